This is an optimization exercise on Yosys and OpenROAD, whose aim is small area and few clock cycles per item, not a production implementation.
Function was checked by simulation only, so behaviour that the tests miss may differ from the original.
Runs are listed by start time; runs that overlapped did not see each other's results, and the first one shown may already differ from the original design.
The series may have gaps, and a smaller design here may also do less where the tests do not look.
Power figures rest on the tool's default switching activity, not on a simulated workload.

===== flow/constraint.sdc =====
create_clock -name core_clock -period 3.0 [get_ports {clk}]
set_input_delay 0.6000 -clock core_clock [delete_from_list [all_inputs] [get_ports {clk}]]
set_output_delay 0.6000 -clock core_clock [all_outputs]
set_load 0.01 [all_outputs]

===== flow/config.mk =====
export PLATFORM = sky130hd
export DESIGN_NAME = instr_mem_pipe
export DESIGN_NICKNAME = instr_mem_pipe
export VERILOG_FILES = /design/flow/design.v
export SDC_FILE = /design/flow/constraint.sdc
export NUM_CORES = 4
export LEC_CHECK = 0
export CAP_MARGIN = 20
export CORE_MARGIN = 2
export CORE_UTILIZATION = 40
export SLEW_MARGIN = 20

===== flow/design.v =====
module instr_mem_pipe #(
    parameter int          DEPTH     = 64,
    parameter int          READ_LAT  = 1,
    parameter logic [31:0] NOP       = 32'h00000013,
    localparam int         AW        = $clog2(DEPTH)
) (
    input  logic          clk,
    input  logic          rst_n,
    input  logic          req_valid,
    output logic          req_ready,
    input  logic [31:0]   req_pc,
    output logic          rsp_valid,
    input  logic          rsp_ready,
    output logic [31:0]   rsp_instr,
    output logic [31:0]   rsp_pc,
    output logic [1:0]    rsp_fault,
    input  logic          flush,
    input  logic          prog_we,
    input  logic [AW-1:0] prog_addr,
    input  logic [31:0]   prog_wdata
);
    localparam int QD = READ_LAT + 1;
    localparam int PW = $clog2(QD);
    localparam int CW = $clog2(QD + 1);
    logic [31:0] mem [0:DEPTH-1];
    logic [READ_LAT:1] st_v;
    logic [31:0]       st_pc  [1:READ_LAT];
    logic [31:0]       st_dat [1:READ_LAT];
    logic [1:0]        st_flt [1:READ_LAT];
    logic [31:0] q_pc  [0:QD-1];
    logic [31:0] q_dat [0:QD-1];
    logic [1:0]  q_flt [0:QD-1];
    logic [PW-1:0] wptr, rptr;
    logic [CW-1:0] cnt, cred;
    logic        mis, oor, accept, pop, push, q_pop, q_empty;
    logic [31:0] rd_word;
    function automatic logic [PW-1:0] inc(input logic [PW-1:0] p);
        if (p == PW'(QD - 1)) inc = '0;
        else                  inc = p + 1'b1;
    endfunction
    always_ff @(posedge clk) begin
        if (prog_we && 32'(prog_addr) < 32'(DEPTH))
            mem[prog_addr] <= prog_wdata;
    end
    assign mis = |req_pc[1:0];
    assign oor = req_pc[31:2] >= 30'(DEPTH);
    always_comb begin
        rd_word = NOP;
        if (!(mis | oor))
            rd_word = mem[req_pc[AW+1:2]];
    end
    assign q_empty   = (cnt == '0);
    assign rsp_valid = q_empty ? st_v[READ_LAT] : 1'b1;
    assign rsp_instr = q_empty ? st_dat[READ_LAT] : q_dat[rptr];
    assign rsp_pc    = q_empty ? st_pc[READ_LAT] : q_pc[rptr];
    assign rsp_fault = q_empty ? st_flt[READ_LAT] : q_flt[rptr];
    assign pop       = rsp_valid & rsp_ready;
    assign q_pop     = pop & !q_empty;
    assign push      = st_v[READ_LAT] & !(q_empty & rsp_ready);
    assign req_ready = !flush & ((cred < CW'(QD)) | pop);
    assign accept    = req_valid & req_ready;
    always_ff @(posedge clk) begin
        if (push) begin
            q_pc[wptr]  <= st_pc[READ_LAT];
            q_dat[wptr] <= st_dat[READ_LAT];
            q_flt[wptr] <= st_flt[READ_LAT];
        end
    end
    always_ff @(posedge clk or negedge rst_n) begin
        if (!rst_n) begin
            st_v <= '0;
            for (int k = 1; k <= READ_LAT; k++) begin
                st_pc[k]  <= '0;
                st_dat[k] <= NOP;
                st_flt[k] <= '0;
            end
            wptr <= '0;
            rptr <= '0;
            cnt  <= '0;
            cred <= '0;
        end else begin
            st_pc[1]  <= req_pc;
            st_dat[1] <= rd_word;
            st_flt[1] <= {oor, mis};
            for (int k = 2; k <= READ_LAT; k++) begin
                st_pc[k]  <= st_pc[k-1];
                st_dat[k] <= st_dat[k-1];
                st_flt[k] <= st_flt[k-1];
            end
            if (flush) begin
                st_v <= '0;
                wptr <= '0;
                rptr <= '0;
                cnt  <= '0;
                cred <= '0;
            end else begin
                st_v[1] <= accept;
                for (int k = 2; k <= READ_LAT; k++)
                    st_v[k] <= st_v[k-1];
                if (push)
                    wptr <= inc(wptr);
                if (q_pop)
                    rptr <= inc(rptr);
                cnt  <= cnt + CW'(push) - CW'(q_pop);
                cred <= cred + CW'(accept) - CW'(pop);
            end
        end
    end
endmodule

===== flow/run.sh =====
#!/bin/bash
# synth_recipe.tcl (not shown) runs the flow's synth.tcl, then flattens the netlist and writes it again
# the make line also repeats each setting of config.mk as NAME=value (left out here)
make -C /OpenROAD-flow-scripts/flow DESIGN_CONFIG=/design/flow/config.mk WORK_HOME=/design/flow/orfs CLKGATE_MAP_FILE= SYNTH_SCRIPT=/design/flow/synth_recipe.tcl finish

==> reports/results.ini, run 1 <==
[floorplanning]
initial_core_util=0.402
die-area_sq_mm=0.219
core_sq_mm=0.214
fp-row-count=170
io_pins=144
die_x_um=468
die_h_um=468

[critical_path]
r2r_cells=11
regToRegEndpoint=cnt[1]
reg2reg_slack_ns=0.65
critPathBufInv=3
crit_arrival_ns=2.33
r2r_start=cnt[1]
critical_path.endpoint_type=output port
cp_max_fo=9
worstPathCellList=or2_4, buf_8, clkbuf_16, nor2_4, a21oi_4, clkdlybuf4s15_2
crit_type=flop to output port
slowest_delay_ns=0.46
critPathTopFamily=buffers and inverters
crit_required_ns=2.40
cp-start-kind=flop
slowest_stage=dfrtp_2

[synthesis]
synth_area_leaders=edfxtp_1 76%, mux4_2 13%, mux2i_1 2.2%
synthesis.area_sq_mm=0.0861
synth.distinct_cells=64
yosysSeqAreaShare=0.782
yosysTopAreaCellShare=0.760
synthFlopType=edfxtp_1
yosysWarningCount=4
synthCells=3914
syn-num-nets=3994
synth_most_common_cell=edfxtp_1
ys_ff_latch=2253
synth_top_cells_by_count=2,180 x edfxtp_1, 514 x mux4_2, 191 x mux2i_1, 180 x nor2_1, 132 x nand2_1
synth_edf_count=2180
synth_area_per_cell_sq_um=22.0
async_reset_ff_frac=0.0324
yosys.area.top_type=edfxtp_1

[hold_path]
whs_endpoint=st_pc[1][3]
holdPathStages=2
min_from=req_pc[3]
worst_hold_path_type=input pin to flop

[sta]
period_share=0.977
tightest_slew_ns=0.906
slew_violations=0
max_freq_ghz=0.341
hold_viol=0
period_minus_slack_ns=2.93
final-setup-viol-count=0
fin_skew_ns=0.0567
fin_ws_ns=0.0704
rsz0062_at_grt=yes
max_slew_margin=0.396

[outcome]
status=timing/DRC/antenna clean

[cells_and_area]
design_area_sq_mm=0.103
fin_nets=4575
drive_above_1_share=0.313
syn2layout_area_growth_pct=19.1

[drt]
drt-total-wl_um=239000
drt_iter0_drc=5545
vias_per_cell=5.82
vias=43800
ant_nets=0
wire_per_inst_um=31.8
drc_errors=0
dr.pass1.iters=7

[clocking]
worst_skew_pair.late_latency_ns=0.88
cts_buffer_depth=3
clockRootBuffer=clkbuf_16
clock_sinks=2253
cts_buffers=220
cts.clk_slew.worst_paths_ns=0.06
h-tree-depth=4
cts_tree=built

[grt]
grt_use_total=0.218
overflow=0
grt_max_degree=65
grt_pass1_wl_um=335000
antenna_found_initial=24
grt_pass1_vias=43200

[place]
hpwl_um=145000
io_buffer_count=143
placed_cell_area_sq_mm=0.0951
gp_congestion=0.810
dpl_worst_slack_ns=-0.462

[pwr]
p_leak_nw=33.0
pwr_density_cell_mw_per_mm2=675
ir_drop_mv=0.671

[job]
drv_cap=0

==> state kept, by name, indices dropped and copies added, names as in the netlist <==
name    cells
mem      2048
q_flt       4
wptr        1
st_pc      32
cred        2
rptr        1
st_dat     32
st_v        1
q_pc       64
st_flt      2
cnt         2
q_dat      64
==> layout by cell type, fill, tap and decap left out, types with 13 or more instances in the layout <==
master	Yosys	routed
nand4_1	18	18
clkbuf_16	0	223
clkinv_2	0	38
edfxtp_1	2180	2180
nand3_1	26	26
nor2_4	0	71
mux2i_1	191	191
dfrtp_1	70	67
dlygate4sd2_1	0	20
clkinv_1	2	39
bufinv_16	0	22
a32oi_1	14	14
o22ai_1	16	16
mux2_2	17	17
o21ai_0	13	13
mux4_2	514	514
buf_12	0	141
buf_4	62	280
a221oi_1	13	13
clkbuf_1	74	56
nor2_1	180	105
a21oi_1	94	80
a22oi_1	52	52
nand2b_1	15	15
clkdlybuf4s50_1	0	37
buf_2	47	61
nand2_1	132	132
==> stage by stage <==
stage / util / power (mW) / TNS (ns) / cells / hold WS (ns)
2_1_floorplan: - / 38.8 / -71.50 / 3914 / 0.304
3_5_place_dp: 0.444 / 42.1 / -0.803 / 7090 / 0.452
3_3_place_gp: 0.444 / 42.1 / -0.508 / 7090 / 0.451
6_report: 0.479 / 69.3 / 0 / 7528 / 0.146
5_1_grt: 0.479 / 71.4 / -0.00702 / 7524 / 0.118
4_1_cts: 0.478 / 69.4 / -0.742 / 7517 / 0.0934
==> where the power goes <==
part / internal, mW / leakage [nW] / switching, mW / total (mW)
Sequential: 34.9 / 20.6 / 0.135 / 35.0
Combinational: 2.76 / 8.87 / 3.89 / 6.64
Clock: 15.8 / 3.52 / 11.8 / 27.6
==> worst register-to-register path: cells and delay by family (launching register included) <==
kind / cells / cell delay, ns
XOR/XNOR: 2 / 0.32
AO/OA/AOI/OAI: 1 / 0.15
flip-flops: 1 / 0.46
adder cells (fa/ha/maj): 2 / 0.37
buffers and inverters: 4 / 0.56
AND/OR/NAND/NOR: 2 / 0.39
==> layer usage <==
layer,part of all wire,GRT usage
met2,0.47,0.341
met5,0.00054,0
met3,0.094,0.0482
met4,0.021,0.0506
met1,0.41,0.312
==> area by class of cell <==
class / count / area, sq um
fillers: 17300 / 112000
flip-flops and latches: 2253 / 67300
multi-input cells: 1437 / 18300
repair buffers: 570 / 6160
clock buffers: 288 / 5890
well taps: 2838 / 3550
clock inverters: 124 / 1350
inverters: 13 / 53.8
diodes: 5 / 12.5
==> cells by family (layout without fill, tap and decap cells) <==
group	Yosys count	in the layout	share of synthesized area
multiplexers	722	722	0.159
buffers and inverters	226	995	0.0147
flip-flops	2253	2253	0.782
AO/OA/AOI/OAI	274	274	0.0217
AND/OR/NAND/NOR	429	431	0.0219
adder cells (fa/ha/maj)	4	4	0.000581
XOR/XNOR	6	6	0.000610
other	0	5	0
==> worst max-delay path by stage <==
stage | to | slack, ns | from | depth (start not counted)
global placement | st_dat[1][30] | -0.40 | req_pc[14] | 8
floorplan | mem[34][0] | -0.22 | prog_addr[3] | 4
CTS | rsp_instr[11] | -0.09 | cnt[0] | 5
finish | rsp_instr[11] | 0.07 | cnt[1] | 6
detailed placement | st_dat[1][30] | -0.46 | req_pc[14] | 8
global route | rsp_pc[3] | -0.005 | cnt[0] | 4
==> repair_timing <==
action / 4_1_cts / 5_1_grt
setup buffers: 10 / 3
gates resized for setup: 191 / 43
pin swaps: 1 / 2
hold endpoints to repair: 34 / 0
endpoints found under the setup margin: 66 / 18
gates cloned: 2 / 3
hold buffers: 3 / 0
Testbench counts, summed over its fixed seeds: cycles 17,877, items 16,000.
==> run 2, diff against run 1 <==
==> flow/design.v (replaced) <==
module imp_wcell (
    input  logic q,
    input  logic ld,
    input  logic ld_n,
    input  logic c,
    output logic d
);
    assign d = (q & ld_n) | (ld & c);
endmodule
module imp_rcell (
    input  logic d0,
    input  logic s0_n,
    input  logic d1,
    input  logic s1_n,
    output logic y
);
    assign y = ~((d0 | s0_n) & (d1 | s1_n));
endmodule
module instr_mem_pipe (
    input  logic          clk,
    input  logic          rst_n,
    input  logic          req_valid,
    output logic          req_ready,
    input  logic [31:0]   req_pc,
    output logic          rsp_valid,
    input  logic          rsp_ready,
    output logic [31:0]   rsp_instr,
    output logic [31:0]   rsp_pc,
    output logic [1:0]    rsp_fault,
    input  logic          flush,
    input  logic          prog_we,
    input  logic [5:0]    prog_addr,
    input  logic [31:0]   prog_wdata
);
    localparam logic [31:0] NOP = 32'h00000013;
    logic [63:0][31:0] mem;
    logic [63:0][31:0] mem_d;
    logic [63:0]       wr, wr_n;
    always_comb begin
        for (int i = 0; i < 64; i++) begin
            wr[i]   = prog_we & (prog_addr == 6'(i));
            wr_n[i] = ~wr[i];
        end
    end
    for (genvar i = 0; i < 64; i++) begin : g_row
        for (genvar b = 0; b < 32; b++) begin : g_bit
            imp_wcell u_w (
                .q(mem[i][b]), .ld(wr[i]), .ld_n(wr_n[i]), .c(prog_wdata[b]),
                .d(mem_d[i][b])
            );
        end
    end
    always_ff @(posedge clk) begin
        mem <= mem_d;
    end
    logic        mis, oor, ok;
    logic [63:0] sel_n;
    logic [31:0][31:0] ry;
    logic [31:0] rd_word;
    assign mis = |req_pc[1:0];
    assign oor = |req_pc[31:8];
    assign ok  = ~(mis | oor);
    always_comb begin
        for (int i = 0; i < 64; i++)
            sel_n[i] = ~(ok & (req_pc[7:2] == 6'(i)));
    end
    for (genvar b = 0; b < 32; b++) begin : g_col
        for (genvar j = 0; j < 32; j++) begin : g_pair
            imp_rcell u_r (
                .d0(mem[2*j][b]),   .s0_n(sel_n[2*j]),
                .d1(mem[2*j+1][b]), .s1_n(sel_n[2*j+1]),
                .y(ry[b][j])
            );
        end
        assign rd_word[b] = ok ? ~(|ry[b]) : NOP[b];
    end
    logic        v, ld, ld_n;
    logic [31:0] pc_q, ins_q;
    logic [1:0]  flt_q;
    logic [65:0] out_q, out_in, out_d;
    assign ld        = ~v | rsp_ready;
    assign ld_n      = ~ld;
    assign req_ready = ~flush & ld;
    assign rsp_valid = v;
    always_ff @(posedge clk or negedge rst_n) begin
        if (!rst_n)
            v <= 1'b0;
        else
            v <= ~flush & ((req_valid & ld) | ld_n);
    end
    assign out_in = {oor, mis, rd_word, req_pc};
    for (genvar k = 0; k < 66; k++) begin : g_out
        imp_wcell u_w (
            .q(out_q[k]), .ld(ld), .ld_n(ld_n), .c(out_in[k]), .d(out_d[k])
        );
    end
    always_ff @(posedge clk) begin
        out_q <= out_d;
    end
    assign rsp_pc    = out_q[31:0];
    assign rsp_instr = out_q[63:32];
    assign rsp_fault = out_q[65:64];
endmodule
--- a/flow/config.mk
+++ b/flow/config.mk
@@ -10,2 +10,3 @@
 export CORE_UTILIZATION = 40
 export SLEW_MARGIN = 20
+export SYNTH_HIERARCHICAL = 1
==> run 2 against run 1 <==
- the layout now fails its checks (setup timing)
- via count up 48%
- cell count up 28%
- combinational power down 18%
- power down 3.4%
- routed wire length up 28%
- sequential power down 3%
- worst setup slack worse by 0.099 ns
- hold slack worse by 0.13 ns
- clock power about the same
- largest power group unchanged
==> reports/results.ini, run 2 <==
[outcome]
status=complete, but fails checks
violatedChecks=setup timing

[hold_path]
holdPathStages=2
worst_hold_path_type=input pin to flop

[clocking]
cts_buffers=208
cts.clk_slew.worst_paths_ns=0.06
cts_buffer_depth=3
clock_sinks=2115
cts_tree=built
worst_skew_pair.late_latency_ns=0.88
clockRootBuffer=clkbuf_16
h-tree-depth=4

[drt]
dr.pass1.iters=6
ant_nets=0
drc_errors=0
vias_per_cell=6.77
wire_per_inst_um=31.8
drt-total-wl_um=306000
drt_iter0_drc=8210
vias=65000

[sta]
whs_ns=0.0127
tightest_slew_ns=1.17
max_slew_margin=0.218
hold_viol=0
period_share=1.01
fin_ws_ns=-0.0286
final-setup-viol-count=2
fin_skew_ns=0.0352
period_minus_slack_ns=3.03
max_freq_ghz=0.330
slew_violations=0

[cells_and_area]
top_regs=mem x2048, out_q x66, v x1
fin_nets=7143
design_area_sq_mm=0.0945
final_cell_mix=2,114 x a22o_1, 2,114 x dfxtp_1, 988 x o22ai_1, 511 x buf_4, 248 x buf_12
regMostFlops=mem
syn2layout_area_growth_pct=32.5
drive_above_1_share=0.203
largest_reg_flops=2048

[floorplanning]
core_sq_mm=0.178
fp-row-count=155
die_x_um=426
initial_core_util=0.401
io_pins=144
die-area_sq_mm=0.182
die_h_um=426

[synthesis]
yosys.area.top_type=dfxtp_1
yosysWarningCount=7
yosysTopAreaCellShare=0.593
synth_area_leaders=dfxtp_1 59%, a22o_1 26%, o22ai_1 9.0%
synthFlopType=dfxtp_1
synth.distinct_cells=34
syn-num-nets=6077
synth_area_per_cell_sq_um=11.9
synthesis.area_sq_mm=0.0714
synthCells=6001
async_reset_ff_frac=0.000473
ys_ff_latch=2115
yosysSeqAreaShare=0.593
synth_top_cells_by_count=2,114 x a22o_1, 2,114 x dfxtp_1, 1,024 x o22ai_1, 280 x nor4_1, 141 x nor2_1
synth_edf_count=0

[grt]
grt_pass1_vias=61700
grt_max_degree=65
grt_use_total=0.325
antenna_found_initial=18
grt_pass1_wl_um=441000
overflow=0

[critical_path]
slowest_stage=nand4_1
crit_arrival_ns=3.84
crit_type=input pin to flop
worstPathCellList=clkdlybuf4s50_1, buf_12, or4bb_1, buf_4, nor2_2, nand3_4, buf_12, o22ai_2, nor4_4, nand4_1, buf_4, nor4_4, a22o_1
cp_max_fo=17
crit_required_ns=3.81
r2r_cells=6
slowest_delay_ns=0.52
critical_path.endpoint_type=flop
cp-start-kind=input pin

[place]
placed_cell_area_sq_mm=0.0849
hpwl_um=196000
io_buffer_count=143
gp_congestion=1.00

[pwr]
pwr_density_cell_mw_per_mm2=708
p_leak_nw=38.1
ir_drop_mv=0.609

[job]
drv_cap=0

run 2: cell families (layout without fill, tap and decap cells):
group           count (synthesis)  count (layout)  share of synthesized area
simple gates                  689             689                     0.0538
flops                        2115            2115                      0.593
other cells                     0               6                          0
compound gates               3141            3141                      0.350
buf+inv                        56            1300                    0.00323
run 2: layout make-up:
type	count	area [sq um]
Antenna cell	6	15.0
Clock buffer	297	5990
Clock inverter	91	1230
Fill cell	15200	83300
Inverter	7	27.5
Multi-Input combinational cell	3830	31400
Sequential cell	2115	42300
Tap cell	2355	2950
Timing Repair Buffer	905	10500
run 2: metal layers:
| metal | up-vias | share of wire | GRT usage |
|---|---|---|---|
| met2 | 3573 | 0.42 | 0.469 |
| li1 | 27700 | - | - |
| met1 | 33000 | 0.42 | 0.449 |
| met3 | 625 | 0.11 | 0.0786 |
| met5 | - | 0.00012 | 0 |
| met4 | 6 | 0.054 | 0.168 |
run 2: power breakdown:
group	total (mW)	internal (mW)	switching, mW
registers	34.1	31.9	2.15
clock network	27.3	15.6	11.8
logic	5.47	3.55	1.93
run 2: through the flow:
stage	total power [mW]	setup slack [ns]	setup TNS (ns)	utilization	std cells
5_1_grt	69.0	-0.00925	-0.0114	0.531	9604
3_5_place_dp	39.9	-1.51	-36.11	0.478	9144
6_report	66.9	-0.0286	-0.0309	0.531	9606
4_1_cts	66.9	0.00462	0	0.527	9571
2_1_floorplan	37.8	-0.349	-22.33	-	6001
3_3_place_gp	39.6	-1.90	-40.14	0.477	9139
run 2: modules after synthesis (local to each module, per instance):
module | copies in the design | cell area (sq um) | flip-flops and latches | cells
imp_wcell | 2114 | 8.76 | 0 | 1
instr_mem_pipe | 1 | 46400 | 2115 | 2863
imp_rcell | 1024 | 6.26 | 0 | 1
run 2: final timing paths:
path	start	endpoint	slack, ns
max in group asynchronous	rst_n	v	2.48
setup / recovery	req_pc[3]	out_q[42]	-0.03
hold reg to reg	out_q[1]	out_q[1]	0.48
hold / removal	req_pc[24]	out_q[24]	0.01
setup reg to reg	mem[522]	out_q[42]	0.78
min in group asynchronous	rst_n	v	0.42
run 2: timing repair:
action,in CTS,in global routing
pin swaps,16,18
endpoints found under the hold margin,1,1
setup buffers,30,26
gates resized for setup,159,93
cloned,8,2
hold buffers,1,1
setup endpoints to repair,32,31
run 2: worst max-delay path, delay by kind of cell:
kind	cells	cell delay, ns
simple gates	6	1.56
compound gates	2	0.27
buf+inv	5	1.36
Testbench counts for the RTL of run 2, summed over its fixed seeds: cycles 17,876, items 16,000.
==> run 3, diff against run 2 <==
--- a/flow/design.v
+++ b/flow/design.v
@@ -63,5 +63,5 @@
     always_comb begin
         for (int i = 0; i < 64; i++)
-            sel_n[i] = ~(ok & (req_pc[7:2] == 6'(i)));
+            sel_n[i] = ~(req_pc[7:2] == 6'(i));
     end
     for (genvar b = 0; b < 32; b++) begin : g_col
@@ -76,6 +76,4 @@
     end
     logic        v, ld, ld_n;
-    logic [31:0] pc_q, ins_q;
-    logic [1:0]  flt_q;
     logic [65:0] out_q, out_in, out_d;
     assign ld        = ~v | rsp_ready;
--- a/flow/config.mk
+++ b/flow/config.mk
@@ -8,5 +8,7 @@
 export CAP_MARGIN = 20
 export CORE_MARGIN = 2
-export CORE_UTILIZATION = 40
+export CORE_UTILIZATION = 55
+export CTS_BUF_LIST = sky130_fd_sc_hd__clkbuf_8
+export CTS_CLUSTER_SIZE = 30
 export SLEW_MARGIN = 20
 export SYNTH_HIERARCHICAL = 1
==> run 3 against run 2 <==
- still fails the layout checks on setup timing
- synthesized cell count decreased by 1.3%
- design area fell by 3.8%
- clock skew is 0.032 ns higher
- power down 1.6%
==> reports/results.ini, run 3 <==
[outcome]
status=complete, but fails checks
violatedChecks=setup timing

[grt]
grt_max_degree=68
grt_use_total=0.441
antenna_found_initial=11
overflow=0
grt_pass1_wl_um=433000
grt_pass1_vias=63600

[place]
placedCellCount=8518
hpwl_um=192000
io_buffer_count=143
gp_congestion=0.987

[sta]
fin_skew_ns=0.0668
hold_viol=0
period_share=1.05
max_slew_margin=0.167
rsz0062_at_grt=no
tightest_slew_ns=1.25
slew_violations=0
period_minus_slack_ns=3.14
fin_ws_ns=-0.135
final-setup-viol-count=5
max_freq_ghz=0.319

[floorplanning]
core_sq_mm=0.128
die_x_um=363
fp-row-count=131
die_h_um=363
die-area_sq_mm=0.132
initial_core_util=0.556
io_pins=144

[critical_path]
r2r_cells=5
slowest_stage=nor4_1
critPathTopFamily=simple AND/OR/NAND/NOR gates
crit_required_ns=3.93
cp_max_fo=13
worstPathCellList=clkdlybuf4s50_1, buf_4, nand2b_2, nor3_1, buf_4, nand2_1, buf_4, buf_6, o22ai_1, nor4_1, nand4_1, nor4_2, a22o_1
crit_cells=13
cp-start-kind=input pin
critical_path.endpoint_type=flop
crit_arrival_ns=4.07
slowest_delay_ns=0.62
crit_top_cell=buf_4
crit_type=input pin to flop
critPathBufInv=5

[pwr]
ir_drop_mv=0.610
p_leak_nw=37.7
pwr_density_cell_mw_per_mm2=724

[drt]
wire_per_inst_um=33.0
drt_iter0_drc=7975
drc_errors=0
drt-total-wl_um=301000
ant_nets=0
vias_per_cell=7.27
dr.pass1.iters=8
vias=66100

[cells_and_area]
fin_nets=7276
seqCellArea_sq_mm=0.0423
drive_above_1_share=0.198
final_cells=9095
multi_input_area_sq_mm=0.0292
syn2layout_area_growth_pct=27.9
final_cell_mix=2,114 x a22o_1, 2,114 x dfxtp_1, 1,024 x o22ai_1, 580 x buf_4, 422 x clkbuf_8
top_regs=mem x2048, out_q x66, v x1
fin_util=0.711
largest_reg_flops=2048
fill_cells=9431
regMostFlops=mem

[clocking]
clock_sinks=2115
clockRootBuffer=clkbuf_8
h-tree-depth=5
cts_tree=built
cts_buffer_depth=4
worst_skew_pair.late_latency_ns=1.03
cts.clk_slew.worst_paths_ns=0.07
cts_buffers=342

[synthesis]
synthesis.area_sq_mm=0.0711
synth_area_per_cell_sq_um=12.0
synth_edf_count=0
async_reset_ff_frac=0.000473
synth_area_leaders=dfxtp_1 60%, a22o_1 26%, o22ai_1 9.0%
synthCells=5921
ys_ff_latch=2115
synthFlopType=dfxtp_1
yosysWarningCount=7
yosysTopAreaCellShare=0.595
yosysSeqAreaShare=0.596
syn-num-nets=5997
yosys.area.top_type=dfxtp_1
synth.distinct_cells=31
synth_top_cells_by_count=2,114 x a22o_1, 2,114 x dfxtp_1, 1,024 x o22ai_1, 261 x nor4_1, 140 x nand2_1

[hold_path]
holdPathStages=2
worst_hold_path_type=input pin to flop

[job]
drv_cap=0

run 3: repair_timing:
| action | CTS | global route |
|---|---|---|
| setup buffers | 0 | 0 |
| hold buffers | 1 | 0 |
| endpoints found under the hold margin | 1 | 0 |
| setup endpoints to repair | 27 | 26 |
| pin swaps | 2 | 11 |
| gates resized for setup | 22 | 23 |
run 3: per-module statistics from Yosys (local to each module, per instance):
| module | flip-flops and latches | copies in the design | cells | area [sq um] |
|---|---|---|---|---|
| imp_wcell | 0 | 2114 | 1 | 8.76 |
| imp_rcell | 0 | 1024 | 1 | 6.26 |
| instr_mem_pipe | 2115 | 1 | 2783 | 46200 |
run 3: power by group:
| group | leakage, nW | internal [mW] | switching, mW |
|---|---|---|---|
| clock | 3.85 | 13.3 | 11.3 |
| combinational | 16.4 | 4.19 | 2.95 |
| sequential | 17.4 | 31.9 | 2.13 |
run 3: cells by family (layout without fill, tap and decap cells):
kind of cell | after synthesis | count (layout) | share of synthesized area
other | 0 | 3 | 0
buffers and inverters | 36 | 1545 | 0.00248
flip-flops | 2115 | 2115 | 0.596
AO/OA/AOI/OAI | 3141 | 3141 | 0.351
AND/OR/NAND/NOR | 629 | 629 | 0.0507
run 3: layer usage:
metal,vias to the layer above,track usage,part of all wire
met4,6,0.343,0.088
li1,27900,-,-
met1,32800,0.563,0.38
met5,-,0,0.00014
met2,4415,0.638,0.42
met3,1018,0.112,0.11
run 3: final timing paths:
kind	slack (ns)	start	to
setup / recovery	-0.14	req_pc[3]	out_q[37]
hold / removal	0.10	prog_wdata[11]	mem[1323]
setup reg to reg	0.71	mem[815]	out_q[47]
hold reg to reg	0.48	mem[914]	mem[914]
max in group asynchronous	2.59	rst_n	v
min in group asynchronous	0.31	rst_n	v
run 3: final cells by class:
| type | instances | share of cell area |
|---|---|---|
| Timing Repair Buffer | 964 | 0.117 |
| Antenna cell | 3 | 0.0000826 |
| Clock buffer | 422 | 0.0639 |
| Sequential cell | 2115 | 0.466 |
| Clock inverter | 152 | 0.00926 |
| Multi-Input combinational cell | 3770 | 0.321 |
| Inverter | 7 | 0.000289 |
| Tap cell | 1662 | 0.0229 |
run 3: stage by stage:
stage / power (mW) / cell area, sq um / TNS, ns / hold WS [ns] / setup slack, ns
6_report: 65.8 / 90900 / -0.250 / 0.104 / -0.135
3_5_place_dp: 41.5 / 84000 / -37.08 / 0.469 / -1.40
5_1_grt: 67.8 / 90900 / 0 / 0.0695 / 0.0241
4_1_cts: 65.6 / 90800 / 0 / 0.0338 / 0.00571
2_1_floorplan: 38.2 / 71100 / -13.63 / 0.304 / -0.213
3_3_place_gp: 41.1 / 83900 / -45.56 / 0.466 / -2.20
Testbench counts for the RTL of run 3, summed over its fixed seeds: cycles 17,876, items 16,000.
==> run 4, diff against run 3 <==
--- a/flow/design.v
+++ b/flow/design.v
@@ -55,6 +55,8 @@
     end
     logic        mis, oor, ok;
-    logic [63:0] sel_n;
-    logic [31:0][31:0] ry;
+    logic [7:0]  lo_n, hi_n;
+    logic [31:0][31:0] ry;       
+    logic [31:0][7:0]  gz;       
+    logic [31:0][3:0]  hy;       
     logic [31:0] rd_word;
     assign mis = |req_pc[1:0];
@@ -62,16 +64,28 @@
     assign ok  = ~(mis | oor);
     always_comb begin
-        for (int i = 0; i < 64; i++)
-            sel_n[i] = ~(req_pc[7:2] == 6'(i));
+        for (int k = 0; k < 8; k++) begin
+            lo_n[k] = ~(req_pc[4:2] == 3'(k));
+            hi_n[k] = ~(req_pc[7:5] == 3'(k));
+        end
     end
     for (genvar b = 0; b < 32; b++) begin : g_col
-        for (genvar j = 0; j < 32; j++) begin : g_pair
-            imp_rcell u_r (
-                .d0(mem[2*j][b]),   .s0_n(sel_n[2*j]),
-                .d1(mem[2*j+1][b]), .s1_n(sel_n[2*j+1]),
-                .y(ry[b][j])
+        for (genvar g = 0; g < 8; g++) begin : g_grp
+            for (genvar j = 0; j < 4; j++) begin : g_pair
+                imp_rcell u_r (
+                    .d0(mem[8*g+2*j][b]),   .s0_n(lo_n[2*j]),
+                    .d1(mem[8*g+2*j+1][b]), .s1_n(lo_n[2*j+1]),
+                    .y(ry[b][4*g+j])
+                );
+            end
+            assign gz[b][g] = ~(|ry[b][4*g+3:4*g]);
+        end
+        for (genvar j = 0; j < 4; j++) begin : g_hpair
+            imp_rcell u_h (
+                .d0(gz[b][2*j]),   .s0_n(hi_n[2*j]),
+                .d1(gz[b][2*j+1]), .s1_n(hi_n[2*j+1]),
+                .y(hy[b][j])
             );
         end
-        assign rd_word[b] = ok ? ~(|ry[b]) : NOP[b];
+        assign rd_word[b] = ok ? ~(|hy[b]) : NOP[b];
     end
     logic        v, ld, ld_n;
==> flow/flow/run.sh (new file) <==
#!/bin/bash
# Standard ORFS flow (standard.sh, unchanged synthesis), with:
# - clock tree synthesis from clkbuf_16 only, with sink clusters of up to 25
#   registers per buffer and no dummy loads;
# - a plain buffer (buf_2) on every input and output port.
set -euo pipefail
CTS="-sink_clustering_enable -repair_clock_nets"
CTS="$CTS -buf_list sky130_fd_sc_hd__clkbuf_16"
CTS="$CTS -sink_clustering_size 25 -sink_clustering_max_diameter 60"
CTS="$CTS -sink_buffer_max_cap_derate 0.05 -dont_use_dummy_load"
bash standard.sh "CTS_ARGS=$CTS" \
    "BUFFER_PORTS_ARGS=-buffer_cell sky130_fd_sc_hd__buf_2" finish > make.log 2>&1
==> flow/standard.sh (new file) <==
#!/bin/bash
# synth_recipe.tcl (not shown) runs the flow's synth.tcl, then flattens the netlist and writes it again
# the make line also repeats each setting of config.mk as NAME=value (left out here)
make -C /OpenROAD-flow-scripts/flow DESIGN_CONFIG=/design/flow/config.mk WORK_HOME=/design/flow/orfs CLKGATE_MAP_FILE= SYNTH_SCRIPT=/design/flow/synth_recipe.tcl "${@:-finish}"
--- a/flow/config.mk
+++ b/flow/config.mk
@@ -9,6 +9,5 @@
 export CORE_MARGIN = 2
 export CORE_UTILIZATION = 55
-export CTS_BUF_LIST = sky130_fd_sc_hd__clkbuf_8
-export CTS_CLUSTER_SIZE = 30
+export SETUP_SLACK_MARGIN = 0.3
 export SLEW_MARGIN = 20
 export SYNTH_HIERARCHICAL = 1
removed: flow/run.sh
==> run 4 against run 3 <==
- now clean on timing, DRC and antenna
- highest routed layer unchanged
- hold slack got worse by 0.061 ns
- critical endpoint is now out_q[42]
- flip-flop and latch count unchanged
- non-clock buffer count is 146 lower
- via count fell by 2.4%
- core utilization shrank 4.2 points
- largest power group unchanged
- sequential share of layout area is 2.9 points higher
==> reports/results.ini, run 4 <==
[cells_and_area]
fin_nets=6954
largest_reg_flops=2048
top_regs=mem x2048, out_q x66, v x1
syn2layout_area_growth_pct=20.3
drive_above_1_share=0.159
regMostFlops=mem
final_cells=8616
final_cell_mix=2,114 x a22o_1, 2,114 x dfxtp_1, 1,138 x o22ai_1, 512 x buf_4, 254 x nor4_1

[place]
gp_congestion=0.936
hpwl_um=176000
placedCellCount=8442
io_buffer_count=143

[floorplanning]
core_sq_mm=0.128
io_pins=144
fp-row-count=131
initial_core_util=0.556
die-area_sq_mm=0.132
die_h_um=364
die_x_um=364

[synthesis]
yosysTopAreaCellShare=0.595
ys_ff_latch=2115
synthFlopType=dfxtp_1
synthesis.area_sq_mm=0.0712
synthCells=5941
yosysSeqAreaShare=0.595
async_reset_ff_frac=0.000473
yosysWarningCount=7
syn-num-nets=6017
synth.distinct_cells=25
yosys.area.top_type=dfxtp_1
synth_top_cells_by_count=2,114 x a22o_1, 2,114 x dfxtp_1, 1,152 x o22ai_1, 295 x nor4_1, 78 x nor2_1
synth_edf_count=0
synth_area_per_cell_sq_um=12.0
synth_area_leaders=dfxtp_1 59%, a22o_1 26%, o22ai_1 10%

[sta]
max_slew_margin=0.272
max_freq_ghz=0.365
period_minus_slack_ns=2.74
hold_viol=0
slew_violations=0
fin_skew_ns=0.0544
rsz0062_at_grt=yes
final-setup-viol-count=0
period_share=0.914
tightest_slew_ns=1.09

[drt]
wl_met2_um=121000
drt_iter0_drc=7971
drc_errors=0
wl_met3_um=34500
drt-total-wl_um=290000
wl_met1_um=117000
wire_per_inst_um=33.7
vias_per_cell=7.49
highest_layer=met5
vias=64500
dr.pass1.iters=6
ant_nets=0

[critical_path]
cp_max_fo=16
cp-startpoint=req_pc[3]
crit_type=input pin to flop
r2r_start=mem[878]
crit_end=out_q[42]
critical_path.endpoint_type=flop
crit_required_ns=3.73
regToRegEndpoint=out_q[46]
reg2reg_slack_ns=0.69
r2r_cells=7
cp-start-kind=input pin
crit_arrival_ns=3.47

[grt]
antenna_found_initial=22
grt_max_degree=67
grt_pass1_wl_um=418000
grt_use_total=0.422
grt_pass1_vias=60900
overflow=0

[job]
drv_cap=0

[clocking]
worst_skew_pair.late_latency_ns=0.80
clock_sinks=2115
cts_tree=built
cts_buffer_depth=3
clockRootBuffer=clkbuf_16
cts_buffers=143
cts.clk_slew.worst_paths_ns=0.07
h-tree-depth=4

[pwr]
power_mw=60.3
pwr_density_cell_mw_per_mm2=705
ir_drop_mv=0.546
p_leak_nw=34.0

[outcome]
status=timing/DRC/antenna clean

[hold_path]
worst_hold_path_type=input pin to flop

==> run 4: final cells by class <==
class	instances	area, sq um
well taps	1729	2160
fillers	9869	42400
diodes	11	27.5
multi-input cells	3793	29600
flip-flops and latches	2115	42300
repair buffers	818	7840
inverters	7	41.3
clock buffers	143	3580
==> run 4: worst min-delay path by stage <==
stage / depth (start not counted) / start / slack [ns] / endpoint
floorplan: 0 / rst_n / 0.30 / v
global placement: 1 / rst_n / 0.37 / v
detailed placement: 1 / rst_n / 0.38 / v
CTS: 2 / req_pc[0] / 0.007 / out_q[0]
global route: 2 / req_pc[23] / 0.04 / out_q[23]
finish: 2 / req_pc[0] / 0.04 / out_q[0]
==> run 4: cells by family after synthesis <==
group | synth area share
and+or+nand+nor | 0.0416
buffers and inverters | 0.00193
DFF | 0.595
AOI/OAI and AO/OA | 0.361
==> run 4: per-module statistics from Yosys (local to each module, per instance) <==
module          times used  cell area (sq um)
instr_mem_pipe           1              45400
imp_wcell             2114               8.76
imp_rcell             1152               6.26
==> run 4: through the flow <==
stage	setup TNS [ns]	cell area, sq um	utilization	setup WS [ns]	hold slack (ns)
2_1_floorplan	-124.26	71200	-	-3.98	0.304
3_3_place_gp	-15.82	81200	0.635	-0.867	0.375
3_5_place_dp	-16.33	81200	0.635	-0.901	0.381
4_1_cts	0	85000	0.664	0.215	0.00713
5_1_grt	0	85600	0.668	0.242	0.0389
6_report	0	85600	0.669	0.259	0.0432
==> run 4: critical path: stages <==
cell	delay [ns]
buf_4	0.17
or3b_4	0.35
buf_4	0.15
buf_12	0.17
buf_4	0.20
o22ai_1	0.13
nor4_2	0.40
o22ai_1	0.14
buf_4	0.20
or4_1	0.42
nor4_2	0.29
a22o_1	0.18
==> run 4: power by group <==
part / internal (mW) / total (mW) / switching, mW
clock: 8.44 / 17.8 / 9.36
combinational: 4.81 / 8.59 / 3.78
sequential: 31.9 / 33.9 / 2.05
total: 45.1 / 60.3 / 15.2
==> run 4: metal layers <==
metal,track usage,up-vias
li1,-,27300
met1,0.577,32200
met2,0.609,4210
met3,0.106,795
met4,0.237,22
met5,0,-
==> run 4: timing repair <==
| item | 4_1_cts | 5_1_grt |
|---|---|---|
| pin swaps | 1 | 15 |
| setup buffers | 2 | 9 |
| hold endpoints to repair | 4 | 0 |
| cloned | 1 | 4 |
| setup endpoints to repair | 13 | 31 |
| gates resized for setup | 14 | 62 |
| hold buffers | 4 | 0 |
Testbench counts for the RTL of run 4, summed over its fixed seeds: cycles 17,876, items 16,000.
==> run 5, diff against run 4 <==
--- a/flow/design.v
+++ b/flow/design.v
@@ -55,8 +55,6 @@
     end
     logic        mis, oor, ok;
-    logic [7:0]  lo_n, hi_n;
-    logic [31:0][31:0] ry;       
-    logic [31:0][7:0]  gz;       
-    logic [31:0][3:0]  hy;       
+    logic [63:0] sel_n;
+    logic [31:0][31:0] ry;
     logic [31:0] rd_word;
     assign mis = |req_pc[1:0];
@@ -64,28 +62,16 @@
     assign ok  = ~(mis | oor);
     always_comb begin
-        for (int k = 0; k < 8; k++) begin
-            lo_n[k] = ~(req_pc[4:2] == 3'(k));
-            hi_n[k] = ~(req_pc[7:5] == 3'(k));
-        end
+        for (int i = 0; i < 64; i++)
+            sel_n[i] = ~(req_pc[7:2] == 6'(i));
     end
     for (genvar b = 0; b < 32; b++) begin : g_col
-        for (genvar g = 0; g < 8; g++) begin : g_grp
-            for (genvar j = 0; j < 4; j++) begin : g_pair
-                imp_rcell u_r (
-                    .d0(mem[8*g+2*j][b]),   .s0_n(lo_n[2*j]),
-                    .d1(mem[8*g+2*j+1][b]), .s1_n(lo_n[2*j+1]),
-                    .y(ry[b][4*g+j])
-                );
-            end
-            assign gz[b][g] = ~(|ry[b][4*g+3:4*g]);
-        end
-        for (genvar j = 0; j < 4; j++) begin : g_hpair
-            imp_rcell u_h (
-                .d0(gz[b][2*j]),   .s0_n(hi_n[2*j]),
-                .d1(gz[b][2*j+1]), .s1_n(hi_n[2*j+1]),
-                .y(hy[b][j])
+        for (genvar j = 0; j < 32; j++) begin : g_pair
+            imp_rcell u_r (
+                .d0(mem[2*j][b]),   .s0_n(sel_n[2*j]),
+                .d1(mem[2*j+1][b]), .s1_n(sel_n[2*j+1]),
+                .y(ry[b][j])
             );
         end
-        assign rd_word[b] = ok ? ~(|hy[b]) : NOP[b];
+        assign rd_word[b] = ok ? ~(|ry[b]) : NOP[b];
     end
     logic        v, ld, ld_n;
==> run 5 against run 4 <==
- still clean
- power decreased by 2.8%
- design area increased by 1.5%
- global-route usage increased by 1.3 points
- sequential power about the same
- sequential share of layout area decreased by 0.72 points
- synthesized cell count decreased by 0.34%
- via count increased by 0.24%
- count of clock-buffer cells in the layout decreased by 4
- hold slack got worse by 0.0035 ns
- clock power about the same
- routed wire length increased by 2.4%
- clock skew increased by 0.0077 ns
- critical endpoint is now out_q[60]
- largest power group unchanged
==> reports/results.ini, run 5 <==
[synthesis]
async_reset_ff_frac=0.000473
ys_ff_latch=2115
synthFlopType=dfxtp_1
syn-num-nets=5997
synth_compound_area_frac=0.351
synth_top_cells_by_count=2,114 x a22o_1, 2,114 x dfxtp_1, 1,024 x o22ai_1, 261 x nor4_1, 140 x nand2_1
synth_area_per_cell_sq_um=12.0
synthesis.area_sq_mm=0.0711
synth-simple-area-share=0.0507
yosys.area.top_type=dfxtp_1
synthCells=5921
yosysTopAreaCellShare=0.595
synth-adder-area-share=0
synth_comb_area_leader=compound AO/OA/AOI/OAI gates
synth_edf_count=0
yosysWarningCount=7
synth_xor_area_frac=0
yosysSeqAreaShare=0.596
synth_area_leaders=dfxtp_1 60%, a22o_1 26%, o22ai_1 9.0%
synthMuxAreaShare=0
synth.distinct_cells=31

[sta]
fin_skew_ns=0.0621
max_slew_margin=0.116
final-setup-viol-count=0
period_share=0.948
rsz0062_at_grt=yes
slew_violations=0
tightest_slew_ns=1.31
hold_viol=0
whs_ns=0.0398
max_freq_ghz=0.352
period_minus_slack_ns=2.84

[cells_and_area]
final_cells=8681
final_cell_mix=2,114 x a22o_1, 2,114 x dfxtp_1, 1,021 x o22ai_1, 653 x buf_4, 211 x nor4_1
fin_nets=7095
drive_above_1_share=0.187
syn2layout_area_growth_pct=22.2
regMostFlops=mem
fill_cells=9838
top_regs=mem x2048, out_q x66, v x1
largest_reg_flops=2048

[drt]
vias_per_cell=7.45
vias=64700
wire_per_inst_um=34.2
drc_errors=0
drt-total-wl_um=297000
ant_nets=0
drt_iter0_drc=7877
dr.pass1.iters=6

[clocking]
cts_buffer_depth=3
worst_skew_pair.late_latency_ns=0.80
clock_sinks=2115
cts.clk_slew.worst_paths_ns=0.08
clockRootBuffer=clkbuf_16
cts_tree=built
h-tree-depth=4
cts_buffers=139

[floorplanning]
initial_core_util=0.556
die_x_um=363
fp-row-count=131
core_sq_mm=0.128
die_h_um=363
io_pins=144
die-area_sq_mm=0.132

[critical_path]
cp_max_fo=11
crit_required_ns=3.68
reg2reg_slack_ns=0.64
crit_arrival_ns=3.53
critical_path.endpoint_type=flop
r2r_cells=6
cp-start-kind=input pin
crit_type=input pin to flop

[place]
placedCellCount=8511
io_buffer_count=143
gp_congestion=1.00
hpwl_um=190000

[grt]
grt_max_degree=66
grt_pass1_wl_um=428000
overflow=0
antenna_found_initial=10
grt_pass1_vias=60700
grt_use_total=0.435

[pwr]
p_leak_nw=35.5
ir_drop_mv=0.526
pwr_density_cell_mw_per_mm2=675

[job]
drv_cap=0

[hold_path]
worst_hold_path_type=input pin to flop
holdPathStages=2

[outcome]
status=timing/DRC/antenna clean

## run 5: repair_timing
action,4_1_cts,5_1_grt
gates cloned,0,2
hold endpoints to repair,2,0
hold buffers,2,0
pin swaps,12,24
gates resized for setup,40,57
setup buffers,2,23
setup endpoints to repair,19,23
## run 5: power by group
group / internal (mW) / switching (mW)
sequential: 31.9 / 2.13
combinational: 4.12 / 2.99
clock: 8.21 / 9.29
total: 44.2 / 14.4
## run 5: cell families (layout without fill, tap and decap cells)
logic type	Yosys count	count (layout)
simple gates	629	629
compound gates	3141	3141
other cells	0	2
flops	2115	2115
buf+inv	36	1132
## run 5: metal layers
layer / vias to the layer above / track usage / share of wire
met5: - / 0 / 0.00071
met4: 10 / 0.305 / 0.082
met3: 846 / 0.0937 / 0.11
met2: 4228 / 0.625 / 0.42
met1: 32300 / 0.583 / 0.39
li1: 27300 / - / -
## run 5: path summary, 6_finish.rpt
kind,startpoint,end
max in group asynchronous,rst_n,v
hold / removal,req_pc[28],out_q[28]
setup reg to reg,mem[1542],out_q[38]
setup / recovery,req_pc[3],out_q[60]
min in group asynchronous,rst_n,v
hold reg to reg,out_q[30],out_q[30]
## run 5: worst max-delay path, stage by stage
cell	delay [ns]
buf_6	0.12
nand2b_1	0.15
nor3_1	0.74
nand2_1	0.28
buf_12	0.22
buf_4	0.19
o22ai_1	0.25
nor4_1	0.11
buf_4	0.14
nand4_1	0.29
buf_4	0.19
nor4_2	0.04
a22o_1	0.19
## run 5: area by class of cell
cell class	instances	area [sq um]	share of cell area
Antenna cell	2	5.00	0.0000576
Sequential cell	2115	42300	0.488
Timing Repair Buffer	986	9490	0.109
Inverter	7	37.5	0.000432
Clock buffer	139	3480	0.0401
Tap cell	1662	2080	0.0239
Multi-Input combinational cell	3770	29400	0.339
## run 5: stage by stage
step | TNS, ns | worst slack [ns] | util | instance area (sq um) | power [mW]
floorplan | -13.63 | -0.213 | - | 71100 | 38.2
global placement | -23.81 | -1.64 | 0.645 | 82500 | 41.1
detailed placement | -19.19 | -1.42 | 0.646 | 82600 | 41.4
CTS | 0 | 0.120 | 0.675 | 86300 | 58.3
global route | 0 | 0.206 | 0.679 | 86800 | 60.3
finish | 0 | 0.157 | 0.679 | 86800 | 58.6
## run 5: Yosys stat by module, one instance, submodules excluded
module | flip-flops and latches | cell area (sq um) | cells
imp_wcell | 0 | 8.76 | 1
imp_rcell | 0 | 6.26 | 1
instr_mem_pipe | 2115 | 46200 | 2783
Testbench counts for the RTL of run 5, summed over its fixed seeds: cycles 17,876, items 16,000.
==> run 6, diff against run 5 <==
--- a/flow/design.v
+++ b/flow/design.v
@@ -55,6 +55,8 @@
     end
     logic        mis, oor, ok;
-    logic [63:0] sel_n;
-    logic [31:0][31:0] ry;
+    logic [7:0]  lo_n, hi_n;
+    logic [31:0][31:0] ry;       
+    logic [31:0][7:0]  gz;       
+    logic [31:0][3:0]  hy;       
     logic [31:0] rd_word;
     assign mis = |req_pc[1:0];
@@ -62,16 +64,28 @@
     assign ok  = ~(mis | oor);
     always_comb begin
-        for (int i = 0; i < 64; i++)
-            sel_n[i] = ~(req_pc[7:2] == 6'(i));
+        for (int k = 0; k < 8; k++) begin
+            lo_n[k] = ~(req_pc[4:2] == 3'(k));
+            hi_n[k] = ~(req_pc[7:5] == 3'(k));
+        end
     end
     for (genvar b = 0; b < 32; b++) begin : g_col
-        for (genvar j = 0; j < 32; j++) begin : g_pair
-            imp_rcell u_r (
-                .d0(mem[2*j][b]),   .s0_n(sel_n[2*j]),
-                .d1(mem[2*j+1][b]), .s1_n(sel_n[2*j+1]),
-                .y(ry[b][j])
+        for (genvar g = 0; g < 8; g++) begin : g_grp
+            for (genvar j = 0; j < 4; j++) begin : g_pair
+                imp_rcell u_r (
+                    .d0(mem[8*g+2*j][b]),   .s0_n(lo_n[2*j]),
+                    .d1(mem[8*g+2*j+1][b]), .s1_n(lo_n[2*j+1]),
+                    .y(ry[b][4*g+j])
+                );
+            end
+            assign gz[b][g] = ~(|ry[b][4*g+3:4*g]);
+        end
+        for (genvar j = 0; j < 4; j++) begin : g_hpair
+            imp_rcell u_h (
+                .d0(gz[b][2*j]),   .s0_n(hi_n[2*j]),
+                .d1(gz[b][2*j+1]), .s1_n(hi_n[2*j+1]),
+                .y(hy[b][j])
             );
         end
-        assign rd_word[b] = ok ? ~(|ry[b]) : NOP[b];
+        assign rd_word[b] = ok ? ~(|hy[b]) : NOP[b];
     end
     logic        v, ld, ld_n;
==> flow/flow/run.sh (replaced) <==
#!/bin/bash
# Standard ORFS flow (standard.sh, unchanged synthesis), with:
# - clock tree synthesis from clkbuf_16 only, with sink clusters of up to 30
#   registers per buffer and no dummy loads;
# - a plain buffer (buf_2) on every input and output port.
set -euo pipefail
CTS="-sink_clustering_enable -repair_clock_nets"
CTS="$CTS -buf_list sky130_fd_sc_hd__clkbuf_16"
CTS="$CTS -sink_clustering_size 30 -sink_clustering_max_diameter 65"
CTS="$CTS -sink_buffer_max_cap_derate 0.06 -dont_use_dummy_load"
bash standard.sh "CTS_ARGS=$CTS" \
    "BUFFER_PORTS_ARGS=-buffer_cell sky130_fd_sc_hd__buf_2" finish > make.log 2>&1
--- a/flow/config.mk
+++ b/flow/config.mk
@@ -9,4 +9,5 @@
 export CORE_MARGIN = 2
 export CORE_UTILIZATION = 55
+export PLACE_DENSITY = 0.72
 export SETUP_SLACK_MARGIN = 0.3
 export SLEW_MARGIN = 20
==> run 6 against run 5 <==
- still clean on timing, DRC and antenna
- synthesized area rose by 0.12%
- clock power fell by 9%
- sequential share of layout area rose by 0.99 points
- via count rose by 0.37%
- power barely moved
- core utilization fell by 1.4 points
- first-iteration DRC count rose by 12%
- largest power group unchanged
==> reports/results.ini, run 6 <==
[synthesis]
synth_area_leaders=dfxtp_1 59%, a22o_1 26%, o22ai_1 10%
synth.distinct_cells=25
async_reset_ff_frac=0.000473
yosysWarningCount=7
synth_area_per_cell_sq_um=12.0
ys_ff_latch=2115
synthesis.area_sq_mm=0.0712
yosysSeqAreaShare=0.595
yosys.area.top_type=dfxtp_1
syn-num-nets=6017
synthFlopType=dfxtp_1
synthCells=5941
synth_edf_count=0
yosysTopAreaCellShare=0.595
synth_top_cells_by_count=2,114 x a22o_1, 2,114 x dfxtp_1, 1,152 x o22ai_1, 295 x nor4_1, 78 x nor2_1

[critical_path]
crit_top_cell=buf_4
crit_type=input pin to flop
crit_cells=13
reg2reg_slack_ns=0.64
cp_max_fo=12
cp-start-kind=input pin
crit_required_ns=3.73
critical_path.endpoint_type=flop
slowest_delay_ns=0.60
worstPathCellList=buf_2, buf_4, nand2_4, buf_12, buf_4, buf_4, o22ai_1, nor4_2, buf_4, o22ai_1, or4_1, nor4_2, a22o_1
r2r_start=mem[879]
crit_arrival_ns=3.51
slowest_stage=or4_1
cp-startpoint=req_pc[4]
critPathTopFamily=simple AND/OR/NAND/NOR gates
regToRegEndpoint=out_q[47]
r2r_cells=7
critPathBufInv=6

[drt]
vias=64900
vias_per_cell=7.52
drt_iter0_drc=8807
ant_nets=0
drt-total-wl_um=281000
dr.pass1.iters=6
wire_per_inst_um=32.6
drc_errors=0

[cells_and_area]
fin_nets=6966
syn2layout_area_growth_pct=19.6
final_cell_mix=2,114 x a22o_1, 2,114 x dfxtp_1, 1,130 x o22ai_1, 553 x buf_4, 257 x nor4_1
drive_above_1_share=0.161
top_regs=mem x2048, out_q x66, v x1
design_area_sq_mm=0.0851
regMostFlops=mem
seqCellArea_sq_mm=0.0423
largest_reg_flops=2048
fill_cells=9887
multi_input_area_sq_mm=0.0295

[pwr]
power_switching_share=0.253
pwr-share-clk=0.274
p_switching_mw=14.8
ir_drop_mv=0.524
power.internal_mw=43.8
pwr-share-comb=0.147
pwr_density_cell_mw_per_mm2=688
p_leak_nw=33.9
sequentialPowerShare=0.580

[clocking]
h-tree-depth=3
worst_skew_pair.late_latency_ns=0.79
cts_tree=built
cts_buffer_depth=3
clockRootBuffer=clkbuf_16
clock_sinks=2115
cts_buffers=120
cts.clk_slew.worst_paths_ns=0.08

[grt]
grt_pass1_wl_um=407000
overflow=0
grt_pass1_vias=61300
grt_use_total=0.405
grt_max_degree=68
antenna_found_initial=30

[hold_path]
whs_endpoint=out_q[1]
worst_hold_path_type=input pin to flop
min_from=req_pc[1]
holdPathStages=2

[floorplanning]
die_x_um=364
die_h_um=364
io_pins=144
initial_core_util=0.556
fp-row-count=131
core_sq_mm=0.128
die-area_sq_mm=0.132

[sta]
max_slew_margin=0.314
max_freq_ghz=0.360
final-setup-viol-count=0
tightest_slew_ns=1.03
hold_viol=0
period_share=0.926
period_minus_slack_ns=2.78
fin_tns_setup_ns=0
fin_skew_ns=0.0821
rsz0062_at_grt=yes
slew_violations=0

[place]
placed_cell_area_sq_mm=0.0809
io_buffer_count=143
hpwl_um=173000
gp_congestion=0.984

[job]
drv_cap=0

[outcome]
status=timing/DRC/antenna clean

## run 6: power groups by stage
stage	logic (mW)	registers (mW)	clock network, mW
5_1_grt	8.98	34.4	17.0
6_report	8.59	34.0	16.0
3_5_place_dp	8.14	34.5	0
2_1_floorplan	5.22	34.0	0
3_3_place_gp	7.93	34.4	0
4_1_cts	8.19	33.9	16.0
## run 6: worst max-delay path by stage
| stage | to | slack, ns |
|---|---|---|
| 5_1_grt | out_q[38] | 0.24 |
| 3_5_place_dp | out_q[41] | -0.82 |
| 3_3_place_gp | out_q[41] | -0.80 |
| 6_report | out_q[47] | 0.22 |
| 4_1_cts | out_q[41] | 0.21 |
| 2_1_floorplan | out_q[34] | -3.98 |
## run 6: modules after synthesis, one instance, submodules excluded
module          cells  copies in the design  flops+latches  area [sq um]
instr_mem_pipe   2675                     1           2115         45400
imp_rcell           1                  1152              0          6.26
imp_wcell           1                  2114              0          8.76
## run 6: cell families (layout without fill, tap and decap cells)
family	Yosys count	after routing	share of synthesized area
AO/OA/AOI/OAI	3266	3266	0.361
buffers and inverters	33	980	0.00193
flip-flops	2115	2115	0.595
other	0	17	0
AND/OR/NAND/NOR	527	527	0.0416
## run 6: repair_timing
action / 4_1_cts / 5_1_grt
resized for setup: 16 / 78
cloned: 0 / 10
hold buffers: 2 / 0
pin swaps: 0 / 18
setup endpoints to repair: 13 / 28
setup buffers: 0 / 28
hold endpoints to repair: 2 / 0
## run 6: metrics by stage
stage	util	hold WS [ns]	setup slack [ns]	total power, mW	std cells
after CTS	0.657	0.0179	0.209	58.1	8579
after detailed placement	0.632	0.378	-0.822	42.6	8457
after floorplan	-	0.304	-3.98	39.2	5941
after global routing	0.665	0.0428	0.238	60.3	8618
final	0.665	0.0576	0.221	58.6	8634
after global placement	0.632	0.376	-0.799	42.3	8457
## run 6: cell type report
class / instances / area share
Antenna cell: 17 / 0.000500
Clock buffer: 120 / 0.0353
Inverter: 7 / 0.000485
Multi-Input combinational cell: 3793 / 0.347
Sequential cell: 2115 / 0.498
Tap cell: 1729 / 0.0254
Timing Repair Buffer: 853 / 0.0941
## run 6: per-layer routing
layer  up-vias  track usage  part of all wire
li1      27300            -                 -
met1     32200        0.525              0.38
met2      4535        0.589              0.42
met3       888        0.134              0.13
met4        34        0.234             0.065
met5         -            0            0.0013
Testbench counts for the RTL of run 6, summed over its fixed seeds: cycles 17,876, items 16,000.
==> run 7, diff against run 6 <==
--- a/flow/config.mk
+++ b/flow/config.mk
@@ -8,6 +8,6 @@
 export CAP_MARGIN = 20
 export CORE_MARGIN = 2
-export CORE_UTILIZATION = 55
-export PLACE_DENSITY = 0.72
+export CORE_UTILIZATION = 68
+export PLACE_DENSITY = 0.82
 export SETUP_SLACK_MARGIN = 0.3
 export SLEW_MARGIN = 20
==> run 7 against run 6 <==
- power is 1.5% lower
- cell count fell by 5.0%
- flip-flop and latch count unchanged
- non-clock buffer count shrank 62
- worst setup slack got worse by 0.024 ns
- clock power is 6% lower
- design area down 2.0%
- largest cell class unchanged
- global-route usage increased by 9.4 points
- sequential share of layout area up 1.0 points
==> reports/results.ini, run 7 <==
[synthesis]
synth.distinct_cells=25
synth_area_leaders=dfxtp_1 59%, a22o_1 26%, o22ai_1 10%
synth_area_per_cell_sq_um=12.0
ys_ff_latch=2115
yosysSeqAreaShare=0.595
async_reset_ff_frac=0.000473
yosysTopAreaCellShare=0.595
synth_top_cells_by_count=2,114 x a22o_1, 2,114 x dfxtp_1, 1,152 x o22ai_1, 295 x nor4_1, 78 x nor2_1
syn-num-nets=6017
synth_edf_count=0
yosys.area.top_type=dfxtp_1
synthFlopType=dfxtp_1
synthesis.area_sq_mm=0.0712
yosysWarningCount=7
synthCells=5941

[grt]
grt_pass1_wl_um=408000
overflow=0
grt_pass1_vias=63800
antenna_found_initial=29
grt_max_degree=67
grt_use_total=0.499

[sta]
tightest_slew_ns=1.03
period_minus_slack_ns=2.80
final-setup-viol-count=0
fin_skew_ns=0.0590
max_freq_ghz=0.357
hold_viol=0
max_slew_margin=0.314
slew_violations=0
period_share=0.934
whs_ns=0.0443
rsz0062_at_grt=yes

[floorplanning]
core_sq_mm=0.104
die_x_um=328
initial_core_util=0.687
io_pins=144
die_h_um=328
die-area_sq_mm=0.107
fp-row-count=118

[outcome]
status=timing/DRC/antenna clean

[critical_path]
critical_path.endpoint_type=flop
regToRegEndpoint=out_q[58]
r2r_cells=6
crit_arrival_ns=3.49
cp-startpoint=req_pc[4]
crit_required_ns=3.69
r2r_start=mem[794]
cp_max_fo=13
crit_end=out_q[58]
crit_type=input pin to flop
reg2reg_slack_ns=0.64
cp-start-kind=input pin

[clocking]
clock_sinks=2115
cts_buffer_depth=3
h-tree-depth=3
clockRootBuffer=clkbuf_16
cts_tree=built
cts.clk_slew.worst_paths_ns=0.11
worst_skew_pair.late_latency_ns=0.76
cts_buffers=108

[cells_and_area]
fin_nets=6892
final_cell_mix=2,114 x a22o_1, 2,114 x dfxtp_1, 1,128 x o22ai_1, 519 x buf_4, 257 x nor4_1
largest_reg_flops=2048
fill_cells=6483
drive_above_1_share=0.152
top_regs=mem x2048, out_q x66, v x1
regMostFlops=mem
syn2layout_area_growth_pct=17.2

[drt]
dr.pass1.iters=6
vias=66500
drt_iter0_drc=10100
ant_nets=0
drc_errors=0
vias_per_cell=8.11
wire_per_inst_um=34.0
drt-total-wl_um=279000

[pwr]
pwr_density_cell_mw_per_mm2=692
p_leak_nw=33.2
ir_drop_mv=0.649
power_mw=57.7

[job]
drv_cap=0

[place]
hpwl_um=172000
gp_congestion=1.01
io_buffer_count=143

[hold_path]
worst_hold_path_type=input pin to flop

-- run 7: cell types whose count changed in the layout (fill, tap and decap cells not counted), sizes merged --
cell         before  now
dlygate4sd3       2    1
buf             841  787
diode            17   10
clkbuf          130  111
-- run 7: worst min-delay path by stage --
stage               startpoint  to  depth (start not counted)  slack [ns]
floorplan                rst_n   v                          0        0.30
global placement         rst_n   v                          1        0.37
detailed placement       rst_n   v                          1        0.38
CTS                      flush   v                          2        0.04
global route             flush   v                          2        0.04
finish                   flush   v                          2        0.04
-- run 7: where the power goes --
part	switching [mW]	internal, mW
registers	2.16	31.9
logic	3.80	4.74
clock network	8.74	6.39
-- run 7: cells by family after synthesis --
kind of cell,count (synthesis),share of synthesized area
AOI/OAI and AO/OA,3266,0.361
and+or+nand+nor,527,0.0416
DFF,2115,0.595
buffers and inverters,33,0.00193
-- run 7: area by class of cell --
class,instances,area [sq um],area share
sequential,2115,42300,0.508
multi-input combinational,3793,29400,0.352
timing repair buffer,791,7180,0.0861
clock buffer,108,2700,0.0324
tap,1380,1730,0.0207
inverter,7,41.3,0.000495
antenna,10,25.0,0.000300
-- run 7: metal layers --
metal  share of wire  GRT usage  vias up  wire (um)
met5         0.00086          0        -        240
met4           0.085      0.350       24      23800
met3            0.16      0.187     1368      45200
met2            0.40      0.704     5895     112000
met1            0.35      0.629    32200      97400
li1                -          -    27100          -
-- run 7: timing repair --
item / CTS / global route
hold buffers: 1 / 0
setup endpoints to repair: 9 / 27
endpoints found under the hold margin: 1 / 0
pin swaps: 0 / 8
setup buffers: 0 / 2
gates resized for setup: 10 / 63
-- run 7: worst max-delay path, stage by stage --
cell and delay [ns]:
clkbuf_4 0.20, or3_4 0.24, buf_4 0.27, buf_4 0.20, o22ai_1 0.12, nor4_2 0.56
o22ai_1 0.33, or4_1 0.57, nor4_1 0.19, a22o_1 0.17
-- run 7: modules after synthesis (local to each module, per instance) --
module	cell area, sq um	flops+latches	copies in the design	cells
imp_rcell	6.26	0	1152	1
imp_wcell	8.76	0	2114	1
instr_mem_pipe	45400	2115	1	2675
-- run 7: stage by stage --
stage / worst slack (ns) / util / TNS (ns) / instances / cell area [sq um]
4_1_cts: 0.273 / 0.800 / 0 / 8192 / 83000
5_1_grt: 0.228 / 0.804 / 0 / 8195 / 83400
6_report: 0.197 / 0.805 / 0 / 8204 / 83400
2_1_floorplan: -3.98 / - / -124.26 / 5941 / 71200
3_3_place_gp: -0.770 / 0.774 / -11.22 / 8083 / 80200
3_5_place_dp: -0.707 / 0.774 / -12.38 / 8083 / 80200
==> run 8, diff against run 7 <==
--- a/flow/design.v
+++ b/flow/design.v
@@ -34,4 +34,5 @@
 );
     localparam logic [31:0] NOP = 32'h00000013;
+    localparam logic [31:0] INV = ~NOP;
     logic [63:0][31:0] mem;
     logic [63:0][31:0] mem_d;
@@ -46,5 +47,5 @@
         for (genvar b = 0; b < 32; b++) begin : g_bit
             imp_wcell u_w (
-                .q(mem[i][b]), .ld(wr[i]), .ld_n(wr_n[i]), .c(prog_wdata[b]),
+                .q(mem[i][b]), .ld(wr[i]), .ld_n(wr_n[i]), .c(prog_wdata[b] ^ INV[b]),
                 .d(mem_d[i][b])
             );
@@ -66,5 +67,5 @@
         for (int k = 0; k < 8; k++) begin
             lo_n[k] = ~(req_pc[4:2] == 3'(k));
-            hi_n[k] = ~(req_pc[7:5] == 3'(k));
+            hi_n[k] = ~(ok & (req_pc[7:5] == 3'(k)));
         end
     end
@@ -87,5 +88,5 @@
             );
         end
-        assign rd_word[b] = ok ? ~(|hy[b]) : NOP[b];
+        assign rd_word[b] = ~(|hy[b]) ^ INV[b];
     end
     logic        v, ld, ld_n;
==> run 8 against run 7 <==
- still clean
- cell count hardly changed
- synthesized cell count is 0.12% lower
- die area hardly changed
- design area is 0.53% lower
- synthesized area hardly changed
- power is 1.0% lower
- critical path depth is 1 lower
- hold slack worse by 0.0027 ns
- sequential share of layout area is 0.27 points higher
- critical endpoint is now out_q[63]
- largest cell class unchanged
==> reports/results.ini, run 8 <==
[hold_path]
holdPathStages=2
min_from=flush
worst_hold_path_type=input pin to flop

[clocking]
worst_skew_pair.late_latency_ns=0.75
cts.clk_slew.worst_paths_ns=0.11
cts_buffers=109
clock_sinks=2115
h-tree-depth=3
cts_tree=built
cts_buffer_depth=3
clockRootBuffer=clkbuf_16

[grt]
overflow=0
grt_use_total=0.487
grt_max_degree=67
antenna_found_initial=25
grt_pass1_wl_um=400000
grt_pass1_vias=62800

[synthesis]
yosysTopAreaCellShare=0.595
yosysSeqAreaShare=0.595
synth_edf_count=0
synth_xor_area_frac=0
synthesis.area_sq_mm=0.0712
synthCells=5934
yosysWarningCount=7
synth-adder-area-share=0
ys_ff_latch=2115
synth_area_per_cell_sq_um=12.0
yosys.area.top_type=dfxtp_1
synth_compound_area_frac=0.361
synthMuxAreaShare=0
synthFlopType=dfxtp_1
syn-num-nets=6010
synth.distinct_cells=35
synth_top_cells_by_count=2,114 x a22o_1, 2,114 x dfxtp_1, 1,152 x o22ai_1, 263 x nor4_1, 76 x nand2_1
synth_area_leaders=dfxtp_1 59%, a22o_1 26%, o22ai_1 10%
synth-simple-area-share=0.0400
synth_comb_area_leader=compound AO/OA/AOI/OAI gates
async_reset_ff_frac=0.000473

[drt]
vias_per_cell=8.01
drc_errors=0
drt-total-wl_um=271000
dr.pass1.iters=7
drt_iter0_drc=9162
vias=65700
ant_nets=0
wire_per_inst_um=33.1

[critical_path]
crit_top_cell=o22ai_1
cp_max_fo=15
crit_type=input pin to flop
critical_path.endpoint_type=flop
worstPathCellList=buf_2, or3b_4, buf_12, buf_4, o22ai_1, nor4_1, o22ai_1, or4_1, a22o_1
cp-startpoint=req_pc[3]
r2r_cells=5
slowest_stage=or4_1
r2r_start=mem[639]
crit_required_ns=3.60
cp-start-kind=input pin
crit_arrival_ns=3.41
slowest_delay_ns=0.63
reg2reg_slack_ns=0.69

[floorplanning]
initial_core_util=0.687
die-area_sq_mm=0.107
fp-row-count=118
die_h_um=327
die_x_um=327
io_pins=144
core_sq_mm=0.104

[cells_and_area]
syn2layout_area_growth_pct=16.6
largest_reg_flops=2048
fin_util=0.800
fill_cells=6567
multi_input_area_sq_mm=0.0290
regMostFlops=mem
final_cell_mix=2,114 x a22o_1, 2,114 x dfxtp_1, 1,151 x o22ai_1, 519 x buf_4, 253 x nor4_1
top_regs=mem x2048, out_q x66, v x1
fin_nets=6885
design_area_sq_mm=0.0829
seqCellArea_sq_mm=0.0423
drive_above_1_share=0.148

[pwr]
ir_drop_mv=0.663
pwr-share-clk=0.265
power.internal_mw=42.9
pwr_density_cell_mw_per_mm2=689
pwr-share-comb=0.139
p_leak_nw=33.5
p_switching_mw=14.2
power_switching_share=0.249
sequentialPowerShare=0.596

[sta]
hold_viol=0
max_slew_margin=0.222
max_freq_ghz=0.356
tightest_slew_ns=1.16
fin_ws_ns=0.193
period_minus_slack_ns=2.81
slew_violations=0
rsz0062_at_grt=no
final-setup-viol-count=0
fin_skew_ns=0.0594
period_share=0.936

[place]
dpl_worst_slack_ns=-0.432
gp_congestion=1.03
io_buffer_count=143
placed_cell_area_sq_mm=0.0801
hpwl_um=169000

[job]
drv_cap=0

[outcome]
status=timing/DRC/antenna clean

-- run 8: Yosys stat by module (local to each module, per instance) --
module	times used	flops+latches	cells inside	cell area (sq um)
imp_rcell	1152	0	1	6.26
imp_wcell	2114	0	1	8.76
instr_mem_pipe	1	2115	2668	45400
-- run 8: per-stage QoR --
stage | setup TNS (ns) | hold slack, ns | instances | total power [mW]
6_report | 0 | 0.0415 | 8198 | 57.1
5_1_grt | 0 | 0.0152 | 8189 | 58.7
4_1_cts | 0 | 0.0177 | 8187 | 56.7
3_5_place_dp | -8.04 | 0.377 | 8077 | 42.2
3_3_place_gp | -7.61 | 0.374 | 8077 | 41.7
2_1_floorplan | -121.06 | 0.304 | 5934 | 39.3
-- run 8: what timing repair did --
action / in CTS / in global routing
gates resized for setup: 1 / 12
setup buffers: 0 / 0
endpoints found under the hold margin: 1 / 0
endpoints found under the setup margin: 1 / 12
hold buffers: 1 / 0
-- run 8: metal layers --
| layer | track usage | routed length, um | up-vias |
|---|---|---|---|
| met1 | 0.626 | 96700 | 31900 |
| li1 | - | - | 27000 |
| met2 | 0.695 | 111000 | 5511 |
| met4 | 0.335 | 22300 | 26 |
| met5 | 0 | 170 | - |
| met3 | 0.161 | 41000 | 1282 |
-- run 8: cell type report --
type	count	share of cell area
flip-flops and latches	2115	0.511
diodes	11	0.000332
multi-input cells	3765	0.350
clock buffers	109	0.0329
well taps	1380	0.0208
inverters	36	0.00163
repair buffers	782	0.0842
-- run 8: critical path, delay by kind of cell --
kind / cells / cell delay, ns
AO/OA/AOI/OAI: 3 / 0.67
buffers and inverters: 3 / 0.64
AND/OR/NAND/NOR: 3 / 1.47
-- run 8: kinds of logic after synthesis --
| family | after synthesis |
|---|---|
| compound gates | 3266 |
| flops | 2115 |
| simple gates | 499 |
| buf+inv | 54 |
-- run 8: power groups by stage --
stage / Combinational [mW] / Clock, mW / Sequential (mW)
after detailed placement: 7.64 / 0 / 34.5
after floorplan: 5.33 / 0 / 34.0
after global routing: 8.28 / 16.0 / 34.4
final: 7.94 / 15.2 / 34.0
after global placement: 7.37 / 0 / 34.3
after CTS: 7.70 / 15.0 / 33.9
-- run 8: path summary, 6_finish.rpt --
path,to
max,out_q[63]
min,v
max reg2reg,out_q[63]
min reg2reg,out_q[14]
max in group asynchronous,v
min in group asynchronous,v
Testbench counts for the RTL of run 8, summed over its fixed seeds: cycles 17,876, items 16,000.
==> run 9, diff against run 8 <==
--- a/flow/config.mk
+++ b/flow/config.mk
@@ -10,5 +10,5 @@
 export CORE_UTILIZATION = 68
 export PLACE_DENSITY = 0.82
-export SETUP_SLACK_MARGIN = 0.3
+export SETUP_SLACK_MARGIN = 0.2
 export SLEW_MARGIN = 20
 export SYNTH_HIERARCHICAL = 1
==> run 9 against run 8 <==
- now fails the layout checks on setup timing
- first-iteration DRC count up 17%
- count of clock-buffer cells in the layout is 1 lower
- clock skew increased by 0.012 ns
- sequential power about the same
- combinational power is 0.9% higher
- register-to-register slack got worse by 0.17 ns
- synthesized cell count is the same
- critical path type unchanged
- largest cell class unchanged
- highest routed layer unchanged
==> reports/results.ini, run 9 <==
[outcome]
status=complete, but fails checks
violatedChecks=setup timing

[critical_path]
critical_path.endpoint_type=flop
cp_max_fo=18
crit_required_ns=3.68
crit_type=input pin to flop
r2r_cells=7
crit_arrival_ns=3.68
cp-start-kind=input pin
r2r_start=mem[90]
regToRegEndpoint=out_q[58]
reg2reg_slack_ns=0.52

[sta]
rsz0062_at_grt=yes
final-setup-viol-count=1
max_slew_margin=0.147
fin_ws_ns=-0.00490
period_share=1.00
whs_ns=0.0438
hold_viol=0
fin_tns_setup_ns=-0.00490
max_freq_ghz=0.333
tightest_slew_ns=1.28
slew_violations=0
fin_skew_ns=0.0710
period_minus_slack_ns=3.00

[clocking]
h-tree-depth=3
cts_buffer_depth=3
worst_skew_pair.late_latency_ns=0.76
cts.clk_slew.worst_paths_ns=0.10
cts_tree=built
clockRootBuffer=clkbuf_16
clock_sinks=2115
cts_buffers=108

[pwr]
pwr_density_cell_mw_per_mm2=685
p_leak_nw=33.9
ir_drop_mv=0.591

[grt]
grt_max_degree=67
overflow=0
grt_pass1_wl_um=409000
grt_pass1_vias=62900
grt_use_total=0.502
antenna_found_initial=34

[floorplanning]
die-area_sq_mm=0.107
die_x_um=327
die_h_um=327
io_pins=144
initial_core_util=0.687
fp-row-count=118
core_sq_mm=0.104

[cells_and_area]
fin_nets=6949
largest_reg_flops=2048
drive_above_1_share=0.155
final_cell_mix=2,114 x a22o_1, 2,114 x dfxtp_1, 1,150 x o22ai_1, 570 x buf_4, 256 x nor4_1
syn2layout_area_growth_pct=17.4
regMostFlops=mem
fin_util=0.806
top_regs=mem x2048, out_q x66, v x1

[place]
hpwl_um=173000
gp_congestion=0.987
io_buffer_count=143

[drt]
drt-total-wl_um=280000
dr.pass1.iters=6
vias=66300
vias_per_cell=8.02
ant_nets=0
wire_per_inst_um=33.9
drt_iter0_drc=10800
drc_errors=0

[synthesis]
yosysWarningCount=7
synthFlopType=dfxtp_1
yosys.area.top_type=dfxtp_1
synth.distinct_cells=35
yosysTopAreaCellShare=0.595
synth_area_per_cell_sq_um=12.0
syn-num-nets=6010
synth_edf_count=0
yosysSeqAreaShare=0.595
synthCells=5934
ys_ff_latch=2115
synth_area_leaders=dfxtp_1 59%, a22o_1 26%, o22ai_1 10%
synthesis.area_sq_mm=0.0712
synth_top_cells_by_count=2,114 x a22o_1, 2,114 x dfxtp_1, 1,152 x o22ai_1, 263 x nor4_1, 76 x nand2_1
async_reset_ff_frac=0.000473

[hold_path]
worst_hold_path_type=input pin to flop
whs_endpoint=v
min_from=flush
holdPathStages=2

[job]
drv_cap=0

==> run 9: cell counts after synthesis <==
No cell type changed its count.
==> run 9: routing by layer <==
layer  global-route usage  vias up  share of wire
li1                     -    27100              -
met1                0.658    32200           0.36
met2                0.704     5760           0.40
met3                0.184     1182           0.16
met4                0.305       36          0.073
met5                    0        -        0.00097
==> run 9: cell families (layout without fill, tap and decap cells) <==
| logic type | Yosys count | in the layout | share of synthesized area |
|---|---|---|---|
| AND/OR/NAND/NOR | 499 | 499 | 0.0400 |
| other | 0 | 12 | 0 |
| AO/OA/AOI/OAI | 3266 | 3266 | 0.361 |
| flip-flops | 2115 | 2115 | 0.595 |
| buffers and inverters | 54 | 991 | 0.00343 |
==> run 9: area by class of cell <==
cell class,count,area [sq um]
repair buffers,847,7670
well taps,1380,1730
inverters,36,135
diodes,12,30.0
multi-input cells,3765,28900
fillers,6450,20100
clock buffers,108,2700
flip-flops and latches,2115,42300
==> run 9: timing repair <==
action	in CTS	in global routing
resized for setup	3	6
endpoints found under the setup margin	2	8
setup buffers	0	0
hold endpoints to repair	1	0
hold buffers	1	0
==> run 9: worst max-delay path by stage <==
stage,end,slack [ns],startpoint,cells after the start
3_3_place_gp,out_q[44],-0.59,req_pc[4],10
4_1_cts,out_q[39],0.21,req_pc[4],11
6_report,out_q[38],-0.005,req_pc[1],9
3_5_place_dp,out_q[44],-0.65,req_pc[4],10
5_1_grt,out_q[39],0.15,req_pc[4],10
2_1_floorplan,out_q[34],-3.84,req_pc[3],6
==> run 9: power breakdown <==
part	internal (mW)	switching, mW
clock network	6.39	8.74
logic	4.59	3.42
registers	31.9	2.17
==> run 9: metrics by stage <==
stage               area, sq um  total power [mW]  worst slack, ns  instances
finish                    83500              57.2         -0.00490       8263
global route              83500              58.7            0.150       8255
CTS                       83500              56.7            0.213       8251
detailed placement        80700              42.2           -0.652       8142
global placement          80700              41.8           -0.595       8142
floorplan                 71200              39.3            -3.84       5934
==> run 9: Yosys stat by module (local to each module, per instance) <==
| module | copies in the design | cells |
|---|---|---|
| imp_rcell | 1152 | 1 |
| imp_wcell | 2114 | 1 |
| instr_mem_pipe | 1 | 2668 |
==> run 9: worst max-delay path: stages <==
cell,delay (ns)
buf_2,0.11
or2_1,0.30
buf_4,0.18
nor3_1,0.63
nand4_1,0.28
buf_4,0.31
o22ai_1,0.89
or4_1,0.25
a22o_1,0.12

re-timing with driven ports:
How much do the figures lean on ideal ports? The routed layouts below were timed once more, with nothing changed but the port constraints.
Step 1 assumes that a clkbuf_16 drives the clock port and a buf_2 every other input.
Step 2 adds t to the input delays and takes it off the output delays; t is the mean of the earliest and latest rising clock arrival at the registers after step 1. Input paths then give back, and output paths get back, about the clock's delay inside the block.
Three values: no drivers, after step 1, after step 2; two values: the first two.
run | t, ns | setup WS [ns] | hold WS [ns] | slew at the worst register clock pin (ns) | worst data-port slew with drivers (ns) | cell pins on the clock port's net
run 1 | 0.942 | 0.070 / -0.020 / -0.560 | 0.146 / 0.136 / 0.470 | 0.07 / 0.07 | 0.14 | 1
run 2 | 0.963 | -0.029 / -0.064 / -1.027 | 0.013 / -0.051 / 0.479 | 0.07 / 0.07 | 0.20 | 1
run 3 | 1.083 | -0.135 / -0.083 / -1.166 | 0.104 / 0.040 / 0.482 | 0.07 / 0.07 | 0.05 | 1
run 4 | 0.849 | 0.259 / 0.309 / -0.540 | 0.043 / -0.011 / 0.481 | 0.09 / 0.09 | 0.22 | 1
run 5 | 0.857 | 0.157 / 0.169 / -0.688 | 0.040 / -0.022 / 0.478 | 0.10 / 0.10 | 0.19 | 1
run 6 | 0.843 | 0.221 / 0.276 / -0.566 | 0.058 / -0.004 / 0.478 | 0.11 / 0.11 | 0.21 | 1
run 7 | 0.818 | 0.197 / 0.248 / -0.570 | 0.044 / -0.015 / 0.487 | 0.12 / 0.12 | 0.19 | 1
run 8 | 0.810 | 0.193 / 0.260 / -0.551 | 0.042 / -0.017 / 0.484 | 0.11 / 0.11 | 0.20 | 1
run 9 | 0.809 | -0.005 / 0.064 / -0.745 | 0.044 / -0.022 / 0.486 | 0.12 / 0.12 | 0.19 | 1
With both steps, setup timing fails in 6 of these runs, where it was met with ideal ports. The setup slack of run 3, which loses most, moves by +0.052 ns with the drivers and by -1.031 ns with both steps.
